Context: an optimization exercise on an open-source flow, tuned for small area. The choices shown serve that exercise and are no tape-out recipe. Where RTL was checked, it was by simulation tests only, not by an equivalence proof against the original. Runs are listed by start time; runs that overlapped did not see each other's results, and the first one shown may already differ from the original design. Some runs may be left out. An edit can pass the tests and still lose a function that they never use. Only the layout flow was run in runs 3 to 5; the RTL was not checked for function there. Power is estimated from default activity; no workload was simulated. The clock port is modelled as an ideal driver; clocking choices that lean on that would not hold on a real chip.

**flow/config.mk**
```make
export PLATFORM = sky130hd
export DESIGN_NAME = daq_top
export DESIGN_NICKNAME = daq_top
export VERILOG_FILES = /design/flow/design.v
export SDC_FILE = /design/flow/constraint.sdc
export NUM_CORES = 4
export LEC_CHECK = 0
export CAP_MARGIN = 20
export CORE_MARGIN = 2
export CORE_UTILIZATION = 40
export SLEW_MARGIN = 20
```
**flow/constraint.sdc**
```tcl
create_clock -name core_clock -period 10.0 [get_ports {AD_CLK_40M}]
set_input_delay 2.0000 -clock core_clock [delete_from_list [all_inputs] [get_ports {AD_CLK_40M}]]
set_output_delay 2.0000 -clock core_clock [all_outputs]
set_load 0.01 [all_outputs]
```
**flow/design.v**
```verilog
package daq_pkg;
	localparam int DATA_W     = 16;	 
	localparam int ADDR_W     = 9;	 
	localparam int N_CH       = 4;	 
	localparam int FIFO_DEPTH = 16;	 
	localparam int PERIOD_W   = 32;	 
	localparam logic [DATA_W-1:0] VERSION_WORD = 16'h1000;
	localparam int CONVST_CYC = 2;	 
	localparam int RD_CYC     = 2;	 
	localparam logic [ADDR_W-1:0] ADDR_VERSION    = 9'h000;
	localparam logic [ADDR_W-1:0] ADDR_SAMPLE_DIV = 9'h002;
	localparam logic [ADDR_W-1:0] ADDR_PHASE_L    = 9'h00A;
	localparam logic [ADDR_W-1:0] ADDR_PHASE_H    = 9'h00C;
	localparam logic [ADDR_W-1:0] ADDR_CTRL       = 9'h00E;
	localparam logic [ADDR_W-1:0] ADDR_STATUS     = 9'h014;
	localparam logic [ADDR_W-1:0] ADDR_CH_BASE    = 9'h016;	 
	typedef logic [DATA_W-1:0]   data_t;
	typedef logic [PERIOD_W-1:0] period_t;
	typedef struct packed {
		logic              cs;
		logic              we;
		logic              rd;
		logic [ADDR_W-1:0] addr;
		data_t             wdata;
	} mcu_req_t;
	typedef struct packed {
		data_t [N_CH-1:0] ch;
	} sample_set_t;
	typedef struct packed {
		logic [DATA_W-3:0] rsvd;
		logic              fifo_clr;	 
		logic              enable;	 
	} ctrl_fields_t;
	typedef union packed {
		data_t        raw;
		ctrl_fields_t f;
	} ctrl_word_u;
endpackage
`timescale 1ns/1ns
module sample_fifo (
	input  logic           AD_CLK_40M,
	input  logic           arst_n_i,
	input  logic           clr_i,
	input  logic           wr_i,
	input  daq_pkg::data_t wdata_i,
	input  logic           pop_i,
	output daq_pkg::data_t head_o,
	output logic           nempty_o,
	output logic           ovf_o
);
	localparam int DEPTH = daq_pkg::FIFO_DEPTH;
	localparam int PTR_W = $clog2(DEPTH);
	daq_pkg::data_t            mem [0:DEPTH-1];
	logic [PTR_W-1:0] wr_ptr;
	logic [PTR_W-1:0] rd_ptr;
	logic [PTR_W:0]   count;
	logic             full;
	logic             push;
	logic             pop;
	assign full     = count == (PTR_W + 1)'(DEPTH);
	assign nempty_o = count != '0;
	assign push     = wr_i & ~full;	 
	assign pop      = pop_i & nempty_o;
	assign head_o   = mem[rd_ptr];
	always_ff @(posedge AD_CLK_40M or negedge arst_n_i) begin
		if (!arst_n_i) begin
			wr_ptr <= '0;
			rd_ptr <= '0;
			count  <= '0;
			ovf_o  <= 1'b0;
		end else if (clr_i) begin
			wr_ptr <= '0;
			rd_ptr <= '0;
			count  <= '0;
			ovf_o  <= 1'b0;
		end else begin
			if (push)
				wr_ptr <= wr_ptr + 1'b1;
			if (pop)
				rd_ptr <= rd_ptr + 1'b1;
			count <= count + (PTR_W + 1)'(push) - (PTR_W + 1)'(pop);
			if (wr_i && full)
				ovf_o <= 1'b1;	 
		end
	end
	always_ff @(posedge AD_CLK_40M) begin
		if (push)
			mem[wr_ptr] <= wdata_i;
	end
endmodule
`timescale 1ns/1ns
module mcu_reg_bank (
	input  logic                                AD_CLK_40M,
	input  logic                                arst_n_i,
	input  daq_pkg::mcu_req_t                   req_i,
	input  daq_pkg::period_t                    period_i,
	input  logic                                period_valid_i,
	input  daq_pkg::data_t [daq_pkg::N_CH-1:0]  fifo_head_i,
	input  logic [daq_pkg::N_CH-1:0]            fifo_nempty_i,
	input  logic [daq_pkg::N_CH-1:0]            fifo_ovf_i,
	output daq_pkg::data_t                      rdata_o,
	output logic                                rvalid_o,
	output daq_pkg::data_t                      sample_div_o,
	output logic                                enable_o,
	output logic                                fifo_clr_o,
	output logic [daq_pkg::N_CH-1:0]            pop_o
);
	daq_pkg::data_t      sample_div_q;
	daq_pkg::ctrl_word_u ctrl_q;
	daq_pkg::data_t      status_word;
	daq_pkg::data_t      rd_word;
	logic       wr_hit;
	logic       rd_hit;
	assign wr_hit = req_i.cs & req_i.we;
	assign rd_hit = req_i.cs & req_i.rd;
	assign status_word = daq_pkg::data_t'({~period_valid_i, fifo_ovf_i, fifo_nempty_i});
	always_ff @(posedge AD_CLK_40M or negedge arst_n_i) begin
		if (!arst_n_i) begin
			sample_div_q <= '0;
			ctrl_q.raw   <= '0;
		end else begin
			if (wr_hit && req_i.addr == daq_pkg::ADDR_SAMPLE_DIV)
				sample_div_q <= req_i.wdata;
			if (wr_hit && req_i.addr == daq_pkg::ADDR_CTRL)
				ctrl_q.raw <= req_i.wdata;
			else
				ctrl_q.f.fifo_clr <= 1'b0;	 
		end
	end
	assign sample_div_o = sample_div_q;
	assign enable_o     = ctrl_q.f.enable;
	assign fifo_clr_o   = ctrl_q.f.fifo_clr;
	always_comb begin
		rd_word = '0;
		pop_o   = '0;
		if (rd_hit) begin
			case (req_i.addr)
				daq_pkg::ADDR_VERSION:    rd_word = daq_pkg::VERSION_WORD;
				daq_pkg::ADDR_SAMPLE_DIV: rd_word = sample_div_q;
				daq_pkg::ADDR_PHASE_L:    rd_word = period_i[daq_pkg::DATA_W-1:0];
				daq_pkg::ADDR_PHASE_H:    rd_word = period_i[daq_pkg::PERIOD_W-1:daq_pkg::DATA_W];
				daq_pkg::ADDR_CTRL:       rd_word = ctrl_q.raw;
				daq_pkg::ADDR_STATUS:     rd_word = status_word;
				default:         rd_word = '0;
			endcase
			for (int k = 0; k < daq_pkg::N_CH; k++) begin
				if (req_i.addr == daq_pkg::ADDR_W'(daq_pkg::ADDR_CH_BASE + 2 * k)) begin
					rd_word  = fifo_nempty_i[k] ? fifo_head_i[k] : '0;	 
					pop_o[k] = fifo_nempty_i[k];	 
				end
			end
		end
	end
	always_ff @(posedge AD_CLK_40M or negedge arst_n_i) begin
		if (!arst_n_i)
			rvalid_o <= 1'b0;
		else
			rvalid_o <= rd_hit;
	end
	always_ff @(posedge AD_CLK_40M) begin
		rdata_o <= rd_word;
	end
endmodule
`timescale 1ns/1ns
module phase_meter (
	input  logic             AD_CLK_40M,
	input  logic             arst_n_i,
	input  logic             phase_i,
	output daq_pkg::period_t period_o,
	output logic             period_valid_o,
	output logic             edge_o
);
	logic    ph_meta;
	logic    ph_sync;
	logic    ph_dly;
	logic    seen_edge;	 
	daq_pkg::period_t cnt_q;
	always_ff @(posedge AD_CLK_40M or negedge arst_n_i) begin
		if (!arst_n_i) begin
			ph_meta <= 1'b0;
			ph_sync <= 1'b0;
			ph_dly  <= 1'b0;
		end else begin
			ph_meta <= phase_i;	 
			ph_sync <= ph_meta;
			ph_dly  <= ph_sync;
		end
	end
	assign edge_o = ph_sync & ~ph_dly;
	always_ff @(posedge AD_CLK_40M or negedge arst_n_i) begin
		if (!arst_n_i) begin
			cnt_q          <= '0;
			seen_edge      <= 1'b0;
			period_o       <= '0;
			period_valid_o <= 1'b0;
		end else if (edge_o) begin
			cnt_q     <= daq_pkg::period_t'(1);
			seen_edge <= 1'b1;
			if (seen_edge) begin
				period_o       <= cnt_q;
				period_valid_o <= 1'b1;	 
			end
		end else begin
			cnt_q <= cnt_q + 1'b1;
		end
	end
endmodule
`timescale 1ns/1ns
module conv_scheduler (
	input  logic           AD_CLK_40M,
	input  logic           arst_n_i,
	input  logic           enable_i,
	input  logic           period_valid_i,
	input  logic           edge_i,
	input  daq_pkg::data_t sample_div_i,
	input  logic           conv_ready_i,
	output logic           conv_valid_o
);
	daq_pkg::data_t cnt_q;
	logic  run;
	logic  advance;
	logic  wrap;
	logic  xfer;
	assign run     = enable_i & period_valid_i;
	assign advance = run & (~conv_valid_o | conv_ready_i);	 
	assign wrap    = cnt_q == sample_div_i;
	assign xfer    = conv_valid_o & conv_ready_i;
	always_ff @(posedge AD_CLK_40M or negedge arst_n_i) begin
		if (!arst_n_i) begin
			cnt_q <= '0;
		end else if (edge_i || !run) begin
			cnt_q <= '0;	 
		end else if (advance) begin
			cnt_q <= wrap ? '0 : cnt_q + 1'b1;
		end
	end
	always_ff @(posedge AD_CLK_40M or negedge arst_n_i) begin
		if (!arst_n_i)
			conv_valid_o <= 1'b0;
		else if (advance && wrap && !edge_i)
			conv_valid_o <= 1'b1;
		else if (xfer)
			conv_valid_o <= 1'b0;
	end
endmodule
`timescale 1ns/1ns
module ad7606_reader (
	input  logic                AD_CLK_40M,
	input  logic                arst_n_i,
	input  logic                conv_valid_i,
	input  daq_pkg::data_t      adc_db_i,
	input  logic                adc_busy_i,
	output logic                conv_ready_o,
	output logic                adc_convst_o,
	output logic                adc_cs_n_o,
	output logic                adc_rd_n_o,
	output daq_pkg::sample_set_t sample_o,
	output logic                sample_valid_o
);
	localparam int CNT_W = 4;
	localparam int CH_W  = $clog2(daq_pkg::N_CH);
	typedef enum logic [2:0] {
		S_IDLE,
		S_CONVST,
		S_WAIT_BH,
		S_WAIT_BL,
		S_READ
	} state_t;
	state_t           state_q;
	logic [CNT_W-1:0] cnt_q;
	logic [CH_W-1:0]  ch_q;
	logic             rd_low;
	logic             rd_last;
	assign rd_low  = (state_q == S_READ) && (cnt_q < CNT_W'(daq_pkg::RD_CYC));
	assign rd_last = (state_q == S_READ) && (cnt_q == CNT_W'(daq_pkg::RD_CYC - 1));
	assign conv_ready_o = state_q == S_IDLE;
	assign adc_convst_o = state_q != S_CONVST;
	assign adc_cs_n_o   = ~rd_low;
	assign adc_rd_n_o   = ~rd_low;
	always_ff @(posedge AD_CLK_40M or negedge arst_n_i) begin
		if (!arst_n_i) begin
			state_q        <= S_IDLE;
			cnt_q          <= '0;
			ch_q           <= '0;
			sample_valid_o <= 1'b0;
		end else begin
			sample_valid_o <= 1'b0;
			case (state_q)
				S_IDLE: begin
					cnt_q <= '0;
					if (conv_valid_i)
						state_q <= S_CONVST;
				end
				S_CONVST: begin
					cnt_q <= cnt_q + 1'b1;
					if (cnt_q == CNT_W'(daq_pkg::CONVST_CYC - 1))
						state_q <= S_WAIT_BH;
				end
				S_WAIT_BH: begin
					if (adc_busy_i)
						state_q <= S_WAIT_BL;
				end
				S_WAIT_BL: begin
					ch_q  <= '0;
					cnt_q <= '0;
					if (!adc_busy_i)
						state_q <= S_READ;	 
				end
				S_READ: begin
					if (rd_last && ch_q == CH_W'(daq_pkg::N_CH - 1)) begin
						state_q        <= S_IDLE;
						sample_valid_o <= 1'b1;
					end else if (cnt_q == CNT_W'(daq_pkg::RD_CYC)) begin
						cnt_q <= '0;	 
						ch_q  <= ch_q + 1'b1;
					end else begin
						cnt_q <= cnt_q + 1'b1;
					end
				end
				default: state_q <= S_IDLE;
			endcase
		end
	end
	always_ff @(posedge AD_CLK_40M) begin
		if (rd_last)
			sample_o.ch[ch_q] <= adc_db_i;	 
	end
endmodule
`timescale 1ns/1ns
module daq_top (
	input  logic                         AD_CLK_40M,
	input  logic                         arst_n_i,
	input  logic                         mcu_cs_n_i,
	input  logic                         mcu_we_n_i,
	input  logic                         mcu_rd_n_i,
	input  logic [daq_pkg::ADDR_W-1:0]   mcu_addr_i,
	input  daq_pkg::data_t               mcu_wdata_i,
	input  daq_pkg::data_t               adc_db_i,
	input  logic                         adc_busy_i,
	input  logic                         phase_i,
	output daq_pkg::data_t               mcu_rdata_o,
	output logic                         mcu_rvalid_o,
	output logic                         adc_convst_o,
	output logic                         adc_cs_n_o,
	output logic                         adc_rd_n_o
);
	daq_pkg::mcu_req_t              mcu_req;
	daq_pkg::period_t               period;
	logic                  period_valid;
	logic                  phase_edge;
	daq_pkg::data_t                 sample_div;
	logic                  enable;
	logic                  fifo_clr;
	logic                  conv_valid;
	logic                  conv_ready;
	daq_pkg::sample_set_t           sample;
	logic                  sample_valid;
	daq_pkg::data_t [daq_pkg::N_CH-1:0]      fifo_head;
	logic [daq_pkg::N_CH-1:0]       fifo_nempty;
	logic [daq_pkg::N_CH-1:0]       fifo_ovf;
	logic [daq_pkg::N_CH-1:0]       fifo_pop;
	assign mcu_req.cs    = ~mcu_cs_n_i;	 
	assign mcu_req.we    = ~mcu_we_n_i;
	assign mcu_req.rd    = ~mcu_rd_n_i;
	assign mcu_req.addr  = mcu_addr_i;
	assign mcu_req.wdata = mcu_wdata_i;
	mcu_reg_bank u_regs (
		.AD_CLK_40M     (AD_CLK_40M),
		.arst_n_i       (arst_n_i),
		.req_i          (mcu_req),
		.period_i       (period),
		.period_valid_i (period_valid),
		.fifo_head_i    (fifo_head),
		.fifo_nempty_i  (fifo_nempty),
		.fifo_ovf_i     (fifo_ovf),
		.rdata_o        (mcu_rdata_o),
		.rvalid_o       (mcu_rvalid_o),
		.sample_div_o   (sample_div),
		.enable_o       (enable),
		.fifo_clr_o     (fifo_clr),
		.pop_o          (fifo_pop)
	);
	phase_meter u_phase (
		.AD_CLK_40M     (AD_CLK_40M),
		.arst_n_i       (arst_n_i),
		.phase_i        (phase_i),
		.period_o       (period),
		.period_valid_o (period_valid),
		.edge_o         (phase_edge)
	);
	conv_scheduler u_sched (
		.AD_CLK_40M     (AD_CLK_40M),
		.arst_n_i       (arst_n_i),
		.enable_i       (enable),
		.period_valid_i (period_valid),
		.edge_i         (phase_edge),
		.sample_div_i   (sample_div),
		.conv_ready_i   (conv_ready),
		.conv_valid_o   (conv_valid)
	);
	ad7606_reader u_adc (
		.AD_CLK_40M     (AD_CLK_40M),
		.arst_n_i       (arst_n_i),
		.conv_valid_i   (conv_valid),
		.adc_db_i       (adc_db_i),
		.adc_busy_i     (adc_busy_i),
		.conv_ready_o   (conv_ready),
		.adc_convst_o   (adc_convst_o),
		.adc_cs_n_o     (adc_cs_n_o),
		.adc_rd_n_o     (adc_rd_n_o),
		.sample_o       (sample),
		.sample_valid_o (sample_valid)
	);
	for (genvar g = 0; g < daq_pkg::N_CH; g++) begin : g_fifo
		sample_fifo u_fifo (
			.AD_CLK_40M (AD_CLK_40M),
			.arst_n_i   (arst_n_i),
			.clr_i      (fifo_clr),
			.wr_i       (sample_valid),
			.wdata_i    (sample.ch[g]),
			.pop_i      (fifo_pop[g]),
			.head_o     (fifo_head[g]),
			.nempty_o   (fifo_nempty[g]),
			.ovf_o      (fifo_ovf[g])
		);
	end
endmodule
```
**flow/run.sh**
```bash
#!/bin/bash
# synth_recipe.tcl (not shown) runs the flow's synth.tcl, then flattens the netlist and writes it again
# the make line also repeats each setting of config.mk as NAME=value (left out here)
make -C /OpenROAD-flow-scripts/flow DESIGN_CONFIG=/design/flow/config.mk WORK_HOME=/design/flow/orfs CLKGATE_MAP_FILE= SYNTH_SCRIPT=/design/flow/synth_recipe.tcl finish
```
==> reports/metrics.yaml, run 1 <==
outcome:
  status: "finished clean"
sta:
  fin_crit_ns: 4.918
  worst_pin_slew_ns: 1.163
  slew-limit-headroom: 0.2244
  clock_skew_ns: 0.03088
  fmax_mhz: 203.4
  slew_violations: 0
  hold_viol_final: 0
  final.setup.tns_ns: 0
  layout_worst_path_cycle_share: 0.4918
  finalSetupViolCount: 0
  rsz0062_at_grt: "false"
power_and_ir_drop:
  p_per_area_mw_per_mm2: 199.0
  power_frac_comb: 0.059
  p_int_mw: 9.276
  power_mw: 11.99
  p_leak_nw: 20.14
  seqPwrFrac: 0.506
  power.share.clock: 0.435
  vdd_drop_max_v: 0.0002139
  switching_share: 0.2264
  p_sw_mw: 2.714
yosys:
  syn-cell-area_sq_mm: 0.05258
  synth_edf_count: 1088
  synth_ff_type: "edfxtp_1"
  syn-instance-count: 3001
  seq_area_frac_synth: 0.7155
  ys_warn_count: 5
  yosysUniqueCellTypes: 76
  syn_nets: 3107
  avgSynthCellArea_sq_um: 17.52
  ys_ff_latch: 1289
  ys_async_sr_fraction: 0.1435
setup_path:
  worst-path-stages: 14
  cpMostUsedCell: "inv_1"
  worstRegToRegCells: 15
  worst_path_max_delay_cell: "and4b_1"
  cpPeakStageDelay_ns: 0.77
  cp_max_fo: 17
  path_class: "input pin to register"
  cp_cell_sequence: "clkdlybuf4s50_1 -> nor4b_4 -> and4b_1 -> and2_1 -> ha_1 -> inv_1 -> ha_1 -> inv_1 -> fa_1 -> inv_1 -> a21oi_1 -> nor2_1 -> or3_1 -> a21oi_1"
  crit_buf_inv: 4
  crit_arrival_ns: 5.52
  critPathTopFamily: "simple AND/OR/NAND/NOR gates"
  cp-start-kind: "input pin"
  required_ns: 10.61
  worst_setup_path_end_kind: "register"
job:
  drv_cap: 0
clocking:
  cts.htree.levels: 4
  cts_tree: "done"
  path_clk_slew_ns: 0.06
  ctsHoldBuffers: 0
  cts_made_buffers: 137
  cts_setup_buffers: 0
  cts_resized: 0
  clk_path_buf_depth: 3
  cts.root.buffer_cell: "clkbuf_16"
  clk_latency_ns: 0.78
  cts_num_sinks: 1289
final_layout:
  nFillCells: 11160
  multiInputGateArea_sq_mm: 0.01387
  drive_gt1_frac: 0.2144
  antenna_cells: 0
  area_delta_synth_final_pct: 14.60
  nets: 3246
  regArea_sq_mm: 0.03765
place:
  gp_congestion: 0.8513
  io_buffer_count: 67
  dp_hpwl_um: 79900
detailed_routing:
  wl_um: 129400
  viasPerCell: 5.481
  first_iter_violations: 2775
  vias: 27460
  drt-pass1-iter-count: 5
  drc_errors: 0
  avgRoutedWirePerCell_um: 25.83
  final_antenna_net_count: 0
grt:
  grt_max_degree: 94
  antenna_found_initial: 5
  grt_pass1_wl_um: 190400
  grt_usage: 0.1934
  grt_pass1_vias: 27230
  overflow: 0
floorplan:
  die_y_um: 366.6
  die-width_um: 366.6
  pin_count: 68
  dieArea_sq_mm: 0.1344
  start_util: 0.4015
  num_rows: 133
  design.core.area_sq_mm: 0.1310
hold_path:
  holdPathStages: 0
  hp-class: "register to register"
==> stage by stage <==
stage / hold WS (ns) / util / area (sq um) / worst slack (ns) / std cells
after detailed placement: 0.3364 / 0.4242 / 55550 / 4.316 / 4752
after floorplan: 0.3312 / - / 52580 / 5.579 / 3001
after CTS: 0.3481 / 0.4597 / 60200 / 5.120 / 5006
after global routing: 0.3517 / 0.4601 / 60260 / 4.899 / 5010
after global placement: 0.3373 / 0.4239 / 55520 / 4.364 / 4750
final: 0.3458 / 0.4601 / 60260 / 5.082 / 5010
==> final timing paths <==
| kind | startpoint | endpoint | slack, ns |
|---|---|---|---|
| max | mcu_addr_i[5] | g_fifo[2].u_fifo.count[4]$_DFF_PN0_ | 5.08 |
| min | u_phase.ph_meta$_DFF_PN0_ | u_phase.ph_sync$_DFF_PN0_ | 0.35 |
| max reg2reg | g_fifo[2].u_fifo.count[2]$_DFF_PN0_ | g_fifo[2].u_fifo.count[4]$_DFF_PN0_ | 6.25 |
| min reg2reg | u_phase.ph_meta$_DFF_PN0_ | u_phase.ph_sync$_DFF_PN0_ | 0.35 |
| max in group asynchronous | arst_n_i | g_fifo[0].u_fifo.rd_ptr[0]$_DFFE_PN0P_ | 6.78 |
| min in group asynchronous | arst_n_i | u_phase.seen_edge$_DFFE_PN0P_ | 1.29 |
==> power groups by stage <==
stage          Clock [mW]  Sequential [mW]  Combinational, mW
3_5_place_dp            0             6.18              0.703
5_1_grt              5.53             6.09              0.788
6_report             5.22             6.07              0.704
2_1_floorplan           0             6.11              0.478
4_1_cts              5.31             6.07              0.707
3_3_place_gp            0             6.18              0.689
==> state kept, by name (all words and copies together), names as in the netlist, 16 cells and up <==
signal / cells
g_fifo.u_fifo.count: 20
g_fifo.u_fifo.mem: 1024
g_fifo.u_fifo.rd_ptr: 16
g_fifo.u_fifo.wr_ptr: 16
u_adc.sample_o: 64
u_phase.cnt_q: 32
u_phase.period_o: 32
u_regs.ctrl_q: 16
u_regs.rdata_o: 16
u_regs.sample_div_q: 16
u_sched.cnt_q: 16
==> metal layers <==
layer	part of all wire	vias up	GRT usage
met4	0.021	0	0.05002
li1	-	11960	-
met5	0	-	0
met1	0.44	14440	0.2797
met3	0.067	169	0.03794
met2	0.47	897	0.3009
==> cells by family (layout without fill, tap and decap cells) <==
| logic type | Yosys count | after routing | share of synthesized area |
|---|---|---|---|
| fa+ha+maj | 58 | 58 | 0.01437 |
| xor+xnor | 84 | 84 | 0.01399 |
| mux | 427 | 427 | 0.1421 |
| simple gates | 520 | 520 | 0.05116 |
| compound gates | 331 | 331 | 0.03886 |
| buf+inv | 292 | 546 | 0.02410 |
| flops | 1289 | 1289 | 0.7155 |
==> cells in the mapped netlist (54+ instances only) <==
cell	number	area share
dfrtp_1	185	0.088
inv_1	135	0.0096
a21oi_1	73	0.0069
nand2_1	143	0.010
o21ai_0	100	0.0095
edfxtp_1	1088	0.62
mux2i_1	96	0.018
clkbuf_1	66	0.0047
nor2_1	127	0.0091
ha_1	54	0.013
xor2_1	57	0.0095
mux4_2	247	0.11
mux2_2	84	0.018
==> placed cells by master, fill, tap and decap left out, types with 22 or more instances in the layout <==
cell type	n
xnor2_1	27
mux4_2	247
nor2_1	111
clkdlybuf4s50_1	66
ha_1	54
a21oi_1	73
mux2i_1	96
nor2b_1	48
dfrtp_1	172
and2_1	40
a211oi_1	51
nand3_1	25
nand2_1	143
xor2_1	57
clkbuf_16	141
a22oi_1	23
clkbuf_1	28
edfxtp_1	1088
buf_4	83
o21ai_0	100
clkinv_2	22
mux2_2	84
inv_1	135
==> layout make-up <==
type                    instances  share of cell area
clock buffers                 182             0.06327
well taps                    1755             0.03644
multi-input cells            1420              0.2302
flip-flops and latches       1289              0.6248
repair buffers                155             0.02278
inverters                     137            0.008534
clock inverters                72             0.01395
==> inputs of run 2 (changes only) <==
==> flow/design.v (replaced) <==
package daq_pkg;
	localparam int DATA_W     = 16;	 
	localparam int ADDR_W     = 9;	 
	localparam int N_CH       = 4;	 
	localparam int FIFO_DEPTH = 16;	 
	localparam int PERIOD_W   = 32;	 
	localparam logic [DATA_W-1:0] VERSION_WORD = 16'h1000;
	localparam int CONVST_CYC = 2;	 
	localparam int RD_CYC     = 2;	 
	localparam logic [ADDR_W-1:0] ADDR_VERSION    = 9'h000;
	localparam logic [ADDR_W-1:0] ADDR_SAMPLE_DIV = 9'h002;
	localparam logic [ADDR_W-1:0] ADDR_PHASE_L    = 9'h00A;
	localparam logic [ADDR_W-1:0] ADDR_PHASE_H    = 9'h00C;
	localparam logic [ADDR_W-1:0] ADDR_CTRL       = 9'h00E;
	localparam logic [ADDR_W-1:0] ADDR_STATUS     = 9'h014;
	localparam logic [ADDR_W-1:0] ADDR_CH_BASE    = 9'h016;	 
	typedef logic [DATA_W-1:0]   data_t;
	typedef logic [PERIOD_W-1:0] period_t;
	typedef struct packed {
		logic              cs;
		logic              we;
		logic              rd;
		logic [ADDR_W-1:0] addr;
		data_t             wdata;
	} mcu_req_t;
	typedef struct packed {
		data_t [N_CH-1:0] ch;
	} sample_set_t;
	typedef struct packed {
		logic [DATA_W-3:0] rsvd;
		logic              fifo_clr;	 
		logic              enable;	 
	} ctrl_fields_t;
	typedef union packed {
		data_t        raw;
		ctrl_fields_t f;
	} ctrl_word_u;
endpackage
`timescale 1ns/1ns
module daq_top (
	input  logic                         AD_CLK_40M,
	input  logic                         arst_n_i,
	input  logic                         mcu_cs_n_i,
	input  logic                         mcu_we_n_i,
	input  logic                         mcu_rd_n_i,
	input  logic [daq_pkg::ADDR_W-1:0]   mcu_addr_i,
	input  daq_pkg::data_t               mcu_wdata_i,
	input  daq_pkg::data_t               adc_db_i,
	input  logic                         adc_busy_i,
	input  logic                         phase_i,
	output daq_pkg::data_t               mcu_rdata_o,
	output logic                         mcu_rvalid_o,
	output logic                         adc_convst_o,
	output logic                         adc_cs_n_o,
	output logic                         adc_rd_n_o
);
	localparam int N_CH = 4;
	logic wr_hit, rd_hit;
	assign wr_hit = ~mcu_cs_n_i & ~mcu_we_n_i;
	assign rd_hit = ~mcu_cs_n_i & ~mcu_rd_n_i;
	logic [15:0] sd_q;
	logic [15:0] ctrl_q;
	logic        enable, fifo_clr;
	always_ff @(posedge AD_CLK_40M or negedge arst_n_i) begin
		if (!arst_n_i) begin
			sd_q   <= '0;
			ctrl_q <= '0;
		end else begin
			if (wr_hit && mcu_addr_i == daq_pkg::ADDR_SAMPLE_DIV)
				sd_q <= mcu_wdata_i;
			if (wr_hit && mcu_addr_i == daq_pkg::ADDR_CTRL)
				ctrl_q <= mcu_wdata_i;
			else
				ctrl_q[1] <= 1'b0;	 
		end
	end
	assign enable   = ctrl_q[0];
	assign fifo_clr = ctrl_q[1];
	logic        ph_meta, ph_sync, ph_dly;
	logic        seen_edge, period_valid;
	logic        phase_edge;
	logic [31:0] pcnt_q;
	logic [31:0] period_q;	 
	always_ff @(posedge AD_CLK_40M or negedge arst_n_i) begin
		if (!arst_n_i) begin
			ph_meta      <= 1'b0;
			ph_sync      <= 1'b0;
			ph_dly       <= 1'b0;
			seen_edge    <= 1'b0;
			period_valid <= 1'b0;
		end else begin
			ph_meta <= phase_i;
			ph_sync <= ph_meta;
			ph_dly  <= ph_sync;
			if (phase_edge) begin
				seen_edge <= 1'b1;
				if (seen_edge)
					period_valid <= 1'b1;
			end
		end
	end
	assign phase_edge = ph_sync & ~ph_dly;
	always_ff @(posedge AD_CLK_40M) begin
		pcnt_q <= phase_edge ? 32'd1 : pcnt_q + 32'd1;
		if (phase_edge && seen_edge)
			period_q <= pcnt_q;
	end
	logic [15:0] scnt_q;
	logic        conv_valid, conv_ready;
	logic        run, advance, wrap;
	assign run     = enable & period_valid;
	assign advance = run & (~conv_valid | conv_ready);
	assign wrap    = scnt_q == sd_q;
	always_ff @(posedge AD_CLK_40M) begin
		if (phase_edge || !run)
			scnt_q <= '0;
		else if (advance)
			scnt_q <= wrap ? '0 : scnt_q + 16'd1;
	end
	always_ff @(posedge AD_CLK_40M or negedge arst_n_i) begin
		if (!arst_n_i)
			conv_valid <= 1'b0;
		else if (advance && wrap && !phase_edge)
			conv_valid <= 1'b1;
		else if (conv_valid && conv_ready)
			conv_valid <= 1'b0;
	end
	typedef enum logic [2:0] {
		S_IDLE,
		S_CONVST,
		S_WAIT_BH,
		S_WAIT_BL,
		S_READ
	} state_t;
	state_t      state_q;
	logic [1:0]  rcnt_q;
	logic [1:0]  ch_q;
	logic        sample_valid;
	logic        rd_low, rd_last;
	logic [15:0] stg_q [0:N_CH-1];	 
	assign rd_low  = (state_q == S_READ) && !rcnt_q[1];
	assign rd_last = (state_q == S_READ) && (rcnt_q == 2'd1);
	assign conv_ready   = state_q == S_IDLE;
	assign adc_convst_o = state_q != S_CONVST;
	assign adc_cs_n_o   = ~rd_low;
	assign adc_rd_n_o   = ~rd_low;
	always_ff @(posedge AD_CLK_40M or negedge arst_n_i) begin
		if (!arst_n_i) begin
			state_q      <= S_IDLE;
			rcnt_q       <= '0;
			ch_q         <= '0;
			sample_valid <= 1'b0;
		end else begin
			sample_valid <= 1'b0;
			case (state_q)
				S_IDLE: begin
					rcnt_q <= '0;
					if (conv_valid)
						state_q <= S_CONVST;
				end
				S_CONVST: begin
					rcnt_q <= rcnt_q + 2'd1;
					if (rcnt_q == 2'd1)
						state_q <= S_WAIT_BH;
				end
				S_WAIT_BH: begin
					if (adc_busy_i)
						state_q <= S_WAIT_BL;
				end
				S_WAIT_BL: begin
					ch_q   <= '0;
					rcnt_q <= '0;
					if (!adc_busy_i)
						state_q <= S_READ;
				end
				S_READ: begin
					if (rd_last && ch_q == 2'd3) begin
						state_q      <= S_IDLE;
						sample_valid <= 1'b1;
					end else if (rcnt_q == 2'd2) begin
						rcnt_q <= '0;
						ch_q   <= ch_q + 2'd1;
					end else begin
						rcnt_q <= rcnt_q + 2'd1;
					end
				end
				default: state_q <= S_IDLE;
			endcase
		end
	end
	always_ff @(posedge AD_CLK_40M) begin
		if (rd_last)
			stg_q[ch_q] <= adc_db_i;
	end
	localparam logic [63:0] INS_MASK = {
		16'b0000_0000_0000_0001,	 
		16'b0000_0001_0000_0001,	 
		16'b0000_0001_0000_0001,	 
		16'b0000_0100_0010_0001	 
	};
	logic [N_CH-1:0] fifo_ne, fifo_ovf;
	logic [15:0]     fifo_rd [0:N_CH-1];	 
	for (genvar k = 0; k < N_CH; k++) begin : g_fifo
		logic [255:0]      ring_q;	 
		logic [4:0]        cnt_q;
		logic [3:0]        hp_q;	 
		logic              ovf_q;
		logic              pend_q;	 
		logic              full, ne, pop, push, act;
		logic [3:0]        tgt;
		logic [15:0]       ins;
		logic [15:0]       head;
		assign full = cnt_q[4];
		assign ne   = cnt_q != 5'd0;
		assign pop  = rd_hit && mcu_addr_i == 9'(daq_pkg::ADDR_CH_BASE + 2 * k) && ne;
		assign push = sample_valid && !full && !fifo_clr;
		assign act  = push | pend_q;
		assign tgt  = hp_q + cnt_q[3:0] - 4'(pend_q);
		for (genvar p = 0; p < 16; p++) begin : g_ins
			if (INS_MASK[16 * k + p])
				assign ins[p] = act && tgt == 4'((p + 15) % 16);
			else
				assign ins[p] = 1'b0;
		end
		always_ff @(posedge AD_CLK_40M or negedge arst_n_i) begin
			if (!arst_n_i) begin
				cnt_q  <= '0;
				hp_q   <= '0;
				ovf_q  <= 1'b0;
				pend_q <= 1'b0;
			end else begin
				hp_q <= hp_q + 4'd1 + 4'(pop);
				if (fifo_clr) begin
					cnt_q  <= '0;
					ovf_q  <= 1'b0;
					pend_q <= 1'b0;
				end else begin
					cnt_q  <= cnt_q + 5'(push) - 5'(pop);
					pend_q <= act && ins == '0;
					if (sample_valid && full)
						ovf_q <= 1'b1;
				end
			end
		end
		always_ff @(posedge AD_CLK_40M) begin
			for (int p = 0; p < 16; p++)
				ring_q[16 * p +: 16] <= ins[p] ? stg_q[k] : ring_q[16 * ((p + 15) % 16) +: 16];
		end
		assign head = (pend_q && cnt_q == 5'd1) ? stg_q[k] : ring_q[16 * hp_q +: 16];
		assign fifo_ne[k]  = ne;
		assign fifo_ovf[k] = ovf_q;
		assign fifo_rd[k]  = ne ? head : '0;
	end
	logic [15:0] rd_word;
	always_comb begin
		case (mcu_addr_i)
			daq_pkg::ADDR_VERSION:    rd_word = daq_pkg::VERSION_WORD;
			daq_pkg::ADDR_SAMPLE_DIV: rd_word = sd_q;
			daq_pkg::ADDR_PHASE_L:    rd_word = period_valid ? period_q[15:0] : '0;
			daq_pkg::ADDR_PHASE_H:    rd_word = period_valid ? period_q[31:16] : '0;
			daq_pkg::ADDR_CTRL:       rd_word = ctrl_q;
			daq_pkg::ADDR_STATUS:     rd_word = {7'd0, ~period_valid, fifo_ovf, fifo_ne};
			9'h016:                   rd_word = fifo_rd[0];
			9'h018:                   rd_word = fifo_rd[1];
			9'h01A:                   rd_word = fifo_rd[2];
			9'h01C:                   rd_word = fifo_rd[3];
			default:                  rd_word = '0;
		endcase
	end
	always_ff @(posedge AD_CLK_40M or negedge arst_n_i) begin
		if (!arst_n_i)
			mcu_rvalid_o <= 1'b0;
		else
			mcu_rvalid_o <= rd_hit;
	end
	always_ff @(posedge AD_CLK_40M) begin
		mcu_rdata_o <= rd_word;
	end
endmodule
==> run 2 against run 1 <==
Fmax down 1.1%. Via count shrank 13%. Cell count shrank 8.6%. Setup slack worse by 0.054 ns. Clock power shrank 5.9%. Sequential power fell by 11%. Critical endpoint is now g_fifo[3].cnt_q[4]$_DFF_PN0_.
==> reports/metrics.yaml, run 2 <==
sta:
  fin_crit_ns: 4.972  # +0.05438 ns
  layout_worst_path_cycle_share: 0.4972  # +0.005438
  fmax_mhz: 201.1  # -1.1%
  clock_skew_ns: 0.03150  # +0.0006211 ns
  hold_viol_final: 0  # unchanged
  finalSetupViolCount: 0  # unchanged
  final.setup.tns_ns: 0  # unchanged
  worst_pin_slew_ns: 1.080  # -0.08298 ns
  setup_ws_ns: 5.028  # -0.05438 ns
  slew_violations: 0  # unchanged
  slew-limit-headroom: 0.2770  # +0.05266
  whs_ns: 0.3247  # -0.02104 ns
  rsz0062_at_grt: "false"
yosys:
  netlist.area_leader.share: 0.5129  # -0.1085
  avgSynthCellArea_sq_um: 14.24  # -19%
  ys_async_sr_fraction: 0.07137  # -0.07215
  ys_warn_count: 2  # -3
  seq_area_frac_synth: 0.6344  # -0.08110
  syn_nets: 3105  # -0.064%
  synth_edf_count: 96  # -91%
  yosysUniqueCellTypes: 84  # +11%
  ys_ff_latch: 1275  # -1.1%
  syn-cell-area_sq_mm: 0.04247  # -19%
  synth_ff_type: "dfxtp_1"
  synth.largest_area_cell: "dfxtp_1"
  yosys-top-cells-count: "dfxtp_1, mux4_2, nand2_1"
  yosysMostFrequentCell: "dfxtp_1"
  syn-instance-count: 2983  # -0.60%
  synth.area.top_cells: "dfxtp_1, mux4_2, edfxtp_1"
final_layout:
  area_delta_synth_final_pct: 15.08
  nFillCells: 9217  # -17%
  final_common_cell: "dfxtp_1"
  nets: 3199  # -1.4%
  largest_reg_flops: 1024  # unchanged
  drive_gt1_frac: 0.2158  # +0.001327
  most-common-layout-cells: "dfxtp_1, mux4_2, nand2_1"
  fin_area_sq_mm: 0.04887  # -19%
  largest-register: "g_fifo.ring_q"
grt:
  grt_usage: 0.1895  # -0.003938
  antenna_found_initial: 12  # +7
  grt_pass1_wl_um: 153700  # -19%
  grt_pass1_vias: 24590  # -9.7%
  grt_max_degree: 63  # -33%
  overflow: 0  # unchanged
setup_path:
  cp-start-kind: "input pin"
  critPathTopFamily: "simple AND/OR/NAND/NOR gates"
  r2r_start: "g_fifo[2].hp_q[0]$_DFF_PN0_"
  crit_buf_inv: 6  # +2
  cpPeakStageDelay_ns: 0.88  # +0.11 ns
  path_class: "input pin to register"
  reg2reg_slack_ns: 6.29  # +0.04 ns
  cpMostUsedCell: "inv_1"
  required_ns: 10.65  # +0.04 ns
  crit_end: "g_fifo[3].cnt_q[4]$_DFF_PN0_"
  worst-path-stages: 17  # +3
  worst_path_max_delay_cell: "nor4_2"
  crit_arrival_ns: 5.62  # +0.10 ns
  cp-startpoint: "mcu_addr_i[0]"
  worst_setup_path_end_kind: "register"
  r2r-end: "g_fifo[2].ring_q[135]$_DFF_P_"
  cp_max_fo: 20  # +3
  cp_cell_sequence: "clkdlybuf4s50_1 -> nor3_2 -> nand2_1 -> buf_4 -> nor4_2 -> nand2_1 -> inv_1 -> ha_1 -> inv_1 -> ha_1 -> inv_1 -> fa_1 -> inv_1 -> a21oi_1 -> nor2_1 -> o21ai_0 -> a21oi_1"
  worstRegToRegCells: 11  # -4
floorplan:
  dieArea_sq_mm: 0.1088  # -19%
  die_y_um: 329.8  # -10%
  start_util: 0.4034  # +0.001939
  pin_count: 68  # unchanged
  num_rows: 119  # -11%
  design.core.area_sq_mm: 0.1053  # -20%
  die-width_um: 329.8  # -10%
clocking:
  clk_latency_ns: 0.74  # -0.04 ns
  cts_num_sinks: 1275  # -1.1%
  clk_path_buf_depth: 3  # unchanged
  ctsHoldBuffers: 0  # unchanged
  cts_setup_buffers: 0  # unchanged
  cts.root.buffer_cell: "clkbuf_16"
  cts_tree: "done"
  cts_resized: 0  # unchanged
  cts_made_buffers: 131  # -4.4%
  cts.htree.levels: 4  # unchanged
  path_clk_slew_ns: 0.06  # about the same
outcome:
  status: "finished clean"
hold_path:
  hp-class: "register to register"
place:
  dp_hpwl_um: 67210  # -16%
  io_buffer_count: 67  # unchanged
  dpl_worst_slack_ns: 4.371  # +0.05512 ns
  gp_congestion: 0.8953  # +5.2%
  place_area_sq_mm: 0.04445  # -20%
detailed_routing:
  final_antenna_net_count: 0  # unchanged
  drc_errors: 0  # unchanged
  viasPerCell: 5.195  # -5.2%
  first_iter_violations: 1870  # -33%
  avgRoutedWirePerCell_um: 22.18  # -14%
  drt-pass1-iter-count: 7  # +2
  wl_um: 101500  # -22%
  vias: 23780  # -13%
job:
  drv_cap: 0  # unchanged
power_and_ir_drop:
  p_per_area_mw_per_mm2: 249.0  # +25%
  p_leak_nw: 19.05  # -5.4%
  vdd_drop_max_v: 0.0001697  # -21%
run 2: cell types whose count changed in the layout (fill, tap and decap cells not counted), sizes merged, moves of 19 or more:
cell / previous run / this run
nand2: 144 / 181
dfrtp: 185 / 91
o21ai: 103 / 36
and2: 41 / 12
mux2i: 96 / 67
edfxtp: 1088 / 96
nor2: 129 / 110
dfxtp: 16 / 1088
mux2: 84 / 175
nor2b: 49 / 22
buf: 88 / 44
nand3: 26 / 73
inv: 142 / 91
a211oi: 51 / 19
run 2: stage by stage:
step                      std cells  power, mW    util
final                          4577      12.17  0.4643
after global routing           4575      12.66  0.4642
after CTS                      4575      12.30  0.4641
after detailed placement       4335      7.395  0.4222
after global placement         4335      7.387  0.4222
after floorplan                2983      6.902       -
run 2: worst reg2reg max path: cells and delay by family, from the launching register on:
kind                       cells  cell delay [ns]
adders and majority gates      3             0.89
xor gates and xnor gates       1             0.16
buffers and inverters          3             0.82
and+or+nand+nor                3             0.88
muxes                          1             0.52
DFF                            1             0.34
run 2: logic make-up after synthesis:
family / Yosys count / share of synthesized area
multiplexers: 482 / 0.1901
flip-flops: 1275 / 0.6344
XOR/XNOR: 91 / 0.01877
adder cells (fa/ha/maj): 74 / 0.02322
AO/OA/AOI/OAI: 278 / 0.04369
buffers and inverters: 233 / 0.02610
AND/OR/NAND/NOR: 550 / 0.06378
run 2: cell type report:
type / count / area, sq um / area share
clock inverter: 56 / 590.6 / 0.01208
tap: 1391 / 1740 / 0.03561
clock buffer: 184 / 3815 / 0.07806
inverter: 84 / 315.3 / 0.006451
sequential: 1275 / 26960 / 0.5517
antenna: 2 / 5.005 / 0.0001024
timing repair buffer: 110 / 991.0 / 0.02028
multi-input combinational: 1475 / 14450 / 0.2957
run 2: per-layer routing:
metal  track usage  part of all wire  vias to the layer above
met3       0.06095             0.082                      159
met5             0           0.00056                        -
met4       0.06591             0.025                        8
met2        0.2841              0.45                      685
met1        0.2583              0.45                    11910
li1              -                 -                    11020
run 2: worst min-delay path by stage:
stage / slack, ns / to / start / cells after the start
finish: 0.32 / g_fifo[0].ring_q[34]$_DFF_P_ / g_fifo[0].ring_q[18]$_DFF_P_ / 0
global route: 0.33 / g_fifo[3].ring_q[42]$_DFF_P_ / g_fifo[3].ring_q[26]$_DFF_P_ / 0
CTS: 0.33 / g_fifo[3].ring_q[42]$_DFF_P_ / g_fifo[3].ring_q[26]$_DFF_P_ / 0
detailed placement: 0.33 / g_fifo[1].ring_q[38]$_DFF_P_ / g_fifo[1].ring_q[22]$_DFF_P_ / 0
global placement: 0.32 / g_fifo[1].ring_q[51]$_DFF_P_ / g_fifo[1].ring_q[35]$_DFF_P_ / 0
floorplan: 0.32 / g_fifo[1].ring_q[102]$_DFF_P_ / g_fifo[1].ring_q[86]$_DFF_P_ / 0
run 2: power by group:
part           switching [mW]  internal, mW
clock                    2.02          2.89
combinational            1.11         0.743
sequential              0.171          5.24
total                    3.30          8.87
==> inputs of run 3 (changes only) <==
--- a/flow/design.v
+++ b/flow/design.v
@@ -210,9 +210,10 @@
 		logic [3:0]        tgt;
 		logic [15:0]       ins;
 		logic [15:0]       head;
+		logic              sel, byp;
 		assign full = cnt_q[4];
 		assign ne   = cnt_q != 5'd0;
-		assign pop  = rd_hit && mcu_addr_i == 9'(daq_pkg::ADDR_CH_BASE + 2 * k) && ne;
+		assign pop  = rd_hit && sel;
 		assign push = sample_valid && !full && !fifo_clr;
 		assign act  = push | pend_q;
 		assign tgt  = hp_q + cnt_q[3:0] - 4'(pend_q);
@@ -246,10 +247,17 @@
 			for (int p = 0; p < 16; p++)
 				ring_q[16 * p +: 16] <= ins[p] ? stg_q[k] : ring_q[16 * ((p + 15) % 16) +: 16];
 		end
-		assign head = (pend_q && cnt_q == 5'd1) ? stg_q[k] : ring_q[16 * hp_q +: 16];
+		assign sel = mcu_addr_i == 9'(daq_pkg::ADDR_CH_BASE + 2 * k) && ne;
+		assign byp = pend_q && cnt_q == 5'd1;
+		always_comb begin
+			head = (sel && byp) ? stg_q[k] : '0;
+			for (int p = 0; p < 16; p++)
+				if (sel && !byp && hp_q == 4'(p))
+					head = head | ring_q[16 * p +: 16];
+		end
 		assign fifo_ne[k]  = ne;
 		assign fifo_ovf[k] = ovf_q;
-		assign fifo_rd[k]  = ne ? head : '0;
+		assign fifo_rd[k]  = head;
 	end
 	logic [15:0] rd_word;
 	always_comb begin
@@ -260,12 +268,9 @@
 			daq_pkg::ADDR_PHASE_H:    rd_word = period_valid ? period_q[31:16] : '0;
 			daq_pkg::ADDR_CTRL:       rd_word = ctrl_q;
 			daq_pkg::ADDR_STATUS:     rd_word = {7'd0, ~period_valid, fifo_ovf, fifo_ne};
-			9'h016:                   rd_word = fifo_rd[0];
-			9'h018:                   rd_word = fifo_rd[1];
-			9'h01A:                   rd_word = fifo_rd[2];
-			9'h01C:                   rd_word = fifo_rd[3];
 			default:                  rd_word = '0;
 		endcase
+		rd_word = rd_word | fifo_rd[0] | fifo_rd[1] | fifo_rd[2] | fifo_rd[3];
 	end
 	always_ff @(posedge AD_CLK_40M or negedge arst_n_i) begin
 		if (!arst_n_i)
--- a/flow/config.mk
+++ b/flow/config.mk
@@ -8,4 +8,5 @@
 export CAP_MARGIN = 20
 export CORE_MARGIN = 2
 export CORE_UTILIZATION = 40
+export CTS_BUF_LIST = sky130_fd_sc_hd__clkbuf_4
 export SLEW_MARGIN = 20
==> run 3 against run 2 <==
Routed wire length up 75%. Cell count grew 19%. Sequential share of layout area shrank 0.60 points. Via count increased by 41%. Critical path depth shrank 2. Cell area rose by 1.0%. Clock skew grew 0.13 ns. Register-to-register slack got worse by 0.92 ns. Highest routed layer unchanged.
==> reports/metrics.yaml, run 3 <==
sta:
  slew-limit-headroom: 0.1033  # -0.1738
  fin_crit_ns: 5.207  # +0.2346 ns
  hold_viol_final: 0  # unchanged
  fmax_mhz: 192.1  # -4.5%
  clock_skew_ns: 0.1593  # +0.1278 ns
  rsz0062_at_grt: "false"
  final.setup.tns_ns: 0  # unchanged
  finalSetupViolCount: 0  # unchanged
  slew_violations: 0  # unchanged
  layout_worst_path_cycle_share: 0.5207  # +0.02346
  worst_pin_slew_ns: 1.333  # +0.2524 ns
final_layout:
  largest_reg_flops: 1024  # unchanged
  utilization: 0.4750  # +0.01073
  final_common_cell: "dfxtp_1"
  most-common-layout-cells: "dfxtp_1, clkbuf_4, a22oi_1"
  nFillCells: 9573  # +3.9%
  area_delta_synth_final_pct: 17.41
  nets: 3946  # +23%
  drive_gt1_frac: 0.2201  # +0.004352
  largest-register: "g_fifo.ring_q"
yosys:
  ys_ff_latch: 1275  # unchanged
  yosysMostFrequentCell: "dfxtp_1"
  syn_nets: 3576  # +15%
  synth_ff_type: "dfxtp_1"
  yosysUniqueCellTypes: 90  # +7.1%
  syn-instance-count: 3454  # +16%
  synth.largest_area_cell: "dfxtp_1"
  synth.area.top_cells: "dfxtp_1, edfxtp_1, dfrtp_1"
  ys_async_sr_fraction: 0.07137  # unchanged
  synth_edf_count: 96  # unchanged
  syn-cell-area_sq_mm: 0.04205  # -0.98%
  avgSynthCellArea_sq_um: 12.18  # -14%
  yosys-top-cells-count: "dfxtp_1, a22oi_1, mux2_2"
  netlist.area_leader.share: 0.5179  # +0.005081
  ys_warn_count: 2  # unchanged
  seq_area_frac_synth: 0.6406  # +0.006285
floorplan:
  die-width_um: 328.2  # -0.49%
  die_y_um: 328.2  # -0.49%
  num_rows: 118  # -0.84%
  dieArea_sq_mm: 0.1077  # -0.97%
  pin_count: 68  # unchanged
  design.core.area_sq_mm: 0.1039  # -1.3%
  start_util: 0.4046  # +0.001144
power_and_ir_drop:
  seqPwrFrac: 0.481  # +0.036
  vdd_drop_max_v: 0.0001186  # -30%
  power.share.clock: 0.405  # +0.002
  p_sw_mw: 3.155  # -4.3%
  switching_share: 0.2825  # +0.01153
  p_int_mw: 8.012  # -9.7%
  p_per_area_mw_per_mm2: 226.2  # -9.2%
  power_frac_comb: 0.115  # -0.037
  p_leak_nw: 19.58  # +2.8%
detailed_routing:
  wl_um: 177900  # +75%
  viasPerCell: 6.124  # +18%
  avgRoutedWirePerCell_um: 32.61  # +47%
  first_iter_violations: 5132  # +170%
  vias: 33420  # +41%
  drc_errors: 0  # unchanged
  drt-pass1-iter-count: 10  # +3
  final_antenna_net_count: 0  # unchanged
clocking:
  clk_latency_ns: 1.28  # +0.54 ns
  cts.htree.levels: 5  # +1
  cts_made_buffers: 337  # +160%
  ctsHoldBuffers: 0  # unchanged
  cts_num_sinks: 1275  # unchanged
  cts_setup_buffers: 0  # unchanged
  clk_path_buf_depth: 4  # +1
  cts.root.buffer_cell: "clkbuf_4"
  cts_tree: "done"
  path_clk_slew_ns: 0.07  # about the same
  cts_resized: 0  # unchanged
outcome:
  status: "finished clean"
setup_path:
  worst_path_max_delay_cell: "nor2_1"
  crit_arrival_ns: 6.29  # +0.67 ns
  worst_setup_path_end_kind: "register"
  cpPeakStageDelay_ns: 0.71  # -0.17 ns
  path_class: "input pin to register"
  cp_cell_sequence: "clkdlybuf4s50_1 -> or4_1 -> buf_4 -> nor2_1 -> nand2_1 -> or3_1 -> inv_1 -> ha_1 -> inv_1 -> ha_1 -> fa_1 -> a21oi_1 -> nor2_1 -> or3_1 -> a21oi_1"
  cp_max_fo: 18  # -10%
  cp-start-kind: "input pin"
  required_ns: 11.08  # +0.43 ns
grt:
  antenna_found_initial: 14  # +2
  grt_usage: 0.3243  # +0.1348
  grt_pass1_vias: 32110  # +31%
  grt_max_degree: 70  # +11%
  overflow: 0  # unchanged
  grt_pass1_wl_um: 244500  # +59%
place:
  dp_hpwl_um: 128700  # +91%
  gp_congestion: 1.069  # +19%
  io_buffer_count: 67  # unchanged
job:
  drv_cap: 0  # unchanged
hold_path:
  hp-class: "register to register"
run 3: cell types whose count changed after synthesis, sizes merged, moves of 48 or more:
cell | before | now
a22o | 8 | 56
a22oi | 16 | 219
and3 | 22 | 81
clkbuf | 57 | 123
mux2i | 67 | 15
mux4 | 240 | 1
nand3 | 73 | 123
nand4 | 18 | 123
nor3 | 27 | 86
nor4 | 9 | 65
run 3: cells by family after synthesis:
group | Yosys count | share of synthesized area
AND/OR/NAND/NOR | 977 | 0.1315
AO/OA/AOI/OAI | 603 | 0.1127
flip-flops | 1275 | 0.6406
XOR/XNOR | 90 | 0.01874
adder cells (fa/ha/maj) | 74 | 0.02345
buffers and inverters | 250 | 0.02356
multiplexers | 185 | 0.04936
run 3: final cells by class:
| cell class | instances | area [sq um] | share of cell area |
|---|---|---|---|
| Clock buffer | 475 | 3566 | 0.07222 |
| Multi-Input combinational cell | 1929 | 14540 | 0.2945 |
| Timing Repair Buffer | 199 | 1660 | 0.03363 |
| Clock inverter | 106 | 603.1 | 0.01221 |
| Tap cell | 1380 | 1727 | 0.03497 |
| Antenna cell | 11 | 27.53 | 0.0005575 |
| Inverter | 82 | 307.8 | 0.006234 |
| Sequential cell | 1275 | 26940 | 0.5457 |
run 3: metal layers:
metal | part of all wire | global-route usage | up-vias
met3 | 0.14 | 0.1067 | 646
met1 | 0.39 | 0.4291 | 16160
met5 | 0.00050 | 0 | -
li1 | - | - | 13900
met2 | 0.41 | 0.4596 | 2695
met4 | 0.068 | 0.1940 | 14
run 3: per-stage QoR:
step	setup slack, ns	hold WS [ns]	instances	instance area [sq um]	total power [mW]
after floorplan	4.909	0.3230	3454	42050	6.202
after global placement	3.641	0.3264	4861	45130	6.707
after detailed placement	3.659	0.3276	4863	45150	6.721
after CTS	4.846	0.2449	5444	49320	11.15
after global routing	4.696	0.2580	5453	49360	11.57
final	4.793	0.2493	5457	49370	11.17
run 3: power groups by stage:
stage / registers (mW) / logic [mW] / clock network (mW)
finish: 5.37 / 1.28 / 4.52
detailed placement: 5.48 / 1.24 / 0
global placement: 5.48 / 1.23 / 0
floorplan: 5.40 / 0.805 / 0
global route: 5.38 / 1.36 / 4.83
CTS: 5.37 / 1.25 / 4.53
run 3: path summary, 6_finish.rpt:
kind                                               startpoint                       endpoint  slack [ns]  depth (start not counted)
worst max register to register   g_fifo[2].cnt_q[3]$_DFF_PN0_         mcu_rdata_o[3]$_DFF_P_        5.37                         11
max in group asynchronous                            arst_n_i         ctrl_q[15]$_DFFE_PN0P_        7.95                          2
worst max-delay path                            mcu_addr_i[5]   g_fifo[1].cnt_q[4]$_DFF_PN0_        4.79                         15
worst min register to register  g_fifo[3].ring_q[166]$_DFF_P_  g_fifo[3].ring_q[182]$_DFF_P_        0.25                          0
min in group asynchronous                            arst_n_i   g_fifo[0].cnt_q[0]$_DFF_PN0_        0.66                          1
worst min-delay path            g_fifo[3].ring_q[166]$_DFF_P_  g_fifo[3].ring_q[182]$_DFF_P_        0.25                          0
run 3: worst max-delay path: cells and delay by family:
family / cells / cell delay (ns)
adders and majority gates: 3 / 0.74
buffers and inverters: 4 / 0.79
AOI/OAI and AO/OA: 2 / 0.30
and+or+nand+nor: 6 / 2.45
==> inputs of run 4 (changes only) <==
==> flow/flow/run.sh (new file) <==
#!/bin/bash
# Standard layout with a leaner clock tree (no dummy loads, larger sink
# clusters) and single-drive port buffers. Each tool's output is in
# orfs/logs/; the make output is in flow_make.log.
set -euo pipefail
export CTS_ARGS="-sink_clustering_enable -repair_clock_nets -dont_use_dummy_load -sink_clustering_size 30 -sink_clustering_max_diameter 100"
export BUFFER_PORTS_ARGS="-buffer_cell sky130_fd_sc_hd__buf_1"
bash standard.sh > flow_make.log 2>&1
==> flow/standard.sh (new file) <==
#!/bin/bash
# synth_recipe.tcl (not shown) runs the flow's synth.tcl, then flattens the netlist and writes it again
# the make line also repeats each setting of config.mk as NAME=value (left out here)
make -C /OpenROAD-flow-scripts/flow DESIGN_CONFIG=/design/flow/config.mk WORK_HOME=/design/flow/orfs CLKGATE_MAP_FILE= SYNTH_SCRIPT=/design/flow/synth_recipe.tcl "${@:-finish}"
--- a/flow/config.mk
+++ b/flow/config.mk
@@ -8,5 +8,4 @@
 export CAP_MARGIN = 20
 export CORE_MARGIN = 2
 export CORE_UTILIZATION = 40
-export CTS_BUF_LIST = sky130_fd_sc_hd__clkbuf_4
 export SLEW_MARGIN = 20
removed: flow/run.sh
==> run 4 against run 3 <==
Still clean. Clock power decreased by 46%. Critical path depth down 7. Die area did not move. Utilization shrank 3.2 points. Area after synthesis unchanged. Sequential power is essentially flat. Global-route usage down 0.64 points. Critical endpoint is now mcu_rdata_o[15]$_DFF_P_.
==> reports/metrics.yaml, run 4 <==
yosys:
  synth_edf_count: 96  # unchanged
  yosys.area_share.simple: 0.1315  # unchanged
  yosysUniqueCellTypes: 90  # unchanged
  seq_area_frac_synth: 0.6406  # unchanged
  synth_ff_type: "dfxtp_1"
  netlist.area_leader.share: 0.5179  # unchanged
  ys_warn_count: 2  # unchanged
  synth.largest_area_cell: "dfxtp_1"
  ys_ff_latch: 1275  # unchanged
  synthAdderAreaFrac: 0.02345  # unchanged
  yosys-top-cells-count: "dfxtp_1, a22oi_1, mux2_2"
  yosysMostFrequentCell: "dfxtp_1"
  synth.area.top_cells: "dfxtp_1, edfxtp_1, dfrtp_1"
  synth-compound-area-share: 0.1127  # unchanged
  syn_nets: 3576  # unchanged
  synth.mux.area_fraction: 0.04936  # unchanged
  syn-instance-count: 3454  # unchanged
  synth-xor-area-share: 0.01874  # unchanged
  synth_comb_area_leader: "simple AND/OR/NAND/NOR gates"
  syn-cell-area_sq_mm: 0.04205  # unchanged
  ys_async_sr_fraction: 0.07137  # unchanged
  avgSynthCellArea_sq_um: 12.18  # unchanged
grt:
  met2_usage: 0.4540  # -0.005595
  overflow: 0  # unchanged
  grt_pass1_wl_um: 238700  # -2.4%
  grt_busiest_layer: "met2"
  antenna_found_initial: 11  # -3
  grt_max_degree: 67  # -4.3%
  grt_usage: 0.3179  # -0.006410
  met3_usage: 0.09227  # -0.01443
  gr-usage-met1: 0.4391  # +0.01006
  grt_pass1_vias: 29250  # -8.9%
setup_path:
  r2r_start: "g_fifo[2].cnt_q[3]$_DFF_PN0_"
  cp-start-kind: "input pin"
  required_ns: 10.62  # -0.46 ns
  path_class: "input pin to register"
  worstRegToRegCells: 10  # -1
  reg2reg_slack_ns: 5.36  # about the same
  cp_max_fo: 18  # unchanged
  worst_setup_path_end_kind: "register"
  crit_arrival_ns: 5.86  # -0.43 ns
  r2r-end: "mcu_rdata_o[10]$_DFF_P_"
sta:
  fin_crit_ns: 5.233  # +0.02668 ns
  finalSetupViolCount: 0  # unchanged
  hold_viol_final: 0  # unchanged
  final.setup.tns_ns: 0  # unchanged
  clock_skew_ns: 0.06547  # -0.09379 ns
  fmax_mhz: 191.1  # -0.51%
  layout_worst_path_cycle_share: 0.5233  # +0.002668
  worst_pin_slew_ns: 1.294  # -0.03856 ns
  rsz0062_at_grt: "false"
  slew_violations: 0  # unchanged
  slew-limit-headroom: 0.1259  # +0.02261
  setup_ws_ns: 4.767  # -0.02668 ns
hold_path:
  hp-class: "register to register"
  whs_endpoint: "g_fifo[1].ring_q[26]$_DFF_P_"
  holdPathStages: 0  # unchanged
  hold_path.startpoint: "g_fifo[1].ring_q[10]$_DFF_P_"
final_layout:
  nets: 3650  # -7.5%
  largest_reg_flops: 1024  # unchanged
  drive_gt1_frac: 0.1265  # -0.09363
  fin_area_sq_mm: 0.04600  # -6.8%
  final_cells: 4910  # -10%
  area_delta_synth_final_pct: 9.384
  most-common-layout-cells: "dfxtp_1, a22oi_1, mux2_2"
  final_common_cell: "dfxtp_1"
  largest-register: "g_fifo.ring_q"
detailed_routing:
  drc_errors: 0  # unchanged
  final_antenna_net_count: 0  # unchanged
  wl_um: 175100  # -1.6%
  viasPerCell: 6.353  # +3.7%
  vias: 31200  # -6.7%
  avgRoutedWirePerCell_um: 35.67  # +9.4%
  drt-pass1-iter-count: 8  # -2
  first_iter_violations: 5122  # -0.19%
floorplan:
  dieArea_sq_mm: 0.1077  # unchanged
  die_y_um: 328.2  # unchanged
  die-width_um: 328.2  # unchanged
  pin_count: 68  # unchanged
  start_util: 0.4046  # unchanged
  num_rows: 118  # unchanged
  design.core.area_sq_mm: 0.1039  # unchanged
clocking:
  cts.root.buffer_cell: "clkbuf_16"
  path_clk_slew_ns: 0.11  # +0.04 ns
  clk_path_buf_depth: 3  # -1
  cts_tree: "done"
  ctsHoldBuffers: 0  # unchanged
  cts_setup_buffers: 0  # unchanged
  cts.htree.levels: 2  # -3
  clk_latency_ns: 0.70  # -0.58 ns
  cts_resized: 0  # unchanged
  cts_made_buffers: 49  # -85%
  cts_num_sinks: 1275  # unchanged
place:
  dp_hpwl_um: 131100  # +1.9%
  placed_cells: 4857  # -0.12%
  io_buffer_count: 67  # unchanged
  dpl_worst_slack_ns: 4.122  # +0.4633 ns
  place_area_sq_mm: 0.04476  # -0.88%
  gp_congestion: 1.044  # -2.3%
power_and_ir_drop:
  vdd_drop_max_v: 0.0001492  # +26%
  p_leak_nw: 17.53  # -11%
  power_mw: 9.094  # -19%
  p_per_area_mw_per_mm2: 197.7  # -13%
outcome:
  status: "finished clean"
job:
  drv_cap: 0  # unchanged
-- run 4: worst max-delay path by stage --
stage / slack [ns] / start / depth (start not counted) / endpoint
2_1_floorplan: 4.91 / mcu_addr_i[1] / 16 / g_fifo[0].cnt_q[4]$_DFF_PN0_
3_3_place_gp: 4.10 / mcu_addr_i[5] / 15 / g_fifo[3].cnt_q[4]$_DFF_PN0_
3_5_place_dp: 4.12 / mcu_addr_i[5] / 15 / g_fifo[1].cnt_q[4]$_DFF_PN0_
4_1_cts: 4.77 / mcu_addr_i[5] / 15 / g_fifo[3].cnt_q[4]$_DFF_PN0_
5_1_grt: 4.57 / mcu_addr_i[5] / 15 / g_fifo[3].cnt_q[4]$_DFF_PN0_
6_report: 4.77 / mcu_addr_i[2] / 8 / mcu_rdata_o[15]$_DFF_P_
-- run 4: layout make-up --
type | count | area, sq um
Timing Repair Buffer | 191 | 1184
Tap cell | 1380 | 1727
Antenna cell | 4 | 10.01
Clock buffer | 49 | 1226
Inverter | 82 | 307.8
Fill cell | 9708 | 57940
Multi-Input combinational cell | 1929 | 14600
Sequential cell | 1275 | 26940
-- run 4: per-stage QoR --
stage | hold slack (ns) | utilization
finish | 0.3283 | 0.4426
detailed placement | 0.3297 | 0.4306
global placement | 0.3277 | 0.4301
global route | 0.3529 | 0.4425
CTS | 0.3413 | 0.4424
floorplan | 0.3230 | -
-- run 4: report_power, final --
group,internal [mW],total (mW),switching [mW]
Sequential,5.23,5.37,0.139
Combinational,0.406,1.27,0.861
Clock,0.886,2.46,1.57
-- run 4: per-layer routing --
metal	vias up	wire length (um)
met1	15460	70820
met4	10	10590
met2	2246	71560
met5	-	149
met3	489	22030
li1	12990	-
-- run 4: cell families (layout without fill, tap and decap cells) --
kind of cell    after synthesis  after routing
xor+xnor                     90             90
flops                      1275           1275
compound gates              603            603
fa+ha+maj                    74             74
mux                         185            185
simple gates                977            977
buf+inv                     250            322
other cells                   0              4
-- run 4: worst max-delay path, stage by stage --
cell	delay [ns]
buf_1	0.58
and4bb_2	0.69
nand3_2	0.64
nor4_4	1.13
a222oi_1	0.38
nand3_1	0.19
a211o_1	0.13
or4_1	0.10
==> inputs of run 5 (changes only) <==
==> flow/flow/run.sh (replaced) <==
#!/bin/bash
# Standard layout with a leaner clock tree (no dummy loads, larger sink
# clusters) and single-drive port buffers. Each tool's output is in
# orfs/logs/; the make output is in flow_make.log.
set -euo pipefail
export CTS_ARGS="-sink_clustering_enable -repair_clock_nets -dont_use_dummy_load -sink_clustering_size 25 -sink_clustering_max_diameter 80"
export BUFFER_PORTS_ARGS="-buffer_cell sky130_fd_sc_hd__buf_1"
bash standard.sh > flow_make.log 2>&1
==> run 5 against run 4 <==
Still clean. Register-to-register slack gained 0.07 ns. Fmax fell by 0.57%. Critical path depth is 7 higher. Setup slack got worse by 0.030 ns. Die area did not move. Clock power is 8.1% higher. Non-clock buffer count is the same. Sequential share of layout area shrank 0.32 points. Cell count grew 0.22%. Synthesized cell count did not move. Critical path type unchanged. Largest cell class unchanged.
==> reports/metrics.yaml, run 5 <==
detailed_routing:
  viasPerCell: 6.376  # +0.35%
  drt-pass1-iter-count: 6  # -2
  first_iter_violations: 5079  # -0.84%
  vias: 31380  # +0.58%
  wl_um: 175500  # +0.21%
  drc_errors: 0  # unchanged
  final_antenna_net_count: 0  # unchanged
  avgRoutedWirePerCell_um: 35.67  # about the same
final_layout:
  largest-register: "g_fifo.ring_q"
  most-common-layout-cells: "dfxtp_1, a22oi_1, mux2_2"
  drive_gt1_frac: 0.1290  # +0.002470
  largest_reg_flops: 1024  # unchanged
  utilization: 0.4450  # +0.002431
  area_delta_synth_final_pct: 9.985
  nets: 3660  # +0.27%
  final_common_cell: "dfxtp_1"
clocking:
  clk_latency_ns: 0.73  # +0.03 ns
  cts.root.buffer_cell: "clkbuf_16"
  cts_resized: 0  # unchanged
  cts_made_buffers: 59  # +20%
  ctsHoldBuffers: 0  # unchanged
  cts.htree.levels: 2  # unchanged
  clk_path_buf_depth: 3  # unchanged
  cts_num_sinks: 1275  # unchanged
  path_clk_slew_ns: 0.10  # about the same
  cts_tree: "done"
  cts_setup_buffers: 0  # unchanged
setup_path:
  crit_end: "g_fifo[3].cnt_q[4]$_DFF_PN0_"
  r2r_start: "g_fifo[2].cnt_q[3]$_DFF_PN0_"
  worst_setup_path_end_kind: "register"
  cp-start-kind: "input pin"
  crit_arrival_ns: 5.88  # +0.02 ns
  path_class: "input pin to register"
  cp-startpoint: "mcu_addr_i[5]"
  reg2reg_slack_ns: 5.43  # +0.07 ns
  r2r-end: "mcu_rdata_o[5]$_DFF_P_"
  worstRegToRegCells: 11  # +1
  required_ns: 10.62  # about the same
  cp_max_fo: 18  # unchanged
grt:
  grt_pass1_vias: 29340  # +0.30%
  antenna_found_initial: 12  # +1
  grt_pass1_wl_um: 239000  # +0.11%
  overflow: 0  # unchanged
  grt_max_degree: 67  # unchanged
  grt_usage: 0.3181  # about the same
yosys:
  ys_ff_latch: 1275  # unchanged
  synth.largest_area_cell: "dfxtp_1"
  yosys-top-cells-count: "dfxtp_1, a22oi_1, mux2_2"
  ys_warn_count: 2  # unchanged
  synth.area.top_cells: "dfxtp_1, edfxtp_1, dfrtp_1"
  ys_async_sr_fraction: 0.07137  # unchanged
  yosysUniqueCellTypes: 90  # unchanged
  netlist.area_leader.share: 0.5179  # unchanged
  synth_ff_type: "dfxtp_1"
  seq_area_frac_synth: 0.6406  # unchanged
  syn-instance-count: 3454  # unchanged
  avgSynthCellArea_sq_um: 12.18  # unchanged
  yosysMostFrequentCell: "dfxtp_1"
  synth_edf_count: 96  # unchanged
  syn-cell-area_sq_mm: 0.04205  # unchanged
  syn_nets: 3576  # unchanged
sta:
  clock_skew_ns: 0.08928  # +0.02380 ns
  hold_viol_final: 0  # unchanged
  final.setup.tns_ns: 0  # unchanged
  layout_worst_path_cycle_share: 0.5263  # +0.003009
  slew-limit-headroom: 0.1442  # +0.01832
  setup_ws_ns: 4.737  # -0.03009 ns
  finalSetupViolCount: 0  # unchanged
  fin_crit_ns: 5.263  # +0.03009 ns
  fmax_mhz: 190.0  # -0.57%
  worst_pin_slew_ns: 1.272  # -0.02228 ns
  slew_violations: 0  # unchanged
  rsz0062_at_grt: "false"
place:
  gp_congestion: 1.044  # unchanged
  io_buffer_count: 67  # unchanged
  dp_hpwl_um: 131100  # unchanged
  dpl_worst_slack_ns: 4.122  # unchanged
floorplan:
  num_rows: 118  # unchanged
  pin_count: 68  # unchanged
  dieArea_sq_mm: 0.1077  # unchanged
  die_y_um: 328.2  # unchanged
  die-width_um: 328.2  # unchanged
  design.core.area_sq_mm: 0.1039  # unchanged
  start_util: 0.4046  # unchanged
hold_path:
  hp-class: "register to register"
  hold_path.startpoint: "g_fifo[1].ring_q[10]$_DFF_P_"
job:
  drv_cap: 0  # unchanged
power_and_ir_drop:
  p_per_area_mw_per_mm2: 200.9  # +1.6%
  p_leak_nw: 17.65  # +0.70%
  vdd_drop_max_v: 0.0001531  # +2.6%
outcome:
  status: "finished clean"
run 5: final cells by class:
type,instances,area [sq um]
inverter,82,307.8
multi-input combinational,1929,14600
timing repair buffer,191,1184
antenna,5,12.51
clock buffer,59,1476
sequential,1275,26940
tap,1380,1727
fill,9680,57690
run 5: report_power, final:
group	total, mW	leakage [nW]	internal [mW]	switching, mW
clock network	2.66	0.727	1.05	1.61
registers	5.36	10.8	5.23	0.139
logic	1.27	6.15	0.406	0.861
total	9.29	17.6	6.68	2.61
run 5: worst min path at each step:
stage                                         end  slack [ns]  depth (start not counted)
floorplan           g_fifo[1].ring_q[114]$_DFF_P_        0.32                          0
global placement    g_fifo[2].ring_q[100]$_DFF_P_        0.33                          0
detailed placement  g_fifo[0].ring_q[107]$_DFF_P_        0.33                          0
CTS                  g_fifo[1].ring_q[26]$_DFF_P_        0.29                          0
global route         g_fifo[1].ring_q[22]$_DFF_P_        0.31                          0
finish               g_fifo[1].ring_q[26]$_DFF_P_        0.29                          0
run 5: through the flow:
step | power, mW | area, sq um | hold WS, ns | instances
2_1_floorplan | 6.202 | 42050 | 0.3230 | 3454
3_3_place_gp | 6.693 | 44710 | 0.3277 | 4856
3_5_place_dp | 6.720 | 44760 | 0.3297 | 4857
4_1_cts | 9.271 | 46230 | 0.2926 | 4916
5_1_grt | 9.557 | 46240 | 0.3147 | 4916
6_report | 9.293 | 46250 | 0.2908 | 4921
run 5: cells by family (layout without fill, tap and decap cells):
family / Yosys count / after routing / share of synthesized area
AO/OA/AOI/OAI: 603 / 603 / 0.1127
XOR/XNOR: 90 / 90 / 0.01874
adder cells (fa/ha/maj): 74 / 74 / 0.02345
buffers and inverters: 250 / 332 / 0.02356
flip-flops: 1275 / 1275 / 0.6406
multiplexers: 185 / 185 / 0.04936
other: 0 / 5 / 0
AND/OR/NAND/NOR: 977 / 977 / 0.1315
run 5: layer usage:
metal / up-vias / share of wire / global-route usage
li1: 13010 / - / -
met1: 15590 / 0.40 / 0.4363
met2: 2237 / 0.40 / 0.4507
met3: 523 / 0.13 / 0.09342
met4: 14 / 0.066 / 0.1691
met5: - / 0.00059 / 0
run 5: worst max-delay path, cell delays in order:
cell     delay, ns
buf_1         0.09
or4_1         0.52
buf_4         0.24
nor2_1        0.68
nand2_1       0.28
or3_1         0.49
inv_1         0.08
ha_1          0.11
inv_1         0.04
ha_1          0.20
fa_1          0.44
a21oi_1       0.15
nor2_1        0.06
or3_1         0.34
a21oi_1       0.15
==> inputs of run 6 (changes only) <==
--- a/flow/design.v
+++ b/flow/design.v
@@ -37,6 +37,48 @@
 	} ctrl_word_u;
 endpackage
 `timescale 1ns/1ns
+module aoi222 (
+	input  logic a1, a2, b1, b2, c1, c2,
+	output logic y
+);
+	assign y = ~(a1 & a2 | b1 & b2 | c1 & c2);
+endmodule
+module aoi22 (
+	input  logic a1, a2, b1, b2,
+	output logic y
+);
+	assign y = ~(a1 & a2 | b1 & b2);
+endmodule
+module word_andor #(
+	parameter int N = 68,
+	parameter int G = (N + 2) / 3	 
+) (
+	input  logic [N-1:0]      sel_i,
+	input  logic [16*N-1:0]   data_i,
+	output logic [16*G-1:0]   word_n_o	 
+);
+	for (genvar b = 0; b < 16; b++) begin : g_bit
+		for (genvar g = 0; g < G; g++) begin : g_gate
+			if (3 * g + 2 < N) begin : g_3
+				aoi222 u_aoi (
+					.a1 (sel_i[3 * g]),     .a2 (data_i[16 * (3 * g) + b]),
+					.b1 (sel_i[3 * g + 1]), .b2 (data_i[16 * (3 * g + 1) + b]),
+					.c1 (sel_i[3 * g + 2]), .c2 (data_i[16 * (3 * g + 2) + b]),
+					.y  (word_n_o[16 * g + b])
+				);
+			end else if (3 * g + 1 < N) begin : g_2
+				aoi22 u_aoi (
+					.a1 (sel_i[3 * g]),     .a2 (data_i[16 * (3 * g) + b]),
+					.b1 (sel_i[3 * g + 1]), .b2 (data_i[16 * (3 * g + 1) + b]),
+					.y  (word_n_o[16 * g + b])
+				);
+			end else begin : g_1
+				assign word_n_o[16 * g + b] = ~(sel_i[3 * g] & data_i[16 * (3 * g) + b]);
+			end
+		end
+	end
+endmodule
+`timescale 1ns/1ns
 module daq_top (
 	input  logic                         AD_CLK_40M,
 	input  logic                         arst_n_i,
@@ -199,7 +241,11 @@
 		16'b0000_0100_0010_0001	 
 	};
 	logic [N_CH-1:0] fifo_ne, fifo_ovf;
-	logic [15:0]     fifo_rd [0:N_CH-1];	 
+	logic [17*N_CH:0]      fifo_sel;	 
+	logic [16*17*N_CH+15:0] fifo_data;
+	localparam int RD_G = (17 * N_CH + 3) / 3;
+	logic [16*RD_G-1:0]    fifo_word_n;
+	logic [15:0]           fifo_word;
 	for (genvar k = 0; k < N_CH; k++) begin : g_fifo
 		logic [255:0]      ring_q;	 
 		logic [4:0]        cnt_q;
@@ -209,7 +255,6 @@
 		logic              full, ne, pop, push, act;
 		logic [3:0]        tgt;
 		logic [15:0]       ins;
-		logic [15:0]       head;
 		logic              sel, byp;
 		assign full = cnt_q[4];
 		assign ne   = cnt_q != 5'd0;
@@ -249,28 +294,38 @@
 		end
 		assign sel = mcu_addr_i == 9'(daq_pkg::ADDR_CH_BASE + 2 * k) && ne;
 		assign byp = pend_q && cnt_q == 5'd1;
-		always_comb begin
-			head = (sel && byp) ? stg_q[k] : '0;
-			for (int p = 0; p < 16; p++)
-				if (sel && !byp && hp_q == 4'(p))
-					head = head | ring_q[16 * p +: 16];
+		for (genvar p = 0; p < 16; p++) begin : g_sel
+			assign fifo_sel[17 * k + p]        = sel && !byp && hp_q == 4'(p);
+			assign fifo_data[16 * (17 * k + p) +: 16] = ring_q[16 * p +: 16];
 		end
+		assign fifo_sel[17 * k + 16]             = sel && byp;
+		assign fifo_data[16 * (17 * k + 16) +: 16] = stg_q[k];
 		assign fifo_ne[k]  = ne;
 		assign fifo_ovf[k] = ovf_q;
-		assign fifo_rd[k]  = head;
+	end
+	assign fifo_sel[17 * N_CH] = mcu_addr_i == daq_pkg::ADDR_SAMPLE_DIV;
+	assign fifo_data[16 * 17 * N_CH +: 16] = sd_q;
+	word_andor #(.N(17 * N_CH + 1)) u_fifo_rd (
+		.sel_i  (fifo_sel),
+		.data_i (fifo_data),
+		.word_n_o (fifo_word_n)
+	);
+	always_comb begin
+		fifo_word = '0;
+		for (int g = 0; g < RD_G; g++)
+			fifo_word = fifo_word | ~fifo_word_n[16 * g +: 16];
 	end
 	logic [15:0] rd_word;
 	always_comb begin
 		case (mcu_addr_i)
 			daq_pkg::ADDR_VERSION:    rd_word = daq_pkg::VERSION_WORD;
-			daq_pkg::ADDR_SAMPLE_DIV: rd_word = sd_q;
 			daq_pkg::ADDR_PHASE_L:    rd_word = period_valid ? period_q[15:0] : '0;
 			daq_pkg::ADDR_PHASE_H:    rd_word = period_valid ? period_q[31:16] : '0;
 			daq_pkg::ADDR_CTRL:       rd_word = ctrl_q;
 			daq_pkg::ADDR_STATUS:     rd_word = {7'd0, ~period_valid, fifo_ovf, fifo_ne};
 			default:                  rd_word = '0;
 		endcase
-		rd_word = rd_word | fifo_rd[0] | fifo_rd[1] | fifo_rd[2] | fifo_rd[3];
+		rd_word = rd_word | fifo_word;
 	end
 	always_ff @(posedge AD_CLK_40M or negedge arst_n_i) begin
 		if (!arst_n_i)
--- a/flow/config.mk
+++ b/flow/config.mk
@@ -9,3 +9,4 @@
 export CORE_MARGIN = 2
 export CORE_UTILIZATION = 40
 export SLEW_MARGIN = 20
+export SYNTH_HIERARCHICAL = 1
==> run 6 against run 5 <==
Via count down 20%. Routed wire length down 30%. Global-route usage down 7.4 points. Clock-buffer cell count down 2. Cell area decreased by 9.0%. Power is 6.7% lower. Synthesized cell count fell by 21%. Critical path type unchanged. Largest cell class unchanged. Highest routed layer unchanged.
==> reports/metrics.yaml, run 6 <==
sta:
  slew_violations: 0  # unchanged
  whs_ns: 0.2958  # +0.005073 ns
  worst_pin_slew_ns: 1.196  # -0.07594 ns
  fin_crit_ns: 5.869  # +0.6061 ns
  fmax_mhz: 170.4  # -10%
  setup_ws_ns: 4.131  # -0.6061 ns
  layout_worst_path_cycle_share: 0.5869  # +0.06061
  rsz0062_at_grt: "false"
  finalSetupViolCount: 0  # unchanged
  hold_viol_final: 0  # unchanged
  final.setup.tns_ns: 0  # unchanged
  slew-limit-headroom: 0.2001  # +0.05586
  clock_skew_ns: 0.07826  # -0.01102 ns
setup_path:
  cp_max_fo: 16  # -2
  cpPeakStageDelay_ns: 1.01  # +0.33 ns
  required_ns: 10.46  # -0.16 ns
  worst_setup_path_end_kind: "register"
  crit_arrival_ns: 6.33  # +0.45 ns
  cp_cell_sequence: "buf_1 -> or3b_1 -> a2111oi_2 -> and2_1 -> nand2_1 -> nor2_1 -> buf_4 -> a222oi_1 -> nand4_1 -> nor4_1 -> o311ai_0 -> a21oi_1 -> o21ai_0"
  cp-start-kind: "input pin"
  worst_path_max_delay_cell: "nor4_1"
  path_class: "input pin to register"
place:
  dp_hpwl_um: 87820  # -33%
  gp_congestion: 0.9174  # -12%
  io_buffer_count: 67  # unchanged
  placed_cells: 4071  # -16%
  dpl_worst_slack_ns: 3.633  # -0.4897 ns
grt:
  grt_pass1_wl_um: 175300  # -27%
  grt_usage: 0.2443  # -0.07380
  antenna_found_initial: 13  # +1
  grt_pass1_vias: 24410  # -17%
  grt_max_degree: 50  # -25%
  overflow: 0  # unchanged
detailed_routing:
  wl_um: 123000  # -30%
  viasPerCell: 6.060  # -5.0%
  vias: 25040  # -20%
  drc_errors: 0  # unchanged
  first_iter_violations: 4610  # -9.2%
  final_antenna_net_count: 0  # unchanged
  avgRoutedWirePerCell_um: 29.76  # -17%
  drt-pass1-iter-count: 8  # +2
clocking:
  cts_resized: 0  # unchanged
  clk_latency_ns: 0.69  # -0.04 ns
  cts_made_buffers: 57  # -3.4%
  cts_tree: "done"
  cts.htree.levels: 2  # unchanged
  path_clk_slew_ns: 0.10  # about the same
  clk_path_buf_depth: 3  # unchanged
  cts.root.buffer_cell: "clkbuf_16"
  cts_num_sinks: 1275  # unchanged
  cts_setup_buffers: 0  # unchanged
  ctsHoldBuffers: 0  # unchanged
final_layout:
  drive_gt1_frac: 0.1233  # -0.005705
  regArea_sq_mm: 0.02694  # unchanged
  nets: 2988  # -18%
  final_cells: 4133  # -16%
  most-common-layout-cells: "dfxtp_1, a222oi_1, mux2_2"
  largest_reg_flops: 1024  # unchanged
  largest-register: "g_fifo.ring_q"
  nFillCells: 8407  # -13%
  final_common_cell: "dfxtp_1"
  multiInputGateArea_sq_mm: 0.01101  # -25%
  area_delta_synth_final_pct: 10.00  # about the same
floorplan:
  die_y_um: 313.2  # -4.6%
  design.core.area_sq_mm: 0.09487  # -8.7%
  die-width_um: 313.2  # -4.6%
  pin_count: 68  # unchanged
  num_rows: 113  # -4.2%
  start_util: 0.4031  # -0.001479
  dieArea_sq_mm: 0.09810  # -9.0%
yosys:
  yosysUniqueCellTypes: 65  # -28%
  synth.largest_area_cell: "dfxtp_1"
  syn-cell-area_sq_mm: 0.03824  # -9.1%
  syn_nets: 2836  # -21%
  yosys-top-cells-count: "dfxtp_1, a222oi_1, mux2_2"
  synth_ff_type: "dfxtp_1"
  avgSynthCellArea_sq_um: 14.09  # +16%
  synth_edf_count: 96  # unchanged
  syn-instance-count: 2714  # -21%
  seq_area_frac_synth: 0.7045  # +0.06382
  ys_async_sr_fraction: 0.07137  # unchanged
  synth.area.top_cells: "dfxtp_1, a222oi_1, edfxtp_1"
  yosysMostFrequentCell: "dfxtp_1"
  netlist.area_leader.share: 0.5695  # +0.05160
  ys_warn_count: 7  # +5
  ys_ff_latch: 1275  # unchanged
outcome:
  status: "finished clean"
power_and_ir_drop:
  power_mw: 8.672  # -6.7%
  p_leak_nw: 15.78  # -11%
  p_per_area_mw_per_mm2: 206.1  # +2.6%
  vdd_drop_max_v: 0.0001425  # -6.9%
job:
  drv_cap: 0  # unchanged
hold_path:
  hp-class: "register to register"
==> run 6: cell types whose count changed in the layout (fill, tap and decap cells not counted), moves of 35 or more <==
cell / previous run / this run
a222oi_1: 41 / 368
and4_1: 47 / 3
buf_4: 123 / 67
nand2_1: 139 / 65
a22o_1: 56 / 1
a22oi_1: 219 / 17
nand4_1: 123 / 88
and3_1: 79 / 7
a221oi_1: 50 / 1
nand3_1: 122 / 52
nor3_1: 61 / 19
==> run 6: cells by family after synthesis <==
| logic type | synth area share |
|---|---|
| DFF | 0.7045 |
| adders and majority gates | 0.02578 |
| AOI/OAI and AO/OA | 0.1197 |
| buffers and inverters | 0.01377 |
| xor gates and xnor gates | 0.02051 |
| and+or+nand+nor | 0.06841 |
| muxes | 0.04737 |
==> run 6: layer usage <==
layer  vias up  global-route usage  share of wire
li1      10830                   -              -
met1     12600              0.3457           0.42
met2      1407              0.3682           0.43
met3       200             0.04731           0.11
met4         4             0.09787          0.043
met5         -                   0        0.00016
==> run 6: path summary, 6_finish.rpt <==
| kind | startpoint | to | slack (ns) | cells past startpoint |
|---|---|---|---|---|
| worst max-delay path | mcu_addr_i[0] | mcu_rdata_o[12]$_DFF_P_ | 4.13 | 13 |
| worst max register to register | g_fifo[3].cnt_q[3]$_DFF_PN0_ | mcu_rdata_o[12]$_DFF_P_ | 4.49 | 14 |
| worst min-delay path | g_fifo[2].ring_q[16]$_DFF_P_ | g_fifo[2].ring_q[32]$_DFF_P_ | 0.30 | 0 |
| min in group asynchronous | arst_n_i | state_q[0]$_DFFE_PN0P_ | 1.41 | 1 |
| worst min register to register | g_fifo[2].ring_q[16]$_DFF_P_ | g_fifo[2].ring_q[32]$_DFF_P_ | 0.30 | 0 |
| max in group asynchronous | arst_n_i | mcu_rvalid_o$_DFF_PN0_ | 7.33 | 2 |
==> run 6: area by class of cell <==
| cell class | instances | area share |
|---|---|---|
| well taps | 1265 | 0.03762 |
| inverters | 82 | 0.007316 |
| diodes | 4 | 0.0002379 |
| multi-input cells | 1313 | 0.2617 |
| repair buffers | 137 | 0.01886 |
| clock buffers | 57 | 0.03391 |
| flip-flops and latches | 1275 | 0.6404 |
==> run 6: critical path, delay by kind of cell <==
family	cells	cell delay, ns
buf+inv	2	0.36
compound gates	5	1.63
simple gates	6	2.32
==> run 6: report_power, final <==
group,switching [mW],internal (mW),leakage (nW)
logic,0.439,0.314,4.30
clock network,1.52,1.02,0.702
registers,0.160,5.23,10.8
==> run 6: per-stage QoR <==
step	instance area, sq um	utilization
after floorplan	38240	-
after global placement	40580	0.4277
after detailed placement	40610	0.4280
after CTS	42030	0.4431
after global routing	42060	0.4433
final	42070	0.4434
==> run 6: modules after synthesis, one instance, submodules excluded, a selection <==
module / cell area, sq um / times used / cells / flops+latches
daq_top: 34560 / 1 / 2346 / 1275
aoi222: 10.01 / 368 / 1 / 0
==> inputs of run 7 (changes only) <==
--- a/flow/design.v
+++ b/flow/design.v
@@ -78,6 +78,12 @@
 		end
 	end
 endmodule
+module and2s (
+	input  logic a, b,
+	output logic y
+);
+	assign y = a & b;
+endmodule
 `timescale 1ns/1ns
 module daq_top (
 	input  logic                         AD_CLK_40M,
@@ -241,9 +247,9 @@
 		16'b0000_0100_0010_0001	 
 	};
 	logic [N_CH-1:0] fifo_ne, fifo_ovf;
-	logic [17*N_CH:0]      fifo_sel;	 
-	logic [16*17*N_CH+15:0] fifo_data;
-	localparam int RD_G = (17 * N_CH + 3) / 3;
+	logic [17*N_CH+3:0]    fifo_sel;	 
+	logic [16*(17*N_CH+4)-1:0] fifo_data;
+	localparam int RD_G = (17 * N_CH + 4 + 2) / 3;
 	logic [16*RD_G-1:0]    fifo_word_n;
 	logic [15:0]           fifo_word;
 	for (genvar k = 0; k < N_CH; k++) begin : g_fifo
@@ -294,8 +300,13 @@
 		end
 		assign sel = mcu_addr_i == 9'(daq_pkg::ADDR_CH_BASE + 2 * k) && ne;
 		assign byp = pend_q && cnt_q == 5'd1;
+		logic [3:0] hp_lo, hp_hi;
+		for (genvar j = 0; j < 4; j++) begin : g_pre
+			assign hp_lo[j] = hp_q[1:0] == 2'(j);
+			assign hp_hi[j] = hp_q[3:2] == 2'(j) && sel && !byp;
+		end
 		for (genvar p = 0; p < 16; p++) begin : g_sel
-			assign fifo_sel[17 * k + p]        = sel && !byp && hp_q == 4'(p);
+			and2s u_sel (.a (hp_hi[p / 4]), .b (hp_lo[p % 4]), .y (fifo_sel[17 * k + p]));
 			assign fifo_data[16 * (17 * k + p) +: 16] = ring_q[16 * p +: 16];
 		end
 		assign fifo_sel[17 * k + 16]             = sel && byp;
@@ -303,9 +314,12 @@
 		assign fifo_ne[k]  = ne;
 		assign fifo_ovf[k] = ovf_q;
 	end
-	assign fifo_sel[17 * N_CH] = mcu_addr_i == daq_pkg::ADDR_SAMPLE_DIV;
-	assign fifo_data[16 * 17 * N_CH +: 16] = sd_q;
-	word_andor #(.N(17 * N_CH + 1)) u_fifo_rd (
+	assign fifo_sel[17 * N_CH]     = mcu_addr_i == daq_pkg::ADDR_SAMPLE_DIV;
+	assign fifo_sel[17 * N_CH + 1] = mcu_addr_i == daq_pkg::ADDR_PHASE_L && period_valid;
+	assign fifo_sel[17 * N_CH + 2] = mcu_addr_i == daq_pkg::ADDR_PHASE_H && period_valid;
+	assign fifo_sel[17 * N_CH + 3] = mcu_addr_i == daq_pkg::ADDR_CTRL;
+	assign fifo_data[16 * (17 * N_CH) +: 64] = {ctrl_q, period_q, sd_q};
+	word_andor #(.N(17 * N_CH + 4)) u_fifo_rd (
 		.sel_i  (fifo_sel),
 		.data_i (fifo_data),
 		.word_n_o (fifo_word_n)
@@ -319,9 +333,6 @@
 	always_comb begin
 		case (mcu_addr_i)
 			daq_pkg::ADDR_VERSION:    rd_word = daq_pkg::VERSION_WORD;
-			daq_pkg::ADDR_PHASE_L:    rd_word = period_valid ? period_q[15:0] : '0;
-			daq_pkg::ADDR_PHASE_H:    rd_word = period_valid ? period_q[31:16] : '0;
-			daq_pkg::ADDR_CTRL:       rd_word = ctrl_q;
 			daq_pkg::ADDR_STATUS:     rd_word = {7'd0, ~period_valid, fifo_ovf, fifo_ne};
 			default:                  rd_word = '0;
 		endcase
==> flow/flow/run.sh (replaced) <==
#!/bin/bash
# Standard layout with a leaner clock tree (no dummy loads, larger sink
# clusters) and single-drive port buffers. Each tool's output is in
# orfs/logs/; the make output is in flow_make.log.
set -euo pipefail
export CTS_ARGS="-sink_clustering_enable -repair_clock_nets -dont_use_dummy_load -sink_clustering_size 30 -sink_clustering_max_diameter 80"
export BUFFER_PORTS_ARGS="-buffer_cell sky130_fd_sc_hd__buf_1"
bash standard.sh > flow_make.log 2>&1
--- a/flow/config.mk
+++ b/flow/config.mk
@@ -7,6 +7,6 @@
 export LEC_CHECK = 0
 export CAP_MARGIN = 20
 export CORE_MARGIN = 2
-export CORE_UTILIZATION = 40
+export CORE_UTILIZATION = 70
 export SLEW_MARGIN = 20
 export SYNTH_HIERARCHICAL = 1
==> run 7 against run 6 <==
Clock-buffer cell count decreased by 8. Via count decreased by 1.5%. First-iteration DRC count decreased by 2.6%. Critical path depth decreased by 2. Sequential share of layout area increased by 2.5 points. Fmax increased by 3.4%. Cell area decreased by 3.8%. Sequential power decreased by 1%.
==> reports/metrics.yaml, run 7 <==
sta:
  fin_crit_ns: 5.678  # -0.1915 ns
  slew_violations: 0  # unchanged
  finalSetupViolCount: 0  # unchanged
  layout_worst_path_cycle_share: 0.5678  # -0.01915
  hold_viol_final: 0  # unchanged
  fmax_mhz: 176.1  # +3.4%
  clock_skew_ns: 0.07037  # -0.007886 ns
  final.setup.tns_ns: 0  # unchanged
  slew-limit-headroom: 0.1911  # -0.008927
  rsz0062_at_grt: "false"
  worst_pin_slew_ns: 1.213  # +0.01727 ns
floorplan:
  pin_count: 68  # unchanged
  dieArea_sq_mm: 0.05629  # -43%
  design.core.area_sq_mm: 0.05381  # -43%
  num_rows: 85  # -25%
  die-width_um: 237.3  # -24%
  die_y_um: 237.3  # -24%
  start_util: 0.7077  # +0.3046
power_and_ir_drop:
  vdd_drop_max_v: 0.0002046  # +44%
  power_mw: 8.359  # -3.6%
  p_leak_nw: 15.56  # -1.4%
  p_per_area_mw_per_mm2: 206.5  # +0.16%
grt:
  grt_pass1_wl_um: 157000  # -10%
  grt_pass1_vias: 23760  # -2.6%
  antenna_found_initial: 12  # -1
  overflow: 0  # unchanged
  grt_usage: 0.3788  # +0.1345
  grt_max_degree: 60  # +20%
detailed_routing:
  final_antenna_net_count: 0  # unchanged
  drt-pass1-iter-count: 8  # unchanged
  viasPerCell: 7.071  # +17%
  avgRoutedWirePerCell_um: 30.91  # +3.9%
  drc_errors: 0  # unchanged
  first_iter_violations: 4490  # -2.6%
  vias: 24670  # -1.5%
  wl_um: 107800  # -12%
yosys:
  avgSynthCellArea_sq_um: 14.22  # +0.92%
  yosys-top-cells-count: "dfxtp_1, a222oi_1, mux2_2"
  seq_area_frac_synth: 0.7074  # +0.002939
  ys_async_sr_fraction: 0.07137  # unchanged
  syn-cell-area_sq_mm: 0.03808  # -0.42%
  synth_ff_type: "dfxtp_1"
  yosysMostFrequentCell: "dfxtp_1"
  ys_ff_latch: 1275  # unchanged
  yosysUniqueCellTypes: 56  # -14%
  ys_warn_count: 7  # unchanged
  syn_nets: 2800  # -1.3%
  syn-instance-count: 2678  # -1.3%
  synth.area.top_cells: "dfxtp_1, a222oi_1, edfxtp_1"
  synth_edf_count: 96  # unchanged
  synth.largest_area_cell: "dfxtp_1"
  netlist.area_leader.share: 0.5719  # +0.002376
clocking:
  cts_made_buffers: 49  # -14%
  cts_num_sinks: 1275  # unchanged
  cts_resized: 0  # unchanged
  clk_latency_ns: 0.66  # -0.03 ns
  clk_path_buf_depth: 3  # unchanged
  ctsHoldBuffers: 0  # unchanged
  cts.root.buffer_cell: "clkbuf_16"
  cts.htree.levels: 2  # unchanged
  cts_tree: "done"
  cts_setup_buffers: 0  # unchanged
  path_clk_slew_ns: 0.11  # about the same
setup_path:
  worst_setup_path_end_kind: "register"
  cp_cell_sequence: "buf_1 -> nor4b_2 -> nand4b_1 -> o21bai_1 -> nor3_1 -> and2_1 -> a222oi_1 -> nand4_1 -> or4_1 -> nor3_1 -> o21ai_0"
  cpPeakStageDelay_ns: 0.72  # -0.29 ns
  cpMostUsedCell: "nor3_1"
  worst_path_max_delay_cell: "nor3_1"
  crit_arrival_ns: 6.05  # -0.28 ns
  cp_max_fo: 16  # unchanged
  path_class: "input pin to register"
  reg2reg_slack_ns: 5.00  # +0.51 ns
  critPathTopFamily: "simple AND/OR/NAND/NOR gates"
  cp-start-kind: "input pin"
  crit_buf_inv: 1  # -1
  required_ns: 10.38  # -0.08 ns
final_layout:
  final_common_cell: "dfxtp_1"
  nFillCells: 3417  # -59%
  regArea_sq_mm: 0.02694  # unchanged
  most-common-layout-cells: "dfxtp_1, a222oi_1, mux2_2"
  final_cells: 3488  # -16%
  largest-register: "g_fifo.ring_q"
  multiInputGateArea_sq_mm: 0.01072  # -2.6%
  utilization: 0.7523  # +0.3089
  largest_reg_flops: 1024  # unchanged
  drive_gt1_frac: 0.09052  # -0.03274
  nets: 2908  # -2.7%
  area_delta_synth_final_pct: 6.308
  fin_area_sq_mm: 0.04049  # -3.8%
place:
  gp_congestion: 0.9535  # +3.9%
  place_area_sq_mm: 0.03923  # -3.4%
  dp_hpwl_um: 76840  # -13%
  io_buffer_count: 67  # unchanged
  placed_cells: 3431  # -16%
hold_path:
  hp-class: "register to register"
outcome:
  status: "finished clean"
job:
  drv_cap: 0  # unchanged
==> run 7: cell types whose count changed after synthesis, moves of 15 or more <==
cell       previous run  this run
xor2_1               40        59
nand4_1              88       116
nand3_1              52        28
nand2_1              65        43
a2111oi_0            15         0
and2_1                7        70
a22oi_1              17         0
a222oi_1            368       384
or4_1                23         8
==> run 7: logic make-up after synthesis <==
group	after synthesis	synth area share
buf+inv	111	0.01219
simple gates	515	0.07455
flops	1275	0.7074
xor+xnor	96	0.02208
compound gates	449	0.1112
mux	158	0.04672
fa+ha+maj	74	0.02589
==> run 7: final timing paths <==
check | endpoint | from | cells past startpoint
min | g_fifo[2].ring_q[248]$_DFF_P_ | g_fifo[2].ring_q[232]$_DFF_P_ | 0
max | mcu_rdata_o[8]$_DFF_P_ | mcu_addr_i[4] | 11
min in group asynchronous | g_fifo[1].cnt_q[3]$_DFF_PN0_ | arst_n_i | 1
max in group asynchronous | period_valid$_DFFE_PN0P_ | arst_n_i | 2
max reg2reg | mcu_rdata_o[8]$_DFF_P_ | g_fifo[3].cnt_q[3]$_DFF_PN0_ | 12
min reg2reg | g_fifo[2].ring_q[248]$_DFF_P_ | g_fifo[2].ring_q[232]$_DFF_P_ | 0
==> run 7: modules after synthesis (local to each module, per instance), a selection <==
module   cell area, sq um  times used  flops+latches
daq_top             33840           1           1275
and2s               6.256          64              0
aoi222              10.01         384              0
==> run 7: through the flow <==
step / setup WS, ns / hold slack [ns]
after detailed placement: 3.819 / 0.3352
after CTS: 4.437 / 0.3171
final: 4.322 / 0.3191
after global routing: 4.189 / 0.3235
after global placement: 3.860 / 0.3322
after floorplan: 5.241 / 0.3298
==> run 7: layer usage <==
metal | share of wire | routed length, um | GRT usage
met1 | 0.40 | 42740 | 0.5160
met2 | 0.46 | 49100 | 0.5971
met3 | 0.094 | 10160 | 0.06120
met4 | 0.053 | 5753 | 0.1854
met5 | 0.00053 | 57 | 0
==> run 7: area by class of cell <==
| type | count | area share |
|---|---|---|
| clock buffer | 49 | 0.03029 |
| timing repair buffer | 87 | 0.01001 |
| antenna | 8 | 0.0004945 |
| tap | 696 | 0.02151 |
| inverter | 81 | 0.007510 |
| sequential | 1275 | 0.6654 |
| multi-input combinational | 1292 | 0.2648 |
==> run 7: worst reg2reg max path: stages (launching register included) <==
cell and delay (ns):
dfrtp_1 0.43, inv_1 0.10, ha_1 0.17, nand2_1 0.06
nor2_1 0.47, or3b_1 0.32, nor4_1 0.12, and2_1 0.42
a222oi_1 0.63, nand4_1 0.28, or4_1 0.67, nor3_1 0.73
o21ai_0 0.38
==> run 7: where the power goes <==
group / internal (mW) / switching (mW) / total, mW / leakage [nW]
combinational: 0.282 / 0.394 / 0.676 / 4.18
clock: 0.885 / 1.46 / 2.35 / 0.604
sequential: 5.23 / 0.105 / 5.33 / 10.8
total: 6.40 / 1.96 / 8.36 / 15.6
==> inputs of run 8 (changes only) <==
==> flow/flow/run.sh (replaced) <==
#!/bin/bash
# The standard layout with three changes:
#  - after the standard synthesis, its combinational logic is mapped again
#    with an area-oriented ABC script (flow/area.abc); every flip-flop keeps
#    its instance, name and cell, and so do the a222oi/and2 read-select
#    cells the RTL builds;
#  - a leaner clock tree (no dummy loads, larger sink clusters);
#  - single-drive port buffers.
# Logs: synth_make.log, resynth.log, flow_make.log here, and ORFS's own in
# orfs/logs/.
set -euo pipefail
export CTS_ARGS="-sink_clustering_enable -repair_clock_nets -dont_use_dummy_load -sink_clustering_size 30 -sink_clustering_max_diameter 80"
export BUFFER_PORTS_ARGS="-buffer_cell sky130_fd_sc_hd__buf_1"

bash standard.sh synth > synth_make.log 2>&1

R=orfs/results/${FLOW_PLATFORM}/daq_top/base
P=${FLOW_HOME}/platforms/${FLOW_PLATFORM}
LIB=${P}/lib/sky130_fd_sc_hd__tt_025C_1v80.lib
cp ${R}/1_2_yosys.v standard_netlist.v
DONT_USE=$(sed -n '/DONT_USE_CELLS += /,/^#/p' ${P}/config.mk | grep -o "sky130_fd_sc_hd__[a-z0-9_]*" | sed 's/^/-dont_use /' | tr '\n' ' ')
cat > resynth.ys <<EOS
read_liberty -ignore_miss_func ${LIB}
blackbox sky130_fd_sc_hd__df* sky130_fd_sc_hd__edf* sky130_fd_sc_hd__sdf* sky130_fd_sc_hd__dl* sky130_fd_sc_hd__a222oi_1 sky130_fd_sc_hd__and2_1 sky130_fd_sc_hd__conb_1
read_verilog standard_netlist.v
hierarchy -top ${FLOW_TOP}
flatten
opt -full
abc -script $(pwd)/flow/area.abc -liberty ${LIB} ${DONT_USE}
opt_clean -purge
hilomap -singleton -hicell sky130_fd_sc_hd__conb_1 HI -locell sky130_fd_sc_hd__conb_1 LO
insbuf -buf sky130_fd_sc_hd__buf_4 A X
check
stat -liberty ${LIB}
write_verilog -noattr -nohex -nodec resynth_netlist.v
EOS
yosys -l resynth.log resynth.ys > /dev/null 2>&1
cp resynth_netlist.v ${R}/1_2_yosys.v
rm -f ${R}/1_synth.odb ${R}/1_synth.sdc

bash standard.sh > flow_make.log 2>&1
==> flow/flow/area.abc (new file) <==
strash
dch -f
map -a
&get -n
&st
&dc2
&dch -f
&nf -R 1000 -p -a
&put
==> run 8 against run 7 <==
Global-route usage increased by 3.4 points. Clock power about the same. Routed wire length increased by 4.8%. Sequential power increased by 1%. Power decreased by 2.3%. Cell count decreased by 2.8%.
==> reports/metrics.yaml, run 8 <==
setup_path:
  crit_end: "mcu_rdata_o[3]$_DFF_P_"
  worstRegToRegCells: 11  # -1
  r2r-end: "mcu_rdata_o[3]$_DFF_P_"
  path_class: "input pin to register"
  cp-startpoint: "mcu_addr_i[8]"
  worst_setup_path_end_kind: "register"
  crit_arrival_ns: 6.11  # +0.06 ns
  reg2reg_slack_ns: 4.87  # -0.13 ns
  cp_max_fo: 16  # unchanged
  cp-start-kind: "input pin"
  r2r_start: "g_fifo[2].cnt_q[2]$_DFF_PN0_"
  required_ns: 10.47  # +0.09 ns
grt:
  grt_max_degree: 68  # +13%
  antenna_found_initial: 11  # -1
  grt_usage: 0.4132  # +0.03442
  grt_pass1_wl_um: 160800  # +2.4%
  grt_pass1_vias: 23610  # -0.66%
  overflow: 0  # unchanged
final_layout:
  final_common_cell: "dfxtp_1"
  area_delta_synth_final_pct: 6.914
  nets: 2745  # -5.6%
  largest_reg_flops: 1024  # unchanged
  largest-register: "g_fifo.ring_q"
  drive_gt1_frac: 0.03080  # -0.05972
  fin_area_sq_mm: 0.03943  # -2.6%
  utilization: 0.7534  # +0.001058
  most-common-layout-cells: "dfxtp_1, a222oi_1, mux2_1"
power_and_ir_drop:
  seqPwrFrac: 0.661  # +0.023
  vdd_drop_max_v: 0.0001633  # -20%
  p_per_area_mw_per_mm2: 207.0  # +0.27%
  power.share.clock: 0.285  # +0.004
  p_sw_mw: 1.882  # -4.1%
  power_frac_comb: 0.054  # -0.027
  switching_share: 0.2305  # -0.004334
  p_int_mw: 6.282  # -1.8%
  p_leak_nw: 14.86  # -4.5%
hold_path:
  hold_path.startpoint: "g_fifo[3].ring_q[164]$_DFF_P_"
  hp-class: "register to register"
floorplan:
  die_y_um: 233.5  # -1.6%
  design.core.area_sq_mm: 0.05234  # -2.7%
  die-width_um: 233.5  # -1.6%
  dieArea_sq_mm: 0.05454  # -3.1%
  num_rows: 84  # -1.2%
  start_util: 0.7047  # -0.003020
  pin_count: 68  # unchanged
detailed_routing:
  avgRoutedWirePerCell_um: 33.34  # +7.9%
  wl_um: 113000  # +4.8%
  drc_errors: 0  # unchanged
  viasPerCell: 7.282  # +3.0%
  vias: 24690  # +0.081%
  first_iter_violations: 5156  # +15%
  final_antenna_net_count: 0  # unchanged
  drt-pass1-iter-count: 8  # unchanged
clocking:
  cts_setup_buffers: 0  # unchanged
  ctsHoldBuffers: 0  # unchanged
  cts_resized: 0  # unchanged
  cts.root.buffer_cell: "clkbuf_16"
  path_clk_slew_ns: 0.11  # about the same
  clk_latency_ns: 0.67  # about the same
  clk_path_buf_depth: 3  # unchanged
  cts.htree.levels: 2  # unchanged
  cts_tree: "done"
  cts_num_sinks: 1275  # unchanged
  cts_made_buffers: 48  # -2.0%
outcome:
  status: "finished clean"
place:
  dp_hpwl_um: 82030  # +6.8%
  gp_congestion: 0.9994  # +4.8%
  io_buffer_count: 67  # unchanged
  place_area_sq_mm: 0.03820  # -2.6%
sta:
  clock_skew_ns: 0.05878  # -0.01159 ns
  finalSetupViolCount: 0  # unchanged
  slew-limit-headroom: 0.2209  # +0.02978
  layout_worst_path_cycle_share: 0.5639  # -0.003858
  whs_ns: 0.3284  # +0.009323 ns
  fin_crit_ns: 5.639  # -0.03858 ns
  final.setup.tns_ns: 0  # unchanged
  hold_viol_final: 0  # unchanged
  slew_violations: 0  # unchanged
  worst_pin_slew_ns: 1.158  # -0.05534 ns
  fmax_mhz: 177.3  # +0.68%
  rsz0062_at_grt: "false"
yosys:
  avgSynthCellArea_sq_um: 14.39  # +1.2%
  ys_warn_count: 7  # unchanged
  syn_nets: 2611  # -6.8%
  syn-cell-area_sq_mm: 0.03688  # -3.2%
  syn-instance-count: 2563  # -4.3%
job:
  drv_cap: 0  # unchanged
[run 8: power by group through the flow]
| stage | clock network [mW] | registers (mW) | logic (mW) |
|---|---|---|---|
| 5_1_grt | 2.48 | 5.42 | 0.479 |
| 3_5_place_dp | 0 | 5.51 | 0.427 |
| 3_3_place_gp | 0 | 5.50 | 0.395 |
| 4_1_cts | 2.32 | 5.39 | 0.432 |
| 6_report | 2.32 | 5.40 | 0.441 |
| 2_1_floorplan | 0 | 5.44 | 0.304 |
[run 8: worst max-delay path, stage by stage]
cell	delay, ns
buf_1	0.10
nor2_1	0.06
nand2_1	0.19
nor2_1	0.11
nand2_1	0.11
or2_0	0.22
a21oi_1	0.22
and3_1	0.29
and2_1	0.48
a222oi_1	0.60
nand4_1	0.14
or4_1	0.55
nor3_1	0.79
o21ai_0	0.23
[run 8: worst min path at each step]
stage                     depth (start not counted)                       endpoint  slack (ns)
after floorplan                                   0  g_fifo[0].ring_q[112]$_DFF_P_        0.33
after global placement                            0              ph_sync$_DFF_PN0_        0.33
after detailed placement                          0   g_fifo[0].ring_q[69]$_DFF_P_        0.34
after CTS                                         0  g_fifo[3].ring_q[180]$_DFF_P_        0.32
after global routing                              0  g_fifo[3].ring_q[168]$_DFF_P_        0.33
final                                             0  g_fifo[3].ring_q[180]$_DFF_P_        0.33
[run 8: per-stage QoR]
step | setup slack, ns | power (mW) | std cells
final | 4.361 | 8.164 | 3390
after global routing | 4.280 | 8.372 | 3383
after CTS | 4.572 | 8.144 | 3382
after detailed placement | 3.913 | 5.937 | 3334
after global placement | 4.019 | 5.896 | 3333
after floorplan | 4.950 | 5.747 | 2563
[run 8: area by class of cell]
class                           instances  area [sq um]
Sequential cell                      1275         26940
Fill cell                            3361         12910
Multi-Input combinational cell       1273          9968
Clock buffer                           48          1201
Tap cell                              688         860.8
Timing Repair Buffer                   85         391.6
Inverter                               14         52.55
Antenna cell                            7         17.52
[run 8: per-layer routing]
| layer | GRT usage | up-vias | part of all wire |
|---|---|---|---|
| met4 | 0.2419 | 4 | 0.066 |
| met1 | 0.5418 | 12170 | 0.37 |
| li1 | - | 10450 | - |
| met2 | 0.6367 | 1747 | 0.45 |
| met3 | 0.08875 | 315 | 0.12 |
| met5 | 0 | - | 0.00021 |
==> inputs of run 9 (changes only) <==
--- a/flow/design.v
+++ b/flow/design.v
@@ -84,6 +84,26 @@
 );
 	assign y = a & b;
 endmodule
+module ao22 (
+	input  logic a1, a2, b1, b2,
+	output logic y
+);
+	assign y = a1 & a2 | b1 & b2;
+endmodule
+module hold_mux #(
+	parameter int W = 16
+) (
+	input  logic         en,
+	input  logic [W-1:0] d,
+	input  logic [W-1:0] q,
+	output logic [W-1:0] y
+);
+	logic en_n;
+	assign en_n = ~en;
+	for (genvar b = 0; b < W; b++) begin : g_b
+		ao22 u_mux (.a1 (en), .a2 (d[b]), .b1 (en_n), .b2 (q[b]), .y (y[b]));
+	end
+endmodule
 `timescale 1ns/1ns
 module daq_top (
 	input  logic                         AD_CLK_40M,
@@ -106,20 +126,27 @@
 	logic wr_hit, rd_hit;
 	assign wr_hit = ~mcu_cs_n_i & ~mcu_we_n_i;
 	assign rd_hit = ~mcu_cs_n_i & ~mcu_rd_n_i;
-	logic [15:0] sd_q;
-	logic [15:0] ctrl_q;
+	logic [15:0] sd_q, sd_d;
+	logic [15:0] ctrl_q, ctrl_d;
+	logic        sd_hit, ctrl_hit;
 	logic        enable, fifo_clr;
+	assign sd_hit   = wr_hit && mcu_addr_i == daq_pkg::ADDR_SAMPLE_DIV;
+	assign ctrl_hit = wr_hit && mcu_addr_i == daq_pkg::ADDR_CTRL;
+	hold_mux #(.W(16)) u_sd_d (.en (sd_hit), .d (mcu_wdata_i), .q (sd_q), .y (sd_d));
+	hold_mux #(.W(15)) u_ctrl_d (
+		.en (ctrl_hit),
+		.d  ({mcu_wdata_i[15:2], mcu_wdata_i[0]}),
+		.q  ({ctrl_q[15:2], ctrl_q[0]}),
+		.y  ({ctrl_d[15:2], ctrl_d[0]})
+	);
+	assign ctrl_d[1] = ctrl_hit & mcu_wdata_i[1];	 
 	always_ff @(posedge AD_CLK_40M or negedge arst_n_i) begin
 		if (!arst_n_i) begin
 			sd_q   <= '0;
 			ctrl_q <= '0;
 		end else begin
-			if (wr_hit && mcu_addr_i == daq_pkg::ADDR_SAMPLE_DIV)
-				sd_q <= mcu_wdata_i;
-			if (wr_hit && mcu_addr_i == daq_pkg::ADDR_CTRL)
-				ctrl_q <= mcu_wdata_i;
-			else
-				ctrl_q[1] <= 1'b0;	 
+			sd_q   <= sd_d;
+			ctrl_q <= ctrl_d;
 		end
 	end
 	assign enable   = ctrl_q[0];
@@ -148,10 +175,11 @@
 		end
 	end
 	assign phase_edge = ph_sync & ~ph_dly;
+	logic [31:0] period_d;
+	hold_mux #(.W(32)) u_period_d (.en (phase_edge & seen_edge), .d (pcnt_q), .q (period_q), .y (period_d));
 	always_ff @(posedge AD_CLK_40M) begin
-		pcnt_q <= phase_edge ? 32'd1 : pcnt_q + 32'd1;
-		if (phase_edge && seen_edge)
-			period_q <= pcnt_q;
+		pcnt_q   <= phase_edge ? 32'd1 : pcnt_q + 32'd1;
+		period_q <= period_d;
 	end
 	logic [15:0] scnt_q;
 	logic        conv_valid, conv_ready;
@@ -236,9 +264,12 @@
 			endcase
 		end
 	end
-	always_ff @(posedge AD_CLK_40M) begin
-		if (rd_last)
-			stg_q[ch_q] <= adc_db_i;
+	for (genvar k = 0; k < N_CH; k++) begin : g_stg
+		logic [15:0] stg_d;
+		hold_mux #(.W(16)) u_stg_d (.en (rd_last && ch_q == 2'(k)), .d (adc_db_i), .q (stg_q[k]), .y (stg_d));
+		always_ff @(posedge AD_CLK_40M) begin
+			stg_q[k] <= stg_d;
+		end
 	end
 	localparam logic [63:0] INS_MASK = {
 		16'b0000_0000_0000_0001,	 
@@ -294,9 +325,24 @@
 				end
 			end
 		end
+		logic [255:0] ring_d;
+		for (genvar p = 0; p < 16; p++) begin : g_ring
+			if (INS_MASK[16 * k + p]) begin : g_pt
+				logic ins_n;
+				assign ins_n = ~ins[p];
+				for (genvar b = 0; b < 16; b++) begin : g_b
+					ao22 u_ins (
+						.a1 (ins[p]), .a2 (stg_q[k][b]),
+						.b1 (ins_n),  .b2 (ring_q[16 * ((p + 15) % 16) + b]),
+						.y  (ring_d[16 * p + b])
+					);
+				end
+			end else begin : g_sh
+				assign ring_d[16 * p +: 16] = ring_q[16 * ((p + 15) % 16) +: 16];
+			end
+		end
 		always_ff @(posedge AD_CLK_40M) begin
-			for (int p = 0; p < 16; p++)
-				ring_q[16 * p +: 16] <= ins[p] ? stg_q[k] : ring_q[16 * ((p + 15) % 16) +: 16];
+			ring_q <= ring_d;
 		end
 		assign sel = mcu_addr_i == 9'(daq_pkg::ADDR_CH_BASE + 2 * k) && ne;
 		assign byp = pend_q && cnt_q == 5'd1;
--- a/flow/flow/run.sh
+++ b/flow/flow/run.sh
@@ -21,7 +21,7 @@
 DONT_USE=$(sed -n '/DONT_USE_CELLS += /,/^#/p' ${P}/config.mk | grep -o "sky130_fd_sc_hd__[a-z0-9_]*" | sed 's/^/-dont_use /' | tr '\n' ' ')
 cat > resynth.ys <<EOS
 read_liberty -ignore_miss_func ${LIB}
-blackbox sky130_fd_sc_hd__df* sky130_fd_sc_hd__edf* sky130_fd_sc_hd__sdf* sky130_fd_sc_hd__dl* sky130_fd_sc_hd__a222oi_1 sky130_fd_sc_hd__and2_1 sky130_fd_sc_hd__conb_1
+blackbox sky130_fd_sc_hd__df* sky130_fd_sc_hd__edf* sky130_fd_sc_hd__sdf* sky130_fd_sc_hd__dl* sky130_fd_sc_hd__a222oi_1 sky130_fd_sc_hd__and2_1 sky130_fd_sc_hd__a22o_1 sky130_fd_sc_hd__conb_1
 read_verilog standard_netlist.v
 hierarchy -top ${FLOW_TOP}
 flatten
@@ -35,7 +35,29 @@
 write_verilog -noattr -nohex -nodec resynth_netlist.v
 EOS
 yosys -l resynth.log resynth.ys > /dev/null 2>&1
-cp resynth_netlist.v ${R}/1_2_yosys.v
+
+# prove the new netlist equal to the standard one, flip-flop by flip-flop;
+# keep the standard netlist if the proof fails
+cat > equiv.ys <<EOS
+read_liberty -ignore_miss_func ${LIB}
+read_verilog standard_netlist.v
+rename ${FLOW_TOP} gold
+read_verilog resynth_netlist.v
+rename ${FLOW_TOP} gate
+flatten
+opt_clean
+async2sync
+equiv_make gold gate equiv
+hierarchy -top equiv
+equiv_simple -seq 2
+equiv_induct
+equiv_status -assert
+EOS
+if yosys -l equiv.log equiv.ys > /dev/null 2>&1; then
+  cp resynth_netlist.v ${R}/1_2_yosys.v
+else
+  echo "equivalence proof failed; keeping the standard netlist" >> equiv.log
+fi
 rm -f ${R}/1_synth.odb ${R}/1_synth.sdc
 
 bash standard.sh > flow_make.log 2>&1
==> run 9 against run 8 <==
Still clean. Cell count is 3.2% higher. Routed wire length increased by 6.8%. Highest routed layer unchanged. Clock power is essentially flat. Combinational power is 16% higher. Clock skew rose by 0.022 ns. Via count grew 7.2%. Sequential cell count did not move.
==> reports/metrics.yaml, run 9 <==
clocking:
  cts.htree.levels: 2  # unchanged
  cts_resized: 0  # unchanged
  cts_setup_buffers: 0  # unchanged
  cts_tree: "done"
  cts_made_buffers: 49  # +2.1%
  clk_path_buf_depth: 3  # unchanged
  clk_latency_ns: 0.67  # about the same
  ctsHoldBuffers: 0  # unchanged
  cts.root.buffer_cell: "clkbuf_16"
  cts_num_sinks: 1275  # unchanged
  path_clk_slew_ns: 0.11  # about the same
detailed_routing:
  vias: 26460  # +7.2%
  first_iter_violations: 6411  # +24%
  wl_met1_um: 43720  # +5.9%
  viasPerCell: 7.566  # +3.9%
  drc_errors: 0  # unchanged
  drt-pass1-iter-count: 9  # +1
  wl_um: 120700  # +6.8%
  met2WireLength_um: 50880  # +0.40%
  final_antenna_net_count: 0  # unchanged
  wl_met3_um: 17960  # +32%
  avgRoutedWirePerCell_um: 34.51  # +3.5%
  top_layer_used: "met5"
hold_path:
  hp-class: "register to register"
final_layout:
  largest_reg_flops: 1024  # unchanged
  nets: 2862  # +4.3%
  final_common_cell: "dfxtp_1"
  drive_gt1_frac: 0.02667  # -0.004126
  largest-register: "g_fifo.ring_q"
  most-common-layout-cells: "dfxtp_1, a222oi_1, a22o_1"
  area_delta_synth_final_pct: 6.883  # about the same
  fin_area_sq_mm: 0.03903  # -1.0%
place:
  place_area_sq_mm: 0.03775  # -1.2%
  io_buffer_count: 67  # unchanged
  gp_congestion: 1.035  # +3.6%
  dp_hpwl_um: 87980  # +7.2%
power_and_ir_drop:
  vdd_drop_max_v: 0.0001658  # +1.5%
  p_leak_nw: 14.68  # -1.2%
  p_per_area_mw_per_mm2: 210.8  # +1.8%
yosys:
  avgSynthCellArea_sq_um: 13.64  # -5.2%
  syn_nets: 2726  # +4.4%
  ys_warn_count: 9  # +2
  syn-instance-count: 2678  # +4.5%
  syn-cell-area_sq_mm: 0.03652  # -0.98%
setup_path:
  required_ns: 10.52  # +0.05 ns
  crit_arrival_ns: 5.86  # -0.25 ns
  path_class: "input pin to register"
  cp-start-kind: "input pin"
  worst_setup_path_end_kind: "register"
  cp_max_fo: 16  # unchanged
sta:
  rsz0062_at_grt: "false"
  clock_skew_ns: 0.08029  # +0.02151 ns
  fmax_mhz: 187.2  # +5.6%
  slew_violations: 0  # unchanged
  final.setup.tns_ns: 0  # unchanged
  whs_ns: 0.3092  # -0.01923 ns
  finalSetupViolCount: 0  # unchanged
  worst_pin_slew_ns: 1.254  # +0.09612 ns
  slew-limit-headroom: 0.1639  # -0.05696
  layout_worst_path_cycle_share: 0.5341  # -0.02987
  fin_crit_ns: 5.341  # -0.2987 ns
  hold_viol_final: 0  # unchanged
floorplan:
  pin_count: 68  # unchanged
  design.core.area_sq_mm: 0.05141  # -1.8%
  die_y_um: 232.4  # -0.48%
  num_rows: 83  # -1.2%
  die-width_um: 232.4  # -0.48%
  start_util: 0.7104  # +0.005754
  dieArea_sq_mm: 0.05401  # -0.97%
grt:
  grt_pass1_vias: 24790  # +5.0%
  grt_usage: 0.4440  # +0.03080
  grt_pass1_wl_um: 171300  # +6.6%
  antenna_found_initial: 12  # +1
  grt_max_degree: 76  # +12%
  overflow: 0  # unchanged
job:
  drv_cap: 0  # unchanged
outcome:
  status: "finished clean"
==> run 9: final cells by class <==
type / instances / area, sq um
Fill cell: 3189 / 12370
Timing Repair Buffer: 86 / 392.9
Antenna cell: 5 / 12.51
Inverter: 23 / 86.33
Tap cell: 680 / 850.8
Multi-Input combinational cell: 1379 / 10490
Sequential cell: 1275 / 25980
Clock buffer: 49 / 1226
==> run 9: routing by layer <==
metal / GRT usage / vias to the layer above
met3: 0.1350 / 419
met4: 0.2484 / 6
met5: 0 / -
met1: 0.5952 / 12860
met2: 0.6443 / 2177
li1: - / 11000
==> run 9: worst paths after layout <==
kind	startpoint	end	slack [ns]	cells past startpoint
setup / recovery	mcu_addr_i[6]	mcu_rdata_o[0]$_DFF_P_	4.66	12
hold / removal	g_fifo[3].ring_q[68]$_DFF_P_	g_fifo[3].ring_q[84]$_DFF_P_	0.31	0
setup reg to reg	g_fifo[2].cnt_q[1]$_DFF_PN0_	mcu_rdata_o[0]$_DFF_P_	5.00	10
hold reg to reg	g_fifo[3].ring_q[68]$_DFF_P_	g_fifo[3].ring_q[84]$_DFF_P_	0.31	0
max in group asynchronous	arst_n_i	g_fifo[3].cnt_q[3]$_DFF_PN0_	7.49	2
min in group asynchronous	arst_n_i	seen_edge$_DFFE_PN0P_	1.25	1
==> run 9: per-stage QoR <==
| stage | utilization | setup WS [ns] | total power [mW] | instances |
|---|---|---|---|---|
| 2_1_floorplan | - | 5.463 | 5.750 | 2678 |
| 3_3_place_gp | 0.7341 | 4.400 | 5.931 | 3437 |
| 3_5_place_dp | 0.7343 | 4.334 | 5.965 | 3438 |
| 4_1_cts | 0.7581 | 4.973 | 8.187 | 3487 |
| 5_1_grt | 0.7591 | 4.633 | 8.446 | 3492 |
| 6_report | 0.7593 | 4.659 | 8.227 | 3497 |
==> run 9: critical path: stages <==
cell      delay [ns]
buf_1           0.08
nor3_1          0.31
nand3_1         0.24
nor3b_1         0.65
nor2b_1         0.58
nor3b_1         0.38
and2_1          0.62
a222oi_1        0.30
nand4_1         0.30
or4_1           0.19
nor3_1          0.10
o21ai_0         0.09
==> run 9: power breakdown <==
part           internal [mW]  leakage [nW]  switching [mW]
Combinational          0.209          3.36           0.304
Sequential              5.17          10.7           0.197
Clock                  0.884         0.604            1.46
Total                   6.26          14.7            1.97
==> inputs of run 10 (changes only) <==
--- a/flow/design.v
+++ b/flow/design.v
@@ -278,9 +278,9 @@
 		16'b0000_0100_0010_0001	 
 	};
 	logic [N_CH-1:0] fifo_ne, fifo_ovf;
-	logic [17*N_CH+3:0]    fifo_sel;	 
-	logic [16*(17*N_CH+4)-1:0] fifo_data;
-	localparam int RD_G = (17 * N_CH + 4 + 2) / 3;
+	logic [16*N_CH+3:0]    fifo_sel;	 
+	logic [16*(16*N_CH+4)-1:0] fifo_data;
+	localparam int RD_G = (16 * N_CH + 4 + 2) / 3;
 	logic [16*RD_G-1:0]    fifo_word_n;
 	logic [15:0]           fifo_word;
 	for (genvar k = 0; k < N_CH; k++) begin : g_fifo
@@ -292,16 +292,19 @@
 		logic              full, ne, pop, push, act;
 		logic [3:0]        tgt;
 		logic [15:0]       ins;
-		logic              sel, byp;
+		logic              sel, realign;
 		assign full = cnt_q[4];
 		assign ne   = cnt_q != 5'd0;
 		assign pop  = rd_hit && sel;
 		assign push = sample_valid && !full && !fifo_clr;
 		assign act  = push | pend_q;
 		assign tgt  = hp_q + cnt_q[3:0] - 4'(pend_q);
+		assign realign = push && (cnt_q == 5'd0 || cnt_q == 5'd1 && pop) || pend_q && pop && cnt_q == 5'd2;
 		for (genvar p = 0; p < 16; p++) begin : g_ins
-			if (INS_MASK[16 * k + p])
-				assign ins[p] = act && tgt == 4'((p + 15) % 16);
+			if (p == 0)
+				assign ins[p] = realign || act && tgt == 4'd15;
+			else if (INS_MASK[16 * k + p])
+				assign ins[p] = act && tgt == 4'(p - 1);
 			else
 				assign ins[p] = 1'b0;
 		end
@@ -312,7 +315,7 @@
 				ovf_q  <= 1'b0;
 				pend_q <= 1'b0;
 			end else begin
-				hp_q <= hp_q + 4'd1 + 4'(pop);
+				hp_q <= realign ? 4'd0 : hp_q + 4'd1 + 4'(pop);
 				if (fifo_clr) begin
 					cnt_q  <= '0;
 					ovf_q  <= 1'b0;
@@ -345,27 +348,24 @@
 			ring_q <= ring_d;
 		end
 		assign sel = mcu_addr_i == 9'(daq_pkg::ADDR_CH_BASE + 2 * k) && ne;
-		assign byp = pend_q && cnt_q == 5'd1;
 		logic [3:0] hp_lo, hp_hi;
 		for (genvar j = 0; j < 4; j++) begin : g_pre
 			assign hp_lo[j] = hp_q[1:0] == 2'(j);
-			assign hp_hi[j] = hp_q[3:2] == 2'(j) && sel && !byp;
+			assign hp_hi[j] = hp_q[3:2] == 2'(j) && sel;
 		end
 		for (genvar p = 0; p < 16; p++) begin : g_sel
-			and2s u_sel (.a (hp_hi[p / 4]), .b (hp_lo[p % 4]), .y (fifo_sel[17 * k + p]));
-			assign fifo_data[16 * (17 * k + p) +: 16] = ring_q[16 * p +: 16];
+			and2s u_sel (.a (hp_hi[p / 4]), .b (hp_lo[p % 4]), .y (fifo_sel[16 * k + p]));
+			assign fifo_data[16 * (16 * k + p) +: 16] = ring_q[16 * p +: 16];
 		end
-		assign fifo_sel[17 * k + 16]             = sel && byp;
-		assign fifo_data[16 * (17 * k + 16) +: 16] = stg_q[k];
 		assign fifo_ne[k]  = ne;
 		assign fifo_ovf[k] = ovf_q;
 	end
-	assign fifo_sel[17 * N_CH]     = mcu_addr_i == daq_pkg::ADDR_SAMPLE_DIV;
-	assign fifo_sel[17 * N_CH + 1] = mcu_addr_i == daq_pkg::ADDR_PHASE_L && period_valid;
-	assign fifo_sel[17 * N_CH + 2] = mcu_addr_i == daq_pkg::ADDR_PHASE_H && period_valid;
-	assign fifo_sel[17 * N_CH + 3] = mcu_addr_i == daq_pkg::ADDR_CTRL;
-	assign fifo_data[16 * (17 * N_CH) +: 64] = {ctrl_q, period_q, sd_q};
-	word_andor #(.N(17 * N_CH + 4)) u_fifo_rd (
+	assign fifo_sel[16 * N_CH]     = mcu_addr_i == daq_pkg::ADDR_SAMPLE_DIV;
+	assign fifo_sel[16 * N_CH + 1] = mcu_addr_i == daq_pkg::ADDR_PHASE_L && period_valid;
+	assign fifo_sel[16 * N_CH + 2] = mcu_addr_i == daq_pkg::ADDR_PHASE_H && period_valid;
+	assign fifo_sel[16 * N_CH + 3] = mcu_addr_i == daq_pkg::ADDR_CTRL;
+	assign fifo_data[16 * (16 * N_CH) +: 64] = {ctrl_q, period_q, sd_q};
+	word_andor #(.N(16 * N_CH + 4)) u_fifo_rd (
 		.sel_i  (fifo_sel),
 		.data_i (fifo_data),
 		.word_n_o (fifo_word_n)
==> run 10 against run 9 <==
Cell count hardly changed. Critical path depth is the same. First-iteration DRC count down 16%. Critical endpoint is now mcu_rdata_o[5]$_DFF_P_. Global-route usage fell by 2.5 points. Largest power group unchanged. Register-to-register slack worse by 0.46 ns. Via count shrank 1.6%. Hold slack worse by 0.0024 ns.
==> reports/metrics.yaml, run 10 <==
outcome:
  status: "finished clean"
detailed_routing:
  vias: 26030  # -1.6%
  avgRoutedWirePerCell_um: 32.69  # -5.3%
  first_iter_violations: 5390  # -16%
  drc_errors: 0  # unchanged
  wl_um: 114200  # -5.3%
  final_antenna_net_count: 0  # unchanged
  viasPerCell: 7.448  # -1.5%
  drt-pass1-iter-count: 13  # +4
grt:
  grt_usage: 0.4186  # -0.02538
  antenna_found_initial: 3  # -9
  grt_pass1_wl_um: 164300  # -4.1%
  overflow: 0  # unchanged
  grt_pass1_vias: 24580  # -0.86%
  grt_max_degree: 61  # -20%
final_layout:
  most-common-layout-cells: "dfxtp_1, a222oi_1, a22o_1"
  final_common_cell: "dfxtp_1"
  largest-register: "g_fifo.ring_q"
  largest_reg_flops: 1024  # unchanged
  nets: 2860  # -0.070%
  area_delta_synth_final_pct: 6.926  # about the same
  drive_gt1_frac: 0.02776  # +0.001087
  fin_area_sq_mm: 0.03890  # -0.34%
clocking:
  cts_resized: 0  # unchanged
  cts.htree.levels: 2  # unchanged
  clk_latency_ns: 0.66  # about the same
  path_clk_slew_ns: 0.11  # about the same
  cts_num_sinks: 1275  # unchanged
  cts_made_buffers: 48  # -2.0%
  cts_tree: "done"
  cts_setup_buffers: 0  # unchanged
  ctsHoldBuffers: 0  # unchanged
  cts.root.buffer_cell: "clkbuf_16"
  clk_path_buf_depth: 3  # unchanged
floorplan:
  pin_count: 68  # unchanged
  die_y_um: 232.0  # -0.19%
  num_rows: 83  # unchanged
  start_util: 0.7092  # -0.001245
  design.core.area_sq_mm: 0.05130  # -0.20%
  die-width_um: 232.0  # -0.19%
  dieArea_sq_mm: 0.05381  # -0.37%
setup_path:
  r2r_start: "g_fifo[0].cnt_q[1]$_DFF_PN0_"
  cp-startpoint: "mcu_addr_i[4]"
  crit_arrival_ns: 6.61  # +0.75 ns
  worstRegToRegCells: 11  # +1
  worst_path_max_delay_cell: "a222oi_1"
  path_class: "input pin to register"
  reg2reg_slack_ns: 4.54  # -0.46 ns
  r2r-end: "mcu_rdata_o[5]$_DFF_P_"
  required_ns: 10.48  # -0.04 ns
  cp-start-kind: "input pin"
  cp_max_fo: 16  # unchanged
  cp_cell_sequence: "buf_1 -> nand2_1 -> a211oi_1 -> buf_4 -> nor3b_1 -> and2_1 -> a222oi_1 -> nand4_1 -> nor4_1 -> nand4_1 -> a21oi_1 -> nand2_1"
  worst_setup_path_end_kind: "register"
  crit_end: "mcu_rdata_o[5]$_DFF_P_"
  cpPeakStageDelay_ns: 1.08  # +0.43 ns
power_and_ir_drop:
  p_per_area_mw_per_mm2: 208.4  # -1.1%
  p_leak_nw: 14.51  # -1.1%
  vdd_drop_max_v: 0.0002085  # +26%
hold_path:
  hp-class: "register to register"
  holdPathStages: 0  # unchanged
sta:
  finalSetupViolCount: 0  # unchanged
  slew-limit-headroom: 0.1326  # -0.03135
  fin_crit_ns: 6.130  # +0.7895 ns
  hold_viol_final: 0  # unchanged
  setup_ws_ns: 3.870  # -0.7895 ns
  whs_ns: 0.3068  # -0.002372 ns
  slew_violations: 0  # unchanged
  rsz0062_at_grt: "false"
  clock_skew_ns: 0.06885  # -0.01144 ns
  fmax_mhz: 163.1  # -13%
  layout_worst_path_cycle_share: 0.6130  # +0.07895
  worst_pin_slew_ns: 1.289  # +0.03514 ns
  final.setup.tns_ns: 0  # unchanged
yosys:
  syn-instance-count: 2671  # -0.26%
  syn-cell-area_sq_mm: 0.03638  # -0.38%
  ys_warn_count: 9  # unchanged
  avgSynthCellArea_sq_um: 13.62  # -0.12%
  syn_nets: 2719  # -0.26%
place:
  dpl_worst_slack_ns: 3.676  # -0.6574 ns
  gp_congestion: 1.000  # -3.4%
  place_area_sq_mm: 0.03768  # -0.16%
  io_buffer_count: 67  # unchanged
  dp_hpwl_um: 82630  # -6.1%
job:
  drv_cap: 0  # unchanged
==> run 10: stage by stage <==
step | std cells | power (mW) | util
after floorplan | 2671 | 5.718 | -
after detailed placement | 3441 | 5.885 | 0.7346
final | 3494 | 8.106 | 0.7583
after global placement | 3440 | 5.858 | 0.7344
after CTS | 3489 | 8.081 | 0.7580
after global routing | 3490 | 8.327 | 0.7581
==> run 10: critical path, delay by kind of cell <==
kind                   cells  cell delay, ns
AND/OR/NAND/NOR            7            2.54
AO/OA/AOI/OAI              3            1.62
buffers and inverters      2            0.43
==> run 10: worst min-delay path by stage <==
| stage | from | end | slack (ns) |
|---|---|---|---|
| floorplan | g_fifo[0].ring_q[96]$_DFF_P_ | g_fifo[0].ring_q[112]$_DFF_P_ | 0.33 |
| global placement | g_fifo[1].ring_q[219]$_DFF_P_ | g_fifo[1].ring_q[235]$_DFF_P_ | 0.33 |
| detailed placement | g_fifo[1].ring_q[136]$_DFF_P_ | g_fifo[1].ring_q[152]$_DFF_P_ | 0.34 |
| CTS | g_fifo[2].ring_q[82]$_DFF_P_ | g_fifo[2].ring_q[98]$_DFF_P_ | 0.31 |
| global route | g_fifo[2].ring_q[82]$_DFF_P_ | g_fifo[2].ring_q[98]$_DFF_P_ | 0.32 |
| finish | g_fifo[1].ring_q[204]$_DFF_P_ | g_fifo[1].ring_q[220]$_DFF_P_ | 0.31 |
==> run 10: area by class of cell <==
cell class                 count  area, sq um
fill                        3270        12400
inverter                      29        108.9
clock buffer                  48         1201
sequential                  1275        25980
tap                          680        850.8
multi-input combinational   1366        10310
timing repair buffer          92        442.9
antenna                        4        10.01
==> run 10: power by group <==
group	internal, mW	switching (mW)
Sequential	5.17	0.167
Clock	0.868	1.45
Combinational	0.200	0.255
Total	6.24	1.87
==> run 10: per-layer routing <==
layer  wire (um)  GRT usage
met1       43050     0.5735
met5           0          0
met3       15450     0.1162
met4        7846     0.2474
met2       47870     0.5961

[re-timing with driven ports]
The results above use ideal ports. As a check the final layouts listed here were re-extracted and re-timed, cells and wires unchanged. Step 1 sets driving cells, clkbuf_16 on the clock port and buf_2 on the other inputs (assumed; they add their load-dependent delay and slew). Step 2, shift: input delay + t, output delay - t, t = (earliest + latest rising clock arrival at the registers) / 2. This alone moves slack from input paths to output paths. a / b / c = ideal ports / drivers / drivers and shift; a / b = the first two.
| run | t, ns | slack for setup (ns) | hold slack, ns | worst setup path at the end | slew at the worst register clock pin (ns) |
|---|---|---|---|---|---|
| run 1 | 0.835 | 5.082 / 5.121 / 4.289 | 0.346 / 0.346 / 0.346 | input to register | 0.06 / 0.06 |
| run 2 | 0.792 | 5.028 / 5.077 / 4.285 | 0.325 / 0.325 / 0.325 | input to register | 0.06 / 0.06 |
| run 3 | 1.260 | 4.793 / 4.835 / 3.575 | 0.249 / 0.249 / 0.249 | input to register | 0.08 / 0.08 |
| run 4 | 0.734 | 4.767 / 4.770 / 4.036 | 0.328 / 0.328 / 0.328 | input to register | 0.12 / 0.12 |
| run 5 | 0.756 | 4.737 / 4.768 / 4.013 | 0.291 / 0.291 / 0.291 | input to register | 0.10 / 0.10 |
| run 6 | 0.713 | 4.131 / 4.171 / 3.458 | 0.296 / 0.296 / 0.296 | input to register | 0.10 / 0.10 |
| run 7 | 0.684 | 4.322 / 4.362 / 3.678 | 0.319 / 0.319 / 0.319 | input to register | 0.11 / 0.11 |
| run 8 | 0.704 | 4.361 / 4.403 / 3.699 | 0.328 / 0.328 / 0.328 | input to register | 0.11 / 0.11 |
| run 9 | 0.698 | 4.659 / 4.699 / 4.002 | 0.309 / 0.309 / 0.309 | input to register | 0.11 / 0.11 |
| run 10 | 0.686 | 3.870 / 3.912 / 3.225 | 0.307 / 0.307 / 0.307 | input to register | 0.12 / 0.12 |
After both steps every run listed still meets setup and hold. The setup slack of run 3, which loses most, moves by +0.042 ns with the drivers and by -1.218 ns with both steps.
